What follows belongs to an exercise in optimizing a design on an open flow for small area, a short achievable clock period and few clock cycles; a production flow would make more cautious choices.
In this exercise RTL edits were held to simulation tests only and were not proved equivalent to the original.
The runs stand in the order in which they began. Some may have run side by side, so a run need not build on the results above it, and the first need not be the original design.
Some runs may be left out. An edit can pass the tests and still lose a function that they never use.
Power and IR drop assume default switching activity.

## flow/config.mk

```make
export PLATFORM = sky130hd
export DESIGN_NAME = sliding_window_median_filter
export DESIGN_NICKNAME = sliding_window_median_filter
export VERILOG_FILES = /design/flow/design.v
export SDC_FILE = /design/flow/constraint.sdc
export NUM_CORES = 4
export LEC_CHECK = 0
export CAP_MARGIN = 20
export CELL_PAD_IN_SITES_DETAIL_PLACEMENT = 1
export CELL_PAD_IN_SITES_GLOBAL_PLACEMENT = 2
export CORE_MARGIN = 2
export CORE_UTILIZATION = 30
export PLACE_DENSITY = 0.4
export SLEW_MARGIN = 20
```

## flow/run.sh

```bash
#!/bin/bash
# synth_recipe.tcl (not shown) runs the flow's synth.tcl, then flattens the netlist and writes it again
# the make line also repeats each setting of config.mk as NAME=value (left out here)
make -C /OpenROAD-flow-scripts/flow DESIGN_CONFIG=/design/flow/config.mk WORK_HOME=/design/flow/orfs CLKGATE_MAP_FILE= SYNTH_SCRIPT=/design/flow/synth_recipe.tcl finish
```

## flow/constraint.sdc

```tcl
create_clock -name core_clock -period 7.2 [get_ports {clk}]
set_input_delay 1.4400 -clock core_clock [delete_from_list [all_inputs] [get_ports {clk}]]
set_output_delay 1.4400 -clock core_clock [all_outputs]
set_load 0.01 [all_outputs]
```

## flow/design.v

```verilog
package swmf_pkg;
    localparam int MAX_WINDOW  = 31;
    localparam int SAMPLE_BITS = 32;
    localparam int CFG_BITS    = 5;
    localparam int WS_RESET    = 5;
    localparam int WIN_BITS  = $clog2(MAX_WINDOW + 1);
    localparam int IDX_BITS  = $clog2(MAX_WINDOW);
    localparam int HALF_BITS = $clog2(MAX_WINDOW / 2 + 1);
endpackage
module swmf_cell (
    input  logic                           clk,
    input  logic                           ctl_push,
    input  logic                           ctl_start,
    input  logic [swmf_pkg::SAMPLE_BITS-1:0] ctl_sample,
    input  logic [swmf_pkg::IDX_BITS-1:0]  ctl_next_age,
    input  logic [swmf_pkg::WIN_BITS-1:0]  ctl_win,
    input  logic [swmf_pkg::IDX_BITS-1:0]  idx,
    input  logic [swmf_pkg::SAMPLE_BITS-1:0] left_value,
    input  logic [swmf_pkg::IDX_BITS-1:0]  left_age,
    input  logic                           left_gt,
    input  logic [swmf_pkg::SAMPLE_BITS-1:0] right_value,
    input  logic [swmf_pkg::IDX_BITS-1:0]  right_age,
    input  logic                           right_gt,
    input  logic                           below,
    output logic [swmf_pkg::SAMPLE_BITS-1:0] ent_value,
    output logic [swmf_pkg::IDX_BITS-1:0]  ent_age,
    output logic                           ent_gt,
    output logic                           rm
);
    logic [swmf_pkg::SAMPLE_BITS-1:0] value_reg;
    logic [swmf_pkg::SAMPLE_BITS-1:0] value_next;
    logic [swmf_pkg::IDX_BITS-1:0]    age_reg;
    logic [swmf_pkg::IDX_BITS-1:0]    age_next;
    logic                             active;
    logic                             is_last;
    logic                             gt_self;
    logic                             above;
    logic                             gt_b_here;
    logic                             gt_b_left;
    logic                             take_low;
    logic                             take_high;
    always_comb
    begin
        active    = swmf_pkg::WIN_BITS'(idx) < ctl_win;
        is_last   = swmf_pkg::WIN_BITS'(idx) == (ctl_win - 1'b1);
        gt_self   = $signed(value_reg) > $signed(ctl_sample);
        rm        = active && (age_reg == ctl_next_age);
        above     = !below && !rm;
        gt_b_here = above ? gt_self : right_gt;
        gt_b_left = below ? gt_self : left_gt;
        take_low  = !is_last && !gt_b_here;
        take_high = gt_b_left;
        value_next = value_reg;
        age_next   = age_reg;
        if (ctl_push && active)
        begin
            if (ctl_start)
            begin
                value_next = ctl_sample;
                age_next   = is_last ? '0 : idx + 1'b1;
            end
            else if (take_low)
            begin
                value_next = above ? value_reg : right_value;
                age_next   = above ? age_reg : right_age;
            end
            else if (take_high)
            begin
                value_next = below ? value_reg : left_value;
                age_next   = below ? age_reg : left_age;
            end
            else
            begin
                value_next = ctl_sample;
                age_next   = ctl_next_age;
            end
        end
        ent_value = value_reg;
        ent_age   = age_reg;
        ent_gt    = gt_self;
    end
    always_ff @(posedge clk)
    begin
        value_reg <= value_next;
        age_reg   <= age_next;
    end
endmodule
module sliding_window_median_filter (
    input  logic                                 clk,
    input  logic                                 rst_n,
    input  logic                                 cfg_wr_en,
    input  logic [swmf_pkg::CFG_BITS-1:0]        cfg_wr_data,
    input  logic                                 s_axis_tvalid,
    output logic                                 s_axis_tready,
    input  logic [swmf_pkg::SAMPLE_BITS-1:0]     s_axis_tdata,   
    input  logic                                 s_axis_tuser,   
    input  logic                                 s_axis_tlast,   
    output logic                                 m_axis_tvalid,
    input  logic                                 m_axis_tready,
    output logic [swmf_pkg::SAMPLE_BITS-1:0]     m_axis_tdata,   
    output logic                                 m_axis_tlast    
);
    localparam int MW = swmf_pkg::MAX_WINDOW;
    localparam int WB = swmf_pkg::WIN_BITS;
    localparam int IB = swmf_pkg::IDX_BITS;
    localparam int HB = swmf_pkg::HALF_BITS;
    localparam int SB = swmf_pkg::SAMPLE_BITS;
    logic [swmf_pkg::CFG_BITS-1:0] win_size_reg;
    logic [WB-1:0]                 active_reg;
    logic [HB-1:0]                 half_reg;
    logic [IB-1:0]                 med_idx_reg;
    logic [IB-1:0]                 next_age_reg;
    logic [IB-1:0]                 next_age_next;
    logic [HB-1:0]                 warmup_reg;
    logic [HB-1:0]                 warmup_next;
    logic [HB-1:0]                 flush_cnt_reg;
    logic [HB-1:0]                 flush_cnt_next;
    logic [SB-1:0]                 hold_reg;
    logic                          pend_reg;
    logic                          pend_last_reg;
    logic                          out_valid_reg;
    logic [SB-1:0]                 out_data_reg;
    logic                          out_last_reg;
    logic          pend_moves;
    logic          room;
    logic          flushing;
    logic          accept;
    logic          flush_step;
    logic          push;
    logic          start;
    logic [WB-1:0] win_clamp;
    logic [WB-1:0] w_eff;
    logic [HB-1:0] half_eff;
    logic [HB-1:0] warm_eff;
    logic          final_push;
    logic          emit;
    logic          ctl_push;
    logic          ctl_start;
    logic [SB-1:0] ctl_sample;
    logic [IB-1:0] ctl_next_age;
    logic [WB-1:0] ctl_win;
    logic [SB-1:0] cell_val [MW];
    logic [IB-1:0] cell_age [MW];
    logic [MW-1:0] cell_gt;
    logic [MW-1:0] rm_vec;
    logic [MW-1:0] below_vec;
    always_comb
    begin
        if (win_size_reg == '0)
        begin
            win_clamp = WB'(1);
        end
        else if (32'(win_size_reg) > 32'(MW))
        begin
            win_clamp = WB'(MW);
        end
        else
        begin
            win_clamp = WB'(win_size_reg);
        end
        pend_moves    = pend_reg && (!out_valid_reg || m_axis_tready);
        room          = !pend_reg || pend_moves;
        flushing      = flush_cnt_reg != '0;
        s_axis_tready = room && !flushing;
        accept        = s_axis_tvalid && s_axis_tready;
        flush_step    = flushing && room;
        push          = accept || flush_step;
        start         = accept && s_axis_tuser;
        w_eff    = start ? win_clamp : active_reg;
        half_eff = start ? HB'(win_clamp >> 1) : half_reg;
        warm_eff = start ? '0 : warmup_reg;
        final_push = (accept && s_axis_tlast && (half_eff == '0))
                     || (flush_step && (flush_cnt_reg == HB'(1)));
        emit       = push && (warm_eff >= half_eff);
        if (start)
        begin
            next_age_next = (w_eff == WB'(1)) ? '0 : IB'(1);
        end
        else if ((WB + 1)'(next_age_reg) + 1'b1 >= (WB + 1)'(w_eff))
        begin
            next_age_next = '0;
        end
        else
        begin
            next_age_next = next_age_reg + 1'b1;
        end
        if (final_push)
        begin
            warmup_next = '0;
        end
        else if (warm_eff < half_eff)
        begin
            warmup_next = warm_eff + 1'b1;
        end
        else
        begin
            warmup_next = warm_eff;
        end
        if (accept && s_axis_tlast)
        begin
            flush_cnt_next = half_eff;
        end
        else if (flush_step)
        begin
            flush_cnt_next = flush_cnt_reg - 1'b1;
        end
        else
        begin
            flush_cnt_next = flush_cnt_reg;
        end
        ctl_push     = push;
        ctl_start    = start;
        ctl_sample   = accept ? s_axis_tdata : hold_reg;
        ctl_next_age = next_age_reg;
        ctl_win      = w_eff;
    end
    for (genvar i = 0; i < MW; i++)
    begin : g_cell
        logic [SB-1:0] left_value;
        logic [IB-1:0] left_age;
        logic          left_gt;
        logic [SB-1:0] right_value;
        logic [IB-1:0] right_age;
        logic          right_gt;
        if (i == 0)
        begin : g_first
            assign left_value   = '0;
            assign left_age     = '0;
            assign left_gt      = 1'b0;
            assign below_vec[i] = 1'b0;
        end
        else
        begin : g_inner
            assign left_value   = cell_val[i-1];
            assign left_age     = cell_age[i-1];
            assign left_gt      = cell_gt[i-1];
            assign below_vec[i] = |rm_vec[i-1:0];
        end
        if (i == MW - 1)
        begin : g_end
            assign right_value = '0;
            assign right_age   = '0;
            assign right_gt    = 1'b0;
        end
        else
        begin : g_mid
            assign right_value = cell_val[i+1];
            assign right_age   = cell_age[i+1];
            assign right_gt    = cell_gt[i+1];
        end
        swmf_cell u_cell (
            .clk          (clk),
            .ctl_push     (ctl_push),
            .ctl_start    (ctl_start),
            .ctl_sample   (ctl_sample),
            .ctl_next_age (ctl_next_age),
            .ctl_win      (ctl_win),
            .idx          (IB'(i)),
            .left_value   (left_value),
            .left_age     (left_age),
            .left_gt      (left_gt),
            .right_value  (right_value),
            .right_age    (right_age),
            .right_gt     (right_gt),
            .below        (below_vec[i]),
            .ent_value    (cell_val[i]),
            .ent_age      (cell_age[i]),
            .ent_gt       (cell_gt[i]),
            .rm           (rm_vec[i])
        );
    end
    always_ff @(posedge clk or negedge rst_n)
    begin
        if (!rst_n)
        begin
            win_size_reg  <= swmf_pkg::CFG_BITS'(swmf_pkg::WS_RESET);
            active_reg    <= WB'(swmf_pkg::WS_RESET);
            half_reg      <= HB'(swmf_pkg::WS_RESET / 2);
            med_idx_reg   <= IB'(swmf_pkg::WS_RESET - 1 - swmf_pkg::WS_RESET / 2);
            next_age_reg  <= '0;
            warmup_reg    <= '0;
            flush_cnt_reg <= '0;
            pend_reg      <= 1'b0;
            pend_last_reg <= 1'b0;
            out_valid_reg <= 1'b0;
        end
        else
        begin
            if (cfg_wr_en)
            begin
                win_size_reg <= cfg_wr_data;
            end
            if (start)
            begin
                active_reg  <= win_clamp;
                half_reg    <= HB'(win_clamp >> 1);
                med_idx_reg <= IB'(win_clamp - 1'b1 - (win_clamp >> 1));
            end
            if (push)
            begin
                next_age_reg <= next_age_next;
                warmup_reg   <= warmup_next;
            end
            flush_cnt_reg <= flush_cnt_next;
            if (emit)
            begin
                pend_reg      <= 1'b1;
                pend_last_reg <= final_push;
            end
            else if (pend_moves)
            begin
                pend_reg <= 1'b0;
            end
            if (pend_moves)
            begin
                out_valid_reg <= 1'b1;
            end
            else if (m_axis_tready)
            begin
                out_valid_reg <= 1'b0;
            end
        end
    end
    always_ff @(posedge clk)
    begin
        if (accept)
        begin
            hold_reg <= s_axis_tdata;
        end
        if (pend_moves)
        begin
            out_data_reg <= cell_val[med_idx_reg];
            out_last_reg <= pend_last_reg;
        end
    end
    assign m_axis_tvalid = out_valid_reg;
    assign m_axis_tdata  = out_data_reg;
    assign m_axis_tlast  = out_last_reg;
endmodule
```

==> results of run 1 <==
-- critical path, stage by stage --
cell and delay, ps:
clkdlybuf4s50_1 500, nor4bb_4 370, nand2_4 200, buf_12 220, mux2i_4 280, buf_12 170, buf_4 190, buf_4 220
ha_1 320, nand4_1 200, nor2_1 220, nand4_1 460, a21oi_1 380, o21bai_1 250, a31oi_1 520, buf_4 210
nand2_1 90, o311ai_2 120, mux2_2 400, a221oi_4 320, buf_12 250
-- per-layer routing --
metal	up-vias	wire length, um	global-route usage (%)
li1	37700	-	-
met4	4	54400	28.5
met5	-	30	0
met2	3547	255000	56.3
met3	1054	32800	4.51
met1	45700	234000	45.7
-- worst paths after layout --
check,from,end,slack (ps),depth (start not counted)
max in group asynchronous,rst_n,next_age_reg[1],5790,1
min,pend_last_reg,out_last_reg,500,0
min reg2reg,pend_last_reg,out_last_reg,500,0
max,s_axis_tvalid,g_cell[6].u_cell.value_reg[3],160,21
max reg2reg,flush_cnt_reg[0],g_cell[6].u_cell.value_reg[3],540,22
min in group asynchronous,rst_n,warmup_reg[3],700,1
-- cell usage after synthesis (211+ instances only) --
cell type | count | share of area (%)
o221ai_1 | 267 | 2.5
a21o_1 | 211 | 1.7
nor2_1 | 347 | 1.4
a21oi_1 | 307 | 1.7
a22oi_1 | 659 | 5.4
clkbuf_1 | 530 | 2.2
nand3_1 | 491 | 2.7
ha_1 | 1011 | 14
edfxtp_1 | 1180 | 39
o21ai_0 | 364 | 2.0
nand4_1 | 246 | 1.7
mux2i_1 | 290 | 3.2
o22ai_1 | 405 | 2.8
nand2_1 | 577 | 2.4
-- layout make-up --
class	count	area, um^2
fill	33600	193000
multi-input combinational	6853	53000
sequential	1247	37000
timing repair buffer	1069	10600
tap	4100	5130
clock buffer	233	4830
inverter	176	664
clock inverter	83	594
antenna	13	32.5
-- metrics by stage --
stage,setup TNS [ps],setup WS (ps),instances
floorplan,0,5.61,9001
global placement,-123200,-471,13400
detailed placement,-179780,-532,13400
CTS,0,402,13800
global route,0,21.4,13800
finish,0,157,13800
-- placed cells by master (no fill, tap or decap), types with 38 or more instances in the layout --
cell,instances
buf_4,801
a21oi_1,293
o211ai_1,79
mux2i_1,253
nor3_1,108
a221o_1,75
a222oi_1,61
nor2_1,313
o21a_1,58
o221a_2,55
edfxtp_1,1180
and3_1,38
clkbuf_1,45
o221ai_1,267
buf_12,188
a21o_1,211
clkbuf_16,184
ha_1,1011
o21ai_0,362
a221oi_1,140
a211oi_1,66
nand2_1,573
a22o_1,125
nand4_1,246
xor2_1,80
clkdlybuf4s50_1,77
nor2b_1,99
or3_1,45
a22oi_1,659
inv_1,174
o22ai_1,402
xnor2_1,83
nand3_1,488
-- cells by family after synthesis --
family,share of synthesized area [%]
buf+inv,3.92
fa+ha+maj,13.8
flops,40.2
simple gates,11.7
mux,3.58
compound gates,25.3
xor+xnor,1.55
==> impl_metrics.toml, run 1 <==
[logic_synthesis]
synth_fp_nets = 10100
syn_area_per_cell_um2 = 10.2
netlist_area_um2 = 92000
synth_top_flop_cell = "edfxtp_1"
synth_edf_count = 1180
syn_inst = 9001
synth_async_sr_flop_share_pct = 2.81
synth-seq-area-share_pct = 40.2
synth_seq_cells = 1247
yosysUniqueCellTypes = 107
ys_warn_count = 4

[timing]
rsz0062_at_grt = "no"
clock-skew-final_ps = 35.8
slew_headroom_pct = 13.6
min_period_ps = 7040
hold_viol = 0
tightestPinTransition_ps = 1300
holdWs_ps = 501
fin_crit_sh_pct = 97.8
setup_viol = 0
max_freq_mhz = 142
slew_viol_final = 0

[drt]
drt_iter0_drc = 9028
ant_nets = 0
vias_per_cell = 6.39
wl_um = 576000
via_count = 88000
drc = 0
avgRoutedWirePerCell_um = 41.9
drtPass1Iterations = 9

[floorplanning]
dieArea_um2 = 311000
die_y_um = 558
die_w_um = 558
io_pins = 79
initial_core_util_pct = 30.1
coreArea_um2 = 305000
num_rows = 203

[outcome]
status = "complete, no violations"

[placement]
port_buffers = 78
place_hpwl_um = 450000
dpl_cell_area_um2 = 106000
gp_congestion = 0.987

[clocking]
cts_inserted_buffers = 178
clkTransAtPathRegs_ps = 60
worstSkewPairLatency_ps = 900
h-tree-depth = 4
cts.sinks = 1247
cts_setup_buffers = 0
clock_path_buffers = 4
postCtsHoldBufs = 0
cts_root_buf = "clkbuf_16"
postCtsResizedCells = 0
cts_tree = "built"

[finish]
final_nets = 10600
fin_area_um2 = 112000
synthToLayoutAreaGrowth_pct = 21.6
largest_reg_flops = 992
finish.utilization_pct = 36.6
drive_gt1_share_pct = 16.0

[critical_path]
worstSetupStartpointType = "input pin"
crit_fanout = 32
arrival_ps = 7600
critPathRequiredTime_ps = 7750
worst-setup-path-type = "input pin to flip-flop"
end_kind = "flip-flop"

[hold_path]
worstHoldPathType = "flip-flop to flip-flop"

[global_route]
grt_overflow = 0
antenna_found_initial = 18
grt_pass1_wl_um = 786000
grt_pass1_vias = 89400
grt_max_degree = 175
grt_usage_pct = 36.3

[flow_run]
cap_violations = 0
Testbench counts, summed over its fixed seeds: cycles 9,913.
Power of run 1 is not shown: default switching activity piles up to over one toggle a cycle in this logic, so the estimate is an artifact.
==> run 2, diff against run 1 <==
==> flow/design.v (replaced) <==
package swmf_pkg;
    localparam int MAX_WINDOW  = 31;
    localparam int SAMPLE_BITS = 32;
    localparam int CFG_BITS    = 5;
    localparam int WS_RESET    = 5;
    localparam int WIN_BITS  = $clog2(MAX_WINDOW + 1);
    localparam int IDX_BITS  = $clog2(MAX_WINDOW);
    localparam int HALF_BITS = $clog2(MAX_WINDOW / 2 + 1);
    function automatic logic gt_signed(input logic [SAMPLE_BITS-1:0] a,
                                       input logic [SAMPLE_BITS-1:0] b);
        logic [SAMPLE_BITS-1:0] ua;
        logic [SAMPLE_BITS-1:0] nb;
        logic [SAMPLE_BITS-1:0] g;
        logic [SAMPLE_BITS-1:0] t;
        ua = {~a[SAMPLE_BITS-1], a[SAMPLE_BITS-2:0]};
        nb = {b[SAMPLE_BITS-1], ~b[SAMPLE_BITS-2:0]};
        g  = ua & nb;
        t  = ua | nb;
        for (int n = SAMPLE_BITS / 2; n >= 1; n = n / 2)
        begin
            for (int i = 0; i < n; i++)
            begin
                g[i] = g[2*i+1] | (t[2*i+1] & g[2*i]);
                t[i] = t[2*i+1] & t[2*i];
            end
        end
        gt_signed = g[0];
    endfunction
    function automatic logic gt_rank(input logic [IDX_BITS-1:0] a,
                                     input logic [IDX_BITS-1:0] b);
        logic [7:0] g;
        logic [7:0] t;
        g = {3'b000, a & ~b};
        t = {3'b111, a | ~b};
        for (int n = 4; n >= 1; n = n / 2)
        begin
            for (int i = 0; i < n; i++)
            begin
                g[i] = g[2*i+1] | (t[2*i+1] & g[2*i]);
                t[i] = t[2*i+1] & t[2*i];
            end
        end
        gt_rank = g[0];
    endfunction
    function automatic logic [IDX_BITS-1:0] inc_rank(input logic [IDX_BITS-1:0] r);
        logic c;
        c = 1'b1;
        for (int i = 0; i < IDX_BITS; i++)
        begin
            inc_rank[i] = r[i] ^ c;
            c           = c & r[i];
        end
    endfunction
    function automatic logic [IDX_BITS-1:0] dec_rank(input logic [IDX_BITS-1:0] r);
        logic b;
        b = 1'b1;
        for (int i = 0; i < IDX_BITS; i++)
        begin
            dec_rank[i] = r[i] ^ b;
            b           = b & !r[i];
        end
    endfunction
    function automatic logic [IDX_BITS-1:0] xor_upto(input logic [WIN_BITS-1:0] n);
        logic [IDX_BITS-1:0] x;
        x = '0;
        for (int j = 1; j < MAX_WINDOW; j++)
        begin
            if (WIN_BITS'(j) < n)
            begin
                x = x ^ IDX_BITS'(j);
            end
        end
        xor_upto = x;
    endfunction
endpackage
module swmf_cell (
    input  logic                             clk,
    input  logic [swmf_pkg::SAMPLE_BITS-1:0] cmp_sample,   
    input  logic                             cmp_bypass,   
    input  logic                             cmp_byp_le,   
    input  logic                             cmp_en,       
    input  logic                             upd_push,     
    input  logic                             upd_start,    
    input  logic                             upd_write,    
    input  logic [swmf_pkg::SAMPLE_BITS-1:0] upd_sample,
    input  logic [swmf_pkg::IDX_BITS-1:0]    upd_old_rank,
    input  logic                             pend,         
    input  logic [swmf_pkg::IDX_BITS-1:0]    pend_rank,
    input  logic [swmf_pkg::IDX_BITS-1:0]    idx,
    output logic [swmf_pkg::SAMPLE_BITS-1:0] ent_value,
    output logic [swmf_pkg::IDX_BITS-1:0]    ent_rank,
    output logic                             ent_le        
);
    localparam int SB = swmf_pkg::SAMPLE_BITS;
    localparam int IB = swmf_pkg::IDX_BITS;
    logic [SB-1:0] value_reg;
    logic [IB-1:0] rank_reg;
    logic          le_reg;
    logic          le_now;
    logic          gt_old;
    logic [IB-1:0] rank_inc;
    logic [IB-1:0] rank_dec;
    always_comb
    begin
        le_now = cmp_bypass ? cmp_byp_le : !swmf_pkg::gt_signed(value_reg, cmp_sample);
        gt_old   = swmf_pkg::gt_rank(rank_reg, upd_old_rank);
        rank_inc = swmf_pkg::inc_rank(rank_reg);
        rank_dec = swmf_pkg::dec_rank(rank_reg);
    end
    always_ff @(posedge clk)
    begin
        if (cmp_en)
        begin
            le_reg <= le_now;
        end
        if (upd_start || (upd_push && upd_write))
        begin
            value_reg <= upd_sample;
        end
        if (upd_start)
        begin
            rank_reg <= idx;
        end
        else if (pend)
        begin
            rank_reg <= pend_rank;
        end
        else if (upd_push)
        begin
            if (gt_old && le_reg)
            begin
                rank_reg <= rank_dec;
            end
            else if (!gt_old && !le_reg)
            begin
                rank_reg <= rank_inc;
            end
        end
    end
    assign ent_value = value_reg;
    assign ent_rank  = rank_reg;
    assign ent_le    = le_reg;
endmodule
module sliding_window_median_filter (
    input  logic                                 clk,
    input  logic                                 rst_n,
    input  logic                                 cfg_wr_en,
    input  logic [swmf_pkg::CFG_BITS-1:0]        cfg_wr_data,
    input  logic                                 s_axis_tvalid,
    output logic                                 s_axis_tready,
    input  logic [swmf_pkg::SAMPLE_BITS-1:0]     s_axis_tdata,   
    input  logic                                 s_axis_tuser,   
    input  logic                                 s_axis_tlast,   
    output logic                                 m_axis_tvalid,
    input  logic                                 m_axis_tready,
    output logic [swmf_pkg::SAMPLE_BITS-1:0]     m_axis_tdata,   
    output logic                                 m_axis_tlast    
);
    localparam int MW = swmf_pkg::MAX_WINDOW;
    localparam int WB = swmf_pkg::WIN_BITS;
    localparam int IB = swmf_pkg::IDX_BITS;
    localparam int HB = swmf_pkg::HALF_BITS;
    localparam int SB = swmf_pkg::SAMPLE_BITS;
    logic [swmf_pkg::CFG_BITS-1:0] win_size_reg;
    logic                          s_ready_reg;
    logic [SB-1:0]                 s_b;
    logic                          v_b;
    logic                          user_b;
    logic                          last_b;
    logic [WB-1:0]                 win_b;
    logic [WB-1:0]                 active_reg;
    logic [HB-1:0]                 warmup_reg;
    logic [HB-1:0]                 flush_cnt_reg;
    logic                          v_c;
    logic                          start_c;
    logic                          emit_c;
    logic                          last_c;
    logic [SB-1:0]                 s_c;
    logic [WB-1:0]                 win_c;
    logic [WB-1:0]                 win_u;        
    logic [IB-1:0]                 med_rank;
    logic [MW-1:0]                 old_oh;       
    logic [MW-1:0]                 pend_oh;      
    logic                          pend_gt;      
    logic [IB-1:0]                 old_rank;     
    logic [SB-1:0]                 s_d;
    logic                          v_d;
    logic                          last_d;
    logic                          out_valid_reg;
    logic [SB-1:0]                 out_data_reg;
    logic                          out_last_reg;
    logic                          skid_valid_reg;
    logic [SB-1:0]                 skid_data_reg;
    logic                          skid_last_reg;
    logic          adv;
    logic          accept;
    logic [WB-1:0] win_clamp;
    logic          flushing;
    logic          consume;
    logic          flush_step;
    logic          push;
    logic          start;
    logic [WB-1:0] w_eff;
    logic [HB-1:0] half_eff;
    logic [HB-1:0] warm_eff;
    logic          emit;
    logic          final_push;
    logic [HB-1:0] warmup_next;
    logic [HB-1:0] flush_cnt_next;
    logic          v_b_next;
    logic          user_b_next;
    logic          last_b_next;
    logic [WB-1:0] win_b_next;
    logic [WB-1:0] active_next;
    logic [HB-1:0] half_b_next;
    logic          deq;
    logic          arrive;
    logic          out_valid_next;
    logic          skid_valid_next;
    logic          s_ready_next;
    logic [MW-1:0] act_mask;
    logic [MW-1:0] last_mask;
    logic [MW-1:0] old_oh_next;
    logic          byp_le;
    logic [SB-1:0] cell_val  [MW];
    logic [IB-1:0] cell_rank [MW];
    logic [MW-1:0] cell_le;
    logic [IB-1:0] next_rank;
    logic          next_le;
    logic          next_gt;
    logic          next_pend;
    logic [IB-1:0] next_old_rank;
    logic [IB-1:0] free_rank;
    logic          pend_le;
    logic [IB-1:0] pend_rank;
    logic [MW-1:0] med_hit;
    logic [SB-1:0] med_or;
    logic          med_any;
    logic [SB-1:0] med_val;
    logic          upd_push;
    logic          upd_start;
    assign adv = !skid_valid_reg;
    always_comb
    begin
        win_clamp = (win_size_reg == '0) ? WB'(1) : WB'(win_size_reg);
        accept    = s_axis_tvalid && s_ready_reg;
        flushing   = flush_cnt_reg != '0;
        consume    = adv && v_b && !flushing;
        flush_step = adv && flushing;
        push       = consume || flush_step;
        start      = consume && user_b;
        w_eff    = start ? win_b : active_reg;
        half_eff = HB'(w_eff >> 1);
        warm_eff = start ? '0 : warmup_reg;
        emit       = push && (warm_eff >= half_eff);
        final_push = (consume && last_b && (half_eff == '0))
                     || (flush_step && (flush_cnt_reg == HB'(1)));
        if (final_push)
        begin
            warmup_next = '0;
        end
        else if (warm_eff < half_eff)
        begin
            warmup_next = warm_eff + 1'b1;
        end
        else
        begin
            warmup_next = warm_eff;
        end
        if (consume && last_b)
        begin
            flush_cnt_next = half_eff;
        end
        else if (flush_step)
        begin
            flush_cnt_next = flush_cnt_reg - 1'b1;
        end
        else
        begin
            flush_cnt_next = flush_cnt_reg;
        end
        active_next = start ? win_b : active_reg;
        deq             = out_valid_reg && m_axis_tready;
        arrive          = adv && v_d;
        out_valid_next  = (out_valid_reg && !deq) || skid_valid_reg || arrive;
        skid_valid_next = (skid_valid_reg && !deq) || (out_valid_reg && !deq && arrive);
        v_b_next    = s_ready_reg ? s_axis_tvalid : (v_b && !consume);
        user_b_next = s_ready_reg ? s_axis_tuser : user_b;
        last_b_next = s_ready_reg ? s_axis_tlast : last_b;
        win_b_next  = s_ready_reg ? win_clamp : win_b;
        half_b_next = HB'((user_b_next ? win_b_next : active_next) >> 1);
        if (!skid_valid_next)
        begin
            s_ready_next = (flush_cnt_next == HB'(1))
                           || ((flush_cnt_next == '0)
                               && !(v_b_next && last_b_next && (half_b_next != '0)));
        end
        else
        begin
            s_ready_next = !v_b_next && (flush_cnt_next == '0);
        end
    end
    always_comb
    begin
        for (int i = 0; i < MW; i++)
        begin
            act_mask[i] = WB'(i) < win_u;
            last_mask[i] = WB'(i) == win_u - 1'b1;
        end
        old_oh_next[0] = |(old_oh & last_mask);
        for (int i = 1; i < MW; i++)
        begin
            old_oh_next[i] = old_oh[i-1] && !last_mask[i-1];
        end
        byp_le = !swmf_pkg::gt_signed(s_c, s_b);
        next_rank = '0;
        next_le   = 1'b0;
        for (int i = 0; i < MW; i++)
        begin
            next_rank = next_rank | (old_oh_next[i] ? cell_rank[i] : '0);
            next_le   = next_le | (old_oh_next[i] && cell_le[i]);
        end
        next_pend = |(old_oh_next & pend_oh);
        next_gt   = swmf_pkg::gt_rank(next_rank, old_rank);
        free_rank = IB'(swmf_pkg::xor_upto(WB'(MW)));
        pend_le   = 1'b0;
        for (int i = 0; i < MW; i++)
        begin
            free_rank = free_rank ^ (pend_oh[i] ? '0 : cell_rank[i]);
            pend_le   = pend_le | (pend_oh[i] && cell_le[i]);
        end
        for (int i = 0; i < MW; i++)
        begin
            med_hit[i] = !pend_oh[i] && (cell_rank[i] == med_rank);
        end
        med_any = |med_hit;
        med_or  = '0;
        for (int i = 0; i < MW; i++)
        begin
            med_or = med_or | (med_hit[i] ? cell_val[i] : '0);
        end
        med_val = med_any ? med_or : s_d;
        upd_push  = adv && v_c && !start_c;
        upd_start = adv && v_c && start_c;
        if (!upd_push)
        begin
            pend_rank = free_rank;
        end
        else if (pend_gt && pend_le)
        begin
            pend_rank = swmf_pkg::dec_rank(free_rank);
        end
        else if (!pend_gt && !pend_le)
        begin
            pend_rank = swmf_pkg::inc_rank(free_rank);
        end
        else
        begin
            pend_rank = free_rank;
        end
        if (next_pend)
        begin
            next_old_rank = pend_rank;
        end
        else if (next_gt && next_le)
        begin
            next_old_rank = swmf_pkg::dec_rank(next_rank);
        end
        else if (!next_gt && !next_le)
        begin
            next_old_rank = swmf_pkg::inc_rank(next_rank);
        end
        else
        begin
            next_old_rank = next_rank;
        end
    end
    for (genvar i = 0; i < MW; i++)
    begin : g_cell
        swmf_cell u_cell (
            .clk          (clk),
            .cmp_sample   (s_b),
            .cmp_bypass   (v_c && (start_c || old_oh[i])),
            .cmp_byp_le   (byp_le),
            .cmp_en       (adv),
            .upd_push     (upd_push && act_mask[i]),
            .upd_start    (upd_start),
            .upd_write    (old_oh[i]),
            .upd_sample   (s_c),
            .upd_old_rank (old_rank),
            .pend         (pend_oh[i]),
            .pend_rank    (pend_rank),
            .idx          (IB'(i)),
            .ent_value    (cell_val[i]),
            .ent_rank     (cell_rank[i]),
            .ent_le       (cell_le[i])
        );
    end
    always_ff @(posedge clk or negedge rst_n)
    begin
        if (!rst_n)
        begin
            win_size_reg   <= swmf_pkg::CFG_BITS'(swmf_pkg::WS_RESET);
            s_ready_reg    <= 1'b1;
            v_b            <= 1'b0;
            active_reg     <= WB'(swmf_pkg::WS_RESET);
            warmup_reg     <= '0;
            flush_cnt_reg  <= '0;
            v_c            <= 1'b0;
            v_d            <= 1'b0;
            out_valid_reg  <= 1'b0;
            skid_valid_reg <= 1'b0;
        end
        else
        begin
            if (cfg_wr_en)
            begin
                win_size_reg <= cfg_wr_data;
            end
            s_ready_reg <= s_ready_next;
            v_b         <= v_b_next;
            active_reg  <= active_next;
            if (push)
            begin
                warmup_reg <= warmup_next;
            end
            flush_cnt_reg <= flush_cnt_next;
            if (adv)
            begin
                v_c <= push;
                v_d <= v_c && emit_c;
            end
            out_valid_reg  <= out_valid_next;
            skid_valid_reg <= skid_valid_next;
        end
    end
    always_ff @(posedge clk)
    begin
        if (s_ready_reg)
        begin
            s_b    <= s_axis_tdata;
            user_b <= s_axis_tuser;
            last_b <= s_axis_tlast;
            win_b  <= win_clamp;
        end
        if (adv)
        begin
            start_c <= start;
            emit_c  <= emit;
            last_c  <= final_push;
            s_c     <= s_b;
            win_c   <= w_eff;
            last_d  <= last_c;
            s_d     <= s_c;
        end
        if (upd_start)
        begin
            win_u    <= win_c;
            med_rank <= IB'(win_c - 1'b1 - (win_c >> 1));
            old_oh   <= (win_c == WB'(1)) ? MW'(1) : MW'(2);
            old_rank <= (win_c == WB'(1)) ? IB'(0) : IB'(1);
            pend_oh  <= '0;
        end
        else if (upd_push)
        begin
            old_oh  <= old_oh_next;
            pend_oh <= old_oh;
            pend_gt <= next_le;
            old_rank <= next_old_rank;
        end
        else
        begin
            pend_oh <= '0;
        end
        if (!out_valid_reg || deq)
        begin
            out_data_reg <= skid_valid_reg ? skid_data_reg : med_val;
            out_last_reg <= skid_valid_reg ? skid_last_reg : last_d;
        end
        if (arrive)
        begin
            skid_data_reg <= med_val;
            skid_last_reg <= last_d;
        end
    end
    assign s_axis_tready = s_ready_reg;
    assign m_axis_tvalid = out_valid_reg;
    assign m_axis_tdata  = out_data_reg;
    assign m_axis_tlast  = out_last_reg;
endmodule
--- a/flow/config.mk
+++ b/flow/config.mk
@@ -7,3 +7,3 @@
 export LEC_CHECK = 0
-export CAP_MARGIN = 20
+export CAP_MARGIN = 30
 export CELL_PAD_IN_SITES_DETAIL_PLACEMENT = 1
@@ -11,4 +11,5 @@
 export CORE_MARGIN = 2
-export CORE_UTILIZATION = 30
-export PLACE_DENSITY = 0.4
-export SLEW_MARGIN = 20
+export CORE_UTILIZATION = 38
+export PLACE_DENSITY = 0.5
+export SETUP_SLACK_MARGIN = 4.0
+export SLEW_MARGIN = 30
==> impl_metrics.toml, run 2 <==
[finish]
synthToLayoutAreaGrowth_pct = 34.4
final_cell_mix = "edfxtp_1, buf_4, a22oi_1"
largest_reg_flops = 992
final_common_cell = "edfxtp_1"
fill_cells = 22100
drive_gt1_share_pct = 30.9
final_nets = 8587

[critical_path]
crit_fanout = 12
worstSetupStartpointType = "flip-flop"
worst-setup-path-type = "flip-flop to flip-flop"
reg2regPathDepth = 17
critPathRequiredTime_ps = 7770
end_kind = "flip-flop"
arrival_ps = 4670

[global_route]
grt_pass1_vias = 76800
antenna_found_initial = 34
grt_pass1_wl_um = 694000
grt_overflow = 0
grt_usage_pct = 46.7
grt_max_degree = 96

[timing]
clock-skew-final_ps = 66.9
min_period_ps = 4110
tightestPinTransition_ps = 1160
slew_headroom_pct = 21.6
setup_ws_ps = 3090
setup_viol = 0
rsz0062_at_grt = "yes"
hold_viol = 0
max_freq_mhz = 244
fin_crit_sh_pct = 57.0
setup_tns_ps = 0
slew_viol_final = 0

[clocking]
cts_root_buf = "clkbuf_16"
cts_tree = "built"
postCtsHoldBufs = 0
cts.sinks = 1458
clkTransAtPathRegs_ps = 70
clock_path_buffers = 3
h-tree-depth = 4
cts_inserted_buffers = 176
worstSkewPairLatency_ps = 900

[logic_synthesis]
ys_warn_count = 4
synth_top_cells_by_count = "edfxtp_1, clkbuf_1, a21oi_1"
netlist_area_um2 = 81600
synth.area.top_cells = "edfxtp_1, xnor2_1, dfxtp_1, a22oi_1, maj3_1"
yosysMostFrequentCell = "edfxtp_1"
synth_top_flop_cell = "edfxtp_1"
syn_inst = 7777
yosysUniqueCellTypes = 99
synth_edf_count = 1242
synth_seq_cells = 1458
synth-seq-area-share_pct = 51.2
synth_async_sr_flop_share_pct = 1.65
yosys.area.top_type_share_pct = 45.7
syn_area_per_cell_um2 = 10.5
synth_fp_nets = 7847
yosysTopAreaCell = "edfxtp_1"

[placement]
gp_congestion = 1.05
port_buffers = 78
place_hpwl_um = 340000
place_ws_ps = 1780

[hold_path]
worstHoldPathType = "flip-flop to flip-flop"
holdPathStages = 0

[outcome]
status = "complete, no violations"

[drt]
drt_iter0_drc = 12900
drtPass1Iterations = 7
wl_um = 534000
via_count = 81000
ant_nets = 0
vias_per_cell = 7.03
drc = 0
avgRoutedWirePerCell_um = 46.4

[floorplanning]
die_w_um = 467
num_rows = 170
coreArea_um2 = 214000
io_pins = 79
initial_core_util_pct = 38.1
die_y_um = 467
dieArea_um2 = 218000

[flow_run]
cap_violations = 0
-- run 2: cell types whose count changed after synthesis, moves of 210 or more --
cell      previous run  this run
ha_1              1011        25
xnor2_1             83       439
nand3_1            491       137
maj3_1               0       283
mux2i_1            290        26
inv_1              175       394
a22oi_1            659       443
o221ai_1           267        54
o22ai_1            405       195
-- run 2: path summary, 6_finish.rpt --
check                          from  slack (ps)               to
max                        win_u[1]        3090      old_rank[4]
min                          last_c         420           last_d
max reg2reg                win_u[1]        3090      old_rank[4]
min reg2reg                  last_c         420           last_d
max in group asynchronous     rst_n        5930  win_size_reg[0]
min in group asynchronous     rst_n         960   skid_valid_reg
-- run 2: worst max-delay path: stages, from the launching register on --
cell and delay (ps):
edfxtp_1 510, buf_4 230, nor2_4 150, buf_6 230, a21boi_2 220, a22oi_1 310, nand2_1 230, or4_4 600
a21oi_4 190, buf_4 140, buf_6 90, ha_4 130, ha_4 140, ha_4 120, nand2b_1 80, a21oi_4 170
o211a_1 200, a2111oi_4 50
-- run 2: stage by stage --
stage / instances / util (%) / hold WS, ps / instance area (um^2)
6_report: 11500 / 51.2 / 420 / 110000
3_3_place_gp: 10500 / 40.7 / 405 / 87100
4_1_cts: 11300 / 48.9 / 426 / 105000
5_1_grt: 11500 / 51.2 / 436 / 110000
3_5_place_dp: 10500 / 40.8 / 413 / 87300
2_1_floorplan: 7777 / - / 400 / 82000
-- run 2: what timing repair did --
item / CTS / global route
gates resized for setup: 1455 / 752
endpoints found under the setup margin: 1102 / 748
pin swaps: 397 / 444
gates cloned: 55 / 10
setup buffers: 473 / 173
-- run 2: cells by family after synthesis --
| group | share of synthesized area [%] |
|---|---|
| simple gates | 12.1 |
| flops | 51.2 |
| fa+ha+maj | 3.89 |
| xor+xnor | 5.66 |
| compound gates | 21.2 |
| mux | 1.29 |
| buf+inv | 4.64 |
-- run 2: cell type report --
type,instances,area [um^2],area share [%]
Sequential cell,1458,42000,38.3
Antenna cell,19,47.5,0.0434
Tap cell,2838,3550,3.24
Timing Repair inverter,4,31.3,0.0285
Inverter,411,1730,1.58
Timing Repair Buffer,1126,12700,11.6
Clock buffer,214,4640,4.23
Multi-Input combinational cell,5340,43700,39.8
Clock inverter,111,1250,1.14
-- run 2: metal layers --
| layer | up-vias | wire length (um) | global-route usage [%] |
|---|---|---|---|
| met5 | - | 225 | 0 |
| met4 | 28 | 55500 | 38.3 |
| met3 | 1987 | 64000 | 13.8 |
| met2 | 6416 | 223000 | 67.9 |
| met1 | 41200 | 191000 | 57.3 |
| li1 | 31400 | - | - |
Testbench counts for the RTL of run 2, summed over its fixed seeds: cycles 9,929.
Power of run 2 is left out for the same reason.
==> run 3, diff against run 2 <==
--- a/flow/design.v
+++ b/flow/design.v
@@ -85,4 +85,7 @@
     input  logic [swmf_pkg::SAMPLE_BITS-1:0] upd_sample,
-    input  logic [swmf_pkg::IDX_BITS-1:0]    upd_old_rank,
+    input  logic [swmf_pkg::IDX_BITS-1:0]    upd_next_rank,  
+    input  logic                             upd_gt_new,   
     input  logic                             pend,         
+    input  logic                             pend_gt_next,  
+    input  logic                             pend_gt_now,   
     input  logic [swmf_pkg::IDX_BITS-1:0]    pend_rank,
@@ -91,2 +94,3 @@
     output logic [swmf_pkg::IDX_BITS-1:0]    ent_rank,
+    output logic [swmf_pkg::IDX_BITS-1:0]    ent_rank_upd,  
     output logic                             ent_le        
@@ -99,5 +103,6 @@
     logic          le_now;
-    logic          gt_old;
+    logic          gt_reg;
     logic [IB-1:0] rank_inc;
     logic [IB-1:0] rank_dec;
+    logic [IB-1:0] rank_upd;
     always_comb
@@ -105,5 +110,16 @@
         le_now = cmp_bypass ? cmp_byp_le : !swmf_pkg::gt_signed(value_reg, cmp_sample);
-        gt_old   = swmf_pkg::gt_rank(rank_reg, upd_old_rank);
         rank_inc = swmf_pkg::inc_rank(rank_reg);
         rank_dec = swmf_pkg::dec_rank(rank_reg);
+        rank_upd = rank_reg;
+        if (upd_push)
+        begin
+            if (gt_reg && le_reg)
+            begin
+                rank_upd = rank_dec;
+            end
+            else if (!gt_reg && !le_reg)
+            begin
+                rank_upd = rank_inc;
+            end
+        end
     end
@@ -121,7 +137,3 @@
         begin
-            rank_reg <= idx;
-        end
-        else if (pend)
-        begin
-            rank_reg <= pend_rank;
+            gt_reg <= idx > swmf_pkg::IDX_BITS'(1);
         end
@@ -129,11 +141,31 @@
         begin
-            if (gt_old && le_reg)
+            if (upd_write)
+            begin
+                gt_reg <= upd_gt_new;
+            end
+            else if (pend)
             begin
-                rank_reg <= rank_dec;
+                gt_reg <= pend_gt_next;
             end
-            else if (!gt_old && !le_reg)
+            else
             begin
-                rank_reg <= rank_inc;
+                gt_reg <= swmf_pkg::gt_rank(rank_reg, upd_next_rank);
             end
         end
+        else if (pend)
+        begin
+            gt_reg <= pend_gt_now;
+        end
+        if (upd_start)
+        begin
+            rank_reg <= idx;
+        end
+        else if (pend)
+        begin
+            rank_reg <= pend_rank;
+        end
+        else
+        begin
+            rank_reg <= rank_upd;
+        end
     end
@@ -141,2 +173,3 @@
     assign ent_rank  = rank_reg;
+    assign ent_rank_upd = rank_upd;
     assign ent_le    = le_reg;
@@ -170,4 +203,10 @@
     logic [WB-1:0]                 win_b;
-    logic [WB-1:0]                 active_reg;
+    logic                          hz_b;         
+    logic                          ho_b;         
+    logic [HB-1:0]                 half_reg;
+    logic                          hz_reg;       
     logic [HB-1:0]                 warmup_reg;
+    logic                          warm_done_reg;
+    logic                          flushing_reg;
+    logic                          flush_one_reg;
     logic [HB-1:0]                 flush_cnt_reg;
@@ -182,5 +221,11 @@
     logic [MW-1:0]                 old_oh;       
+    logic [MW-1:0]                 old_oh_nx;    
     logic [MW-1:0]                 pend_oh;      
+    logic                          pend_v;       
     logic                          pend_gt;      
-    logic [IB-1:0]                 old_rank;     
+    logic                          pend_le;      
+    logic                          pend_gt2;     
+    logic [IB-1:0]                 xor_reg;
+    logic [IB-1:0]                 res_reg;
+    logic                          res_in;
     logic [SB-1:0]                 s_d;
@@ -197,3 +242,2 @@
     logic [WB-1:0] win_clamp;
-    logic          flushing;
     logic          consume;
@@ -202,5 +246,9 @@
     logic          start;
-    logic [WB-1:0] w_eff;
     logic [HB-1:0] half_eff;
-    logic [HB-1:0] warm_eff;
+    logic          hz_eff;
+    logic          warm_done_next;
+    logic [HB-1:0] half_next;
+    logic          hz_next;
+    logic          hz_b_next;
+    logic          hz_b_eff;
     logic          emit;
@@ -212,5 +260,2 @@
     logic          last_b_next;
-    logic [WB-1:0] win_b_next;
-    logic [WB-1:0] active_next;
-    logic [HB-1:0] half_b_next;
     logic          deq;
@@ -226,2 +271,4 @@
     logic [IB-1:0] cell_rank [MW];
+    logic [IB-1:0] cell_rank_upd [MW];
+    logic [IB-1:0] xor_next;
     logic [MW-1:0] cell_le;
@@ -229,7 +276,5 @@
     logic          next_le;
-    logic          next_gt;
-    logic          next_pend;
-    logic [IB-1:0] next_old_rank;
+    logic [MW-1:0] old_oh_next2;
+    logic          next2_le;
     logic [IB-1:0] free_rank;
-    logic          pend_le;
     logic [IB-1:0] pend_rank;
@@ -246,20 +291,24 @@
         accept    = s_axis_tvalid && s_ready_reg;
-        flushing   = flush_cnt_reg != '0;
-        consume    = adv && v_b && !flushing;
-        flush_step = adv && flushing;
+        consume    = adv && v_b && !flushing_reg;
+        flush_step = adv && flushing_reg;
         push       = consume || flush_step;
         start      = consume && user_b;
-        w_eff    = start ? win_b : active_reg;
-        half_eff = HB'(w_eff >> 1);
-        warm_eff = start ? '0 : warmup_reg;
-        emit       = push && (warm_eff >= half_eff);
-        final_push = (consume && last_b && (half_eff == '0))
-                     || (flush_step && (flush_cnt_reg == HB'(1)));
+        half_eff = start ? HB'(win_b >> 1) : half_reg;
+        hz_eff   = start ? hz_b : hz_reg;
+        emit       = push && (start ? hz_b : warm_done_reg);
+        final_push = (consume && last_b && hz_eff) || (flush_step && flush_one_reg);
         if (final_push)
         begin
-            warmup_next = '0;
+            warmup_next    = '0;
+            warm_done_next = hz_eff;
+        end
+        else if (start)
+        begin
+            warmup_next    = hz_b ? HB'(0) : HB'(1);
+            warm_done_next = hz_b || ho_b;
         end
-        else if (warm_eff < half_eff)
+        else if (warm_done_reg)
         begin
-            warmup_next = warm_eff + 1'b1;
+            warmup_next    = warmup_reg;
+            warm_done_next = 1'b1;
         end
@@ -267,3 +316,4 @@
         begin
-            warmup_next = warm_eff;
+            warmup_next    = warmup_reg + 1'b1;
+            warm_done_next = (warmup_reg + 1'b1) == half_reg;
         end
@@ -281,3 +331,4 @@
         end
-        active_next = start ? win_b : active_reg;
+        half_next = start ? HB'(win_b >> 1) : half_reg;
+        hz_next   = start ? hz_b : hz_reg;
         deq             = out_valid_reg && m_axis_tready;
@@ -289,4 +340,4 @@
         last_b_next = s_ready_reg ? s_axis_tlast : last_b;
-        win_b_next  = s_ready_reg ? win_clamp : win_b;
-        half_b_next = HB'((user_b_next ? win_b_next : active_next) >> 1);
+        hz_b_next   = s_ready_reg ? (win_clamp == WB'(1)) : hz_b;
+        hz_b_eff    = user_b_next ? hz_b_next : hz_next;
         if (!skid_valid_next)
@@ -295,3 +346,3 @@
                            || ((flush_cnt_next == '0)
-                               && !(v_b_next && last_b_next && (half_b_next != '0)));
+                               && !(v_b_next && last_b_next && !hz_b_eff));
         end
@@ -309,6 +360,7 @@
         end
-        old_oh_next[0] = |(old_oh & last_mask);
+        old_oh_next = old_oh_nx;
+        old_oh_next2[0] = |(old_oh_next & last_mask);
         for (int i = 1; i < MW; i++)
         begin
-            old_oh_next[i] = old_oh[i-1] && !last_mask[i-1];
+            old_oh_next2[i] = old_oh_next[i-1] && !last_mask[i-1];
         end
@@ -317,2 +369,3 @@
         next_le   = 1'b0;
+        next2_le  = 1'b0;
         for (int i = 0; i < MW; i++)
@@ -321,11 +374,9 @@
             next_le   = next_le | (old_oh_next[i] && cell_le[i]);
+            next2_le  = next2_le | (old_oh_next2[i] && cell_le[i]);
         end
-        next_pend = |(old_oh_next & pend_oh);
-        next_gt   = swmf_pkg::gt_rank(next_rank, old_rank);
-        free_rank = IB'(swmf_pkg::xor_upto(WB'(MW)));
-        pend_le   = 1'b0;
+        free_rank = IB'(swmf_pkg::xor_upto(WB'(MW))) ^ xor_reg ^ (res_in ? res_reg : '0);
+        xor_next  = '0;
         for (int i = 0; i < MW; i++)
         begin
-            free_rank = free_rank ^ (pend_oh[i] ? '0 : cell_rank[i]);
-            pend_le   = pend_le | (pend_oh[i] && cell_le[i]);
+            xor_next = xor_next ^ ((old_oh[i] || pend_oh[i]) ? '0 : cell_rank_upd[i]);
         end
@@ -335,3 +386,3 @@
         end
-        med_any = |med_hit;
+        med_any = !(pend_v && (free_rank == med_rank));
         med_or  = '0;
@@ -360,18 +411,2 @@
         end
-        if (next_pend)
-        begin
-            next_old_rank = pend_rank;
-        end
-        else if (next_gt && next_le)
-        begin
-            next_old_rank = swmf_pkg::dec_rank(next_rank);
-        end
-        else if (!next_gt && !next_le)
-        begin
-            next_old_rank = swmf_pkg::inc_rank(next_rank);
-        end
-        else
-        begin
-            next_old_rank = next_rank;
-        end
     end
@@ -389,3 +424,6 @@
             .upd_sample   (s_c),
-            .upd_old_rank (old_rank),
+            .upd_next_rank(next_rank),
+            .upd_gt_new   (next_le),
+            .pend_gt_next (pend_gt2),
+            .pend_gt_now  (pend_gt),
             .pend         (pend_oh[i]),
@@ -395,2 +433,3 @@
             .ent_rank     (cell_rank[i]),
+            .ent_rank_upd (cell_rank_upd[i]),
             .ent_le       (cell_le[i])
@@ -405,5 +444,9 @@
             v_b            <= 1'b0;
-            active_reg     <= WB'(swmf_pkg::WS_RESET);
+            half_reg       <= HB'(swmf_pkg::WS_RESET / 2);
+            hz_reg         <= 1'b0;
             warmup_reg     <= '0;
+            warm_done_reg  <= 1'b0;
             flush_cnt_reg  <= '0;
+            flushing_reg   <= 1'b0;
+            flush_one_reg  <= 1'b0;
             v_c            <= 1'b0;
@@ -421,8 +464,12 @@
             v_b         <= v_b_next;
-            active_reg  <= active_next;
+            half_reg    <= half_next;
+            hz_reg      <= hz_next;
             if (push)
             begin
-                warmup_reg <= warmup_next;
+                warmup_reg    <= warmup_next;
+                warm_done_reg <= warm_done_next;
             end
             flush_cnt_reg <= flush_cnt_next;
+            flushing_reg  <= flush_cnt_next != '0;
+            flush_one_reg <= flush_cnt_next == HB'(1);
             if (adv)
@@ -444,2 +491,4 @@
             win_b  <= win_clamp;
+            hz_b   <= win_clamp == WB'(1);
+            ho_b   <= (win_clamp >> 1) == WB'(1);
         end
@@ -451,3 +500,4 @@
             s_c     <= s_b;
-            win_c   <= w_eff;
+            win_c   <= win_b;
+            pend_le <= byp_le;
             last_d  <= last_c;
@@ -455,2 +505,5 @@
         end
+        xor_reg <= xor_next;
+        res_reg <= pend_rank;
+        res_in  <= |pend_oh && !(|(pend_oh & old_oh));
         if (upd_start)
@@ -460,4 +513,5 @@
             old_oh   <= (win_c == WB'(1)) ? MW'(1) : MW'(2);
-            old_rank <= (win_c == WB'(1)) ? IB'(0) : IB'(1);
+            old_oh_nx <= (win_c <= WB'(2)) ? MW'(1) : MW'(4);
             pend_oh  <= '0;
+            pend_v   <= 1'b0;
         end
@@ -466,5 +520,7 @@
             old_oh  <= old_oh_next;
+            old_oh_nx <= old_oh_next2;
             pend_oh <= old_oh;
-            pend_gt <= next_le;
-            old_rank <= next_old_rank;
+            pend_v  <= 1'b1;
+            pend_gt  <= next_le;
+            pend_gt2 <= next2_le;
         end
@@ -473,2 +529,3 @@
             pend_oh <= '0;
+            pend_v  <= 1'b0;
         end
--- a/flow/config.mk
+++ b/flow/config.mk
@@ -11,5 +11,7 @@
 export CORE_MARGIN = 2
-export CORE_UTILIZATION = 38
-export PLACE_DENSITY = 0.5
-export SETUP_SLACK_MARGIN = 4.0
+export CORE_UTILIZATION = 42
+export CTS_CLUSTER_DIAMETER = 100
+export CTS_CLUSTER_SIZE = 20
+export PLACE_DENSITY = 0.56
+export SETUP_SLACK_MARGIN = 3.6
 export SLEW_MARGIN = 30
==> impl_metrics.toml, run 3 <==
[timing]
holdWs_ps = 428
setup_viol = 0
max_freq_mhz = 247
clock-skew-final_ps = 66.4
min_period_ps = 4050
slew_viol_final = 0
hold_viol = 0
slew_headroom_pct = 24.7
tightestPinTransition_ps = 1130
fin_crit_sh_pct = 56.3
rsz0062_at_grt = "yes"
setup_tns_ps = 0

[clocking]
clock_path_buffers = 3
h-tree-depth = 3
cts.sinks = 1534
cts_tree = "built"
cts_root_buf = "clkbuf_16"
cts_inserted_buffers = 96
postCtsHoldBufs = 0
worstSkewPairLatency_ps = 860
clkTransAtPathRegs_ps = 90

[logic_synthesis]
yosys.area.top_type_share_pct = 44.6
ys_warn_count = 5
netlist_area_um2 = 85800
yosysUniqueCellTypes = 95
synth_fp_nets = 8535
yosysMostFrequentCell = "edfxtp_1"
syn_area_per_cell_um2 = 10.4
synth_top_cells_by_count = "edfxtp_1, a21oi_1, clkbuf_1"
synth.area.top_cells = "edfxtp_1, dfxtp_1, a21oi_1, xnor2_1, maj3_1"
synth_async_sr_flop_share_pct = 1.76
synth_seq_cells = 1534
synth-seq-area-share_pct = 50.8
synth_top_flop_cell = "edfxtp_1"
syn_inst = 8288
synth_edf_count = 1275
yosysTopAreaCell = "edfxtp_1"

[outcome]
status = "complete, no violations"

[flow_run]
cap_violations = 0

[drt]
via_count = 80800
avgRoutedWirePerCell_um = 46.5
vias_per_cell = 7.26
ant_nets = 0
drt_iter0_drc = 12700
drtPass1Iterations = 8
drc = 0
wl_um = 517000

[placement]
post-place-cells = 10700
dpl_cell_area_um2 = 90700
gp_congestion = 1.05
port_buffers = 78
place_hpwl_um = 354000

[critical_path]
critPathRequiredTime_ps = 7770
end_kind = "flip-flop"
arrival_ps = 4630
cp-endpoint = "g_cell[8].u_cell.le_reg"
worstSetupStartpointType = "flip-flop"
crit_start = "s_b[0]"
crit_fanout = 7
r2r-end = "g_cell[8].u_cell.le_reg"
worst-setup-path-type = "flip-flop to flip-flop"
reg2reg_from = "s_b[0]"
reg2regPathDepth = 12
worst-r2r-setup-slack_ps = 3150

[finish]
largest_reg_flops = 992
final_cell_mix = "edfxtp_1, a21oi_1, nand2_1"
synthToLayoutAreaGrowth_pct = 16.6
fin_area_um2 = 100000
final_common_cell = "edfxtp_1"
drive_gt1_share_pct = 17.3
final_cells = 11100
final_nets = 8626

[global_route]
grt_pass1_wl_um = 687000
grt_overflow = 0
antenna_found_initial = 42
grt_max_degree = 79
grt_usage_pct = 48.0
grt_pass1_vias = 78300

[floorplanning]
die_y_um = 456
num_rows = 165
io_pins = 79
coreArea_um2 = 203000
initial_core_util_pct = 42.3
dieArea_um2 = 208000
die_w_um = 456

[hold_path]
worstHoldPathType = "flip-flop to flip-flop"
## run 3: kinds of logic after synthesis
kind of cell	synth area share [%]
and+or+nand+nor	10.6
DFF	50.8
adders and majority gates	6.22
buffers and inverters	4.80
muxes	1.03
xor gates and xnor gates	4.08
AOI/OAI and AO/OA	22.5
## run 3: what timing repair did
| item | 4_1_cts | 5_1_grt |
|---|---|---|
| gates cloned | 14 | 4 |
| endpoints found under the setup margin | 913 | 178 |
| gates resized for setup | 559 | 330 |
| setup buffers | 146 | 74 |
| pin swaps | 138 | 203 |
## run 3: final cells by class
| class | count | area, um^2 |
|---|---|---|
| fillers | 21400 | 103000 |
| flip-flops and latches | 1534 | 43600 |
| multi-input cells | 5670 | 41700 |
| repair buffers | 650 | 6580 |
| well taps | 2672 | 3340 |
| clock buffers | 118 | 2540 |
| inverters | 423 | 1690 |
| clock inverters | 35 | 452 |
| diodes | 18 | 45.0 |
| repair inverters | 4 | 22.5 |
## run 3: worst min path at each step
stage | endpoint | from | slack (ps) | cells after the start
floorplan | last_d | last_c | 400 | 0
global placement | win_c[0] | win_b[0] | 410 | 0
detailed placement | last_d | last_c | 410 | 0
CTS | last_d | last_c | 430 | 0
global route | last_d | last_c | 440 | 0
finish | last_d | last_c | 430 | 0
## run 3: through the flow
step                      setup WS (ps)  util, %
final                              3150     49.3
after global routing               3150     49.3
after CTS                          3270     48.2
after detailed placement           1530     44.7
after global placement              919     44.6
after floorplan                    3420        -
## run 3: per-layer routing
metal / GRT usage, % / vias up / wire (um)
met2: 71.8 / 6084 / 221000
met1: 55.0 / 40900 / 176000
met5: 0 / - / 216
li1: - / 31800 / -
met4: 46.2 / 34 / 61600
met3: 13.5 / 1982 / 58100
## run 3: critical path, stage by stage (launching register included)
cell and delay (ps):
edfxtp_1 500, buf_4 220, nor3b_1 200, a2bb2oi_1 310, o221ai_1 200, a2bb2oi_1 260
o22ai_1 190, maj3_1 460, nand2_1 300, a221oi_4 130, o31ai_2 590, a221o_1 330
a21oi_1 100
Testbench counts for the RTL of run 3, summed over its fixed seeds: cycles 9,929.
Power of run 3 is not shown: the default activity estimate is doubtful for this run.
==> run 4, diff against run 3 <==
--- a/flow/design.v
+++ b/flow/design.v
@@ -199,2 +199,3 @@
     logic [SB-1:0]                 s_b;
+    logic [SB-1:0]                 s_bn;         
     logic                          v_b;
@@ -220,2 +221,3 @@
     logic [IB-1:0]                 med_rank;
+    logic [MW-1:0]                 hit_reg;      
     logic [MW-1:0]                 old_oh;       
@@ -280,3 +282,4 @@
     logic [IB-1:0] pend_rank;
-    logic [MW-1:0] med_hit;
+    logic [MW-1:0] hit_next;
+    logic [IB-1:0] med_rank_new;
     logic [SB-1:0] med_or;
@@ -382,6 +385,2 @@
         end
-        for (int i = 0; i < MW; i++)
-        begin
-            med_hit[i] = !pend_oh[i] && (cell_rank[i] == med_rank);
-        end
         med_any = !(pend_v && (free_rank == med_rank));
@@ -390,3 +389,3 @@
         begin
-            med_or = med_or | (med_hit[i] ? cell_val[i] : '0);
+            med_or = med_or | (hit_reg[i] ? cell_val[i] : '0);
         end
@@ -411,2 +410,22 @@
         end
+        med_rank_new = IB'(win_c - 1'b1 - (win_c >> 1));
+        for (int i = 0; i < MW; i++)
+        begin
+            if (upd_start)
+            begin
+                hit_next[i] = IB'(i) == med_rank_new;
+            end
+            else if (pend_oh[i])
+            begin
+                hit_next[i] = pend_rank == med_rank;
+            end
+            else if (upd_push && old_oh[i])
+            begin
+                hit_next[i] = 1'b0;
+            end
+            else
+            begin
+                hit_next[i] = cell_rank_upd[i] == med_rank;
+            end
+        end
     end
@@ -416,3 +435,3 @@
             .clk          (clk),
-            .cmp_sample   (s_b),
+            .cmp_sample   ((i % 2 == 0) ? s_b : ~s_bn),
             .cmp_bypass   (v_c && (start_c || old_oh[i])),
@@ -488,2 +507,3 @@
             s_b    <= s_axis_tdata;
+            s_bn   <= ~s_axis_tdata;
             user_b <= s_axis_tuser;
@@ -506,2 +526,3 @@
         xor_reg <= xor_next;
+        hit_reg <= hit_next;
         res_reg <= pend_rank;
@@ -511,3 +532,3 @@
             win_u    <= win_c;
-            med_rank <= IB'(win_c - 1'b1 - (win_c >> 1));
+            med_rank <= med_rank_new;
             old_oh   <= (win_c == WB'(1)) ? MW'(1) : MW'(2);
--- a/flow/config.mk
+++ b/flow/config.mk
@@ -11,7 +11,7 @@
 export CORE_MARGIN = 2
-export CORE_UTILIZATION = 42
+export CORE_UTILIZATION = 36
 export CTS_CLUSTER_DIAMETER = 100
 export CTS_CLUSTER_SIZE = 20
-export PLACE_DENSITY = 0.56
-export SETUP_SLACK_MARGIN = 3.6
+export PLACE_DENSITY = 0.48
+export SETUP_SLACK_MARGIN = 3.5
 export SLEW_MARGIN = 30
==> impl_metrics.toml, run 4 <==
[outcome]
status = "complete, no violations"

[finish]
drive_gt1_share_pct = 16.8
fin_area_um2 = 104000
final_common_cell = "edfxtp_1"
final_cell_mix = "edfxtp_1, nand2_1, nor2_1"
largest_reg_flops = 992
fill_cells = 26400
synthToLayoutAreaGrowth_pct = 16.9
final_nets = 9011

[floorplanning]
io_pins = 79
initial_core_util_pct = 36.1
die_w_um = 500
coreArea_um2 = 245000
die_y_um = 500
num_rows = 182
dieArea_um2 = 250000

[clocking]
cts_inserted_buffers = 107
cts_root_buf = "clkbuf_16"
clkTransAtPathRegs_ps = 90
postCtsHoldBufs = 0
clock_path_buffers = 3
worstSkewPairLatency_ps = 850
cts_tree = "built"
h-tree-depth = 3
cts.sinks = 1597

[logic_synthesis]
synth_top_cells_by_count = "edfxtp_1, nand2_1, a21oi_1"
syn_inst = 8632
yosys.area.top_type_share_pct = 44.3
synth_async_sr_flop_share_pct = 1.69
ys_warn_count = 5
synth_top_flop_cell = "edfxtp_1"
yosysMostFrequentCell = "edfxtp_1"
synth_fp_nets = 8879
yosysUniqueCellTypes = 104
syn_area_per_cell_um2 = 10.3
netlist_area_um2 = 88600
synth-seq-area-share_pct = 51.0
synth_edf_count = 1307
synth_seq_cells = 1597
synth.area.top_cells = "edfxtp_1, dfxtp_1, a21oi_1, maj3_1, nand2_1"
yosysTopAreaCell = "edfxtp_1"

[critical_path]
worst-path-buf-inv = 2
slowest_delay_ps = 530
worst-r2r-setup-slack_ps = 3170
worst-setup-path-type = "flip-flop to flip-flop"
r2r-end = "g_cell[3].u_cell.le_reg"
end_kind = "flip-flop"
crit_start = "s_bn[0]"
cp_common_cell = "maj3_2"
reg2regPathDepth = 13
worstSetupStartpointType = "flip-flop"
critPathRequiredTime_ps = 7870
reg2reg_from = "s_bn[0]"
crit_family = "compound AO/OA/AOI/OAI gates"
arrival_ps = 4700
critPathSlowestCell = "edfxtp_1"
crit_chain = "buf_4, buf_4, a31oi_1, nor3_1, a221oi_2, o21ai_4, maj3_1, maj3_2, maj3_2, maj3_2, o221a_4, o41a_1, o22ai_2"
crit_fanout = 6

[hold_path]
hold_end = "last_d"
worstHoldPathType = "flip-flop to flip-flop"
hold_start = "last_c"
holdPathStages = 0

[timing]
slew_headroom_pct = 19.2
rsz0062_at_grt = "yes"
tightestPinTransition_ps = 1210
min_period_ps = 4030
hold_viol = 0
slew_viol_final = 0
max_freq_mhz = 248
setup_tns_ps = 0
clock-skew-final_ps = 51.2
fin_crit_sh_pct = 56.0
setup_viol = 0

[global_route]
grt_max_degree = 98
antenna_found_initial = 31
grt_usage_pct = 43.8
grt_overflow = 0
grt_pass1_wl_um = 742000
grt_pass1_vias = 80500

[drt]
drc = 0
vias_per_cell = 6.89
avgRoutedWirePerCell_um = 47.3
drtPass1Iterations = 9
met1_length_um = 204000
ant_nets = 0
wl_met2_um = 252000
wl_um = 571000
via_count = 83100
top_layer = "met5"
drt_iter0_drc = 11500
routed-wl-met3_um = 47700

[placement]
port_buffers = 78
dpl_cell_area_um2 = 94100
place_hpwl_um = 406000
gp_congestion = 1.04

[flow_run]
cap_violations = 0
## run 4: cell count changes after synthesis, sizes merged, moves of 58 or more
cell    delta
a21oi     -98
nand2    +202
nand2b    -63
nor2     +161
nor3      +58
o21ai     +72
xnor2     -59
xor2      +80
## run 4: per-stage QoR
step / util, % / hold WS [ps] / std cells / setup slack [ps]
floorplan: - / 400 / 8632 / 3570
global placement: 38.2 / 410 / 11600 / 1190
detailed placement: 38.3 / 406 / 11600 / 1770
CTS: 40.9 / 429 / 11900 / 3200
global route: 42.2 / 439 / 12100 / 3130
finish: 42.2 / 425 / 12100 / 3170
## run 4: how the worst max path moves through the flow
stage,end,slack [ps],cells after the start
after global routing,g_cell[1].u_cell.le_reg,3130,12
after detailed placement,g_cell[0].u_cell.le_reg,1770,12
after floorplan,g_cell[4].u_cell.value_reg[0],3570,6
final,g_cell[3].u_cell.le_reg,3170,13
after global placement,g_cell[0].u_cell.le_reg,1190,11
after CTS,g_cell[1].u_cell.le_reg,3200,12
## run 4: area by class of cell
cell class / count / area, um^2 / share of cell area, %
flip-flops and latches: 1597 / 45300 / 43.7
multi-input cells: 6028 / 43500 / 41.9
repair buffers: 664 / 5990 / 5.78
well taps: 3220 / 4030 / 3.89
clock buffers: 119 / 2770 / 2.67
inverters: 366 / 1410 / 1.36
clock inverters: 55 / 694 / 0.670
diodes: 11 / 27.5 / 0.0266
## run 4: kinds of logic after synthesis
kind of cell    Yosys count  share of synthesized area, %
simple gates           2226                          11.6
flops                  1597                          51.0
fa+ha+maj               518                          6.46
mux                      62                         0.766
xor+xnor                411                          4.16
compound gates         2809                          21.7
buf+inv                1009                          4.37
## run 4: timing repair
item                       in CTS  in global routing
gates cloned                    1                 12
pin swaps                      98                220
setup endpoints to repair     426                139
setup buffers                  94                133
gates resized for setup       413                392
## run 4: metal layers
| layer | global-route usage, % | vias up |
|---|---|---|
| li1 | - | 33200 |
| met1 | 50.8 | 42700 |
| met2 | 68.1 | 5368 |
| met3 | 7.96 | 1787 |
| met4 | 41.4 | 10 |
| met5 | 0 | - |
Testbench counts for the RTL of run 4, summed over its fixed seeds: cycles 9,929.
Power of run 4 is not shown: the default activity estimate is doubtful for this run.
==> run 5, diff against run 4 <==
--- a/flow/design.v
+++ b/flow/design.v
@@ -289,2 +289,6 @@
     logic          upd_start;
+    logic          upd_push_reg;
+    logic          upd_start_reg;
+    logic          v_c_next;
+    logic          start_c_next;
     assign adv = !skid_valid_reg;
@@ -340,2 +344,4 @@
         skid_valid_next = (skid_valid_reg && !deq) || (out_valid_reg && !deq && arrive);
+        v_c_next        = adv ? push : v_c;
+        start_c_next    = adv ? start : start_c;
         v_b_next    = s_ready_reg ? s_axis_tvalid : (v_b && !consume);
@@ -392,4 +398,4 @@
         med_val = med_any ? med_or : s_d;
-        upd_push  = adv && v_c && !start_c;
-        upd_start = adv && v_c && start_c;
+        upd_push  = upd_push_reg;
+        upd_start = upd_start_reg;
         if (!upd_push)
@@ -472,2 +478,4 @@
             v_d            <= 1'b0;
+            upd_push_reg   <= 1'b0;
+            upd_start_reg  <= 1'b0;
             out_valid_reg  <= 1'b0;
@@ -500,2 +508,4 @@
             skid_valid_reg <= skid_valid_next;
+            upd_push_reg   <= !skid_valid_next && v_c_next && !start_c_next;
+            upd_start_reg  <= !skid_valid_next && v_c_next && start_c_next;
         end
--- a/flow/config.mk
+++ b/flow/config.mk
@@ -11,7 +11,7 @@
 export CORE_MARGIN = 2
-export CORE_UTILIZATION = 36
+export CORE_UTILIZATION = 42
 export CTS_CLUSTER_DIAMETER = 100
 export CTS_CLUSTER_SIZE = 20
-export PLACE_DENSITY = 0.48
-export SETUP_SLACK_MARGIN = 3.5
+export PLACE_DENSITY = 0.56
+export SETUP_SLACK_MARGIN = 3.6
 export SLEW_MARGIN = 30
==> impl_metrics.toml, run 5 <==
[critical_path]
crit_fanout = 25
cp-endpoint = "g_cell[15].u_cell.gt_reg"
worst-path-buf-inv = 1
critPathSlowestCell = "edfxtp_1"
reg2reg_from = "g_cell[3].u_cell.le_reg"
slowest_delay_ps = 800
critPathRequiredTime_ps = 7880
end_kind = "flip-flop"
worstSetupStartpointType = "flip-flop"
crit_family = "compound AO/OA/AOI/OAI gates"
worst-r2r-setup-slack_ps = 3440
crit_start = "g_cell[3].u_cell.le_reg"
worst-setup-path-type = "flip-flop to flip-flop"
crit_cells = 6
crit_chain = "a221oi_1, nand3_1, or4_2, buf_4, a221oi_1, o21ai_0"
r2r-end = "g_cell[15].u_cell.gt_reg"
arrival_ps = 4440
cp_common_cell = "a221oi_1"
reg2regPathDepth = 6

[clocking]
cts_tree = "built"
cts_inserted_buffers = 98
clkTransAtPathRegs_ps = 100
postCtsHoldBufs = 0
h-tree-depth = 3
clock_path_buffers = 3
worstSkewPairLatency_ps = 870
cts.sinks = 1599
cts_root_buf = "clkbuf_16"

[drt]
avgRoutedWirePerCell_um = 48.4
drt_iter0_drc = 15400
via_count = 88300
wl_um = 568000
drc = 0
drtPass1Iterations = 8
ant_nets = 0
vias_per_cell = 7.53

[finish]
final_cell_mix = "edfxtp_1, a21oi_1, nand2_1"
drive_gt1_share_pct = 16.3
fill_cells = 22600
final_nets = 9088
largest_reg_flops = 992
final_common_cell = "edfxtp_1"
synthToLayoutAreaGrowth_pct = 15.5

[logic_synthesis]
synth.area.top_cells = "edfxtp_1, dfxtp_1, a21oi_1, nand2_1, a22oi_1"
synth_async_sr_flop_share_pct = 1.81
synth_edf_count = 1306
netlist_area_um2 = 89000
synth-seq-area-share_pct = 50.8
yosysMostFrequentCell = "edfxtp_1"
synth_top_flop_cell = "edfxtp_1"
synth_fp_nets = 8930
yosysUniqueCellTypes = 111
yosysTopAreaCell = "edfxtp_1"
yosys.area.top_type_share_pct = 44.1
ys_warn_count = 5
syn_area_per_cell_um2 = 10.2
synth_seq_cells = 1599
syn_inst = 8683
synth_top_cells_by_count = "edfxtp_1, a21oi_1, nand2_1"

[global_route]
grt_pass1_wl_um = 747000
busiest_layer = "met2"
grtUsageMet1_pct = 58.5
grt_pass1_vias = 83100
grt_max_degree = 135
met2_usage_pct = 73.5
grt_overflow = 0
met3_usage_pct = 17.6
antenna_found_initial = 50
grt_usage_pct = 50.8

[placement]
gp_congestion = 1.12
place_hpwl_um = 392000
port_buffers = 78

[floorplanning]
coreArea_um2 = 210000
dieArea_um2 = 216000
die_w_um = 464
initial_core_util_pct = 42.3
die_y_um = 464
io_pins = 79
num_rows = 168

[timing]
clock-skew-final_ps = 65.9
fin_crit_sh_pct = 52.2
rsz0062_at_grt = "yes"
max_freq_mhz = 266
setup_tns_ps = 0
hold_viol = 0
min_period_ps = 3760
slew_headroom_pct = 15.2
slew_viol_final = 0
tightestPinTransition_ps = 1270
setup_viol = 0

[power_and_ir_drop]
power_density_nw_per_um2 = 549
total_power_mw = 56.4
leakage_nw = 35.9
vdd_ir_drop_max_v = 0.000375

[flow_run]
cap_violations = 0

[hold_path]
worstHoldPathType = "flip-flop to flip-flop"

[outcome]
status = "complete, no violations"
## run 5: power breakdown
| group | total (mW) | internal (mW) | switching (mW) |
|---|---|---|---|
| logic | 30.5 | 9.95 | 20.5 |
| clock network | 6.38 | 2.69 | 3.68 |
| registers | 19.6 | 14.2 | 5.40 |
## run 5: worst min-delay path by stage
stage,cells after the start,slack (ps),to,from
floorplan,0,400,last_d,last_c
CTS,0,450,win_c[0],win_b[0]
global placement,0,410,win_c[0],win_b[0]
detailed placement,0,430,win_c[0],win_b[0]
finish,0,450,win_c[0],win_b[0]
global route,0,450,win_c[0],win_b[0]
## run 5: cell families (layout without fill, tap and decap cells)
| kind of cell | count (synthesis) | count (layout) | share of synthesized area, % |
|---|---|---|---|
| simple gates | 2146 | 2150 | 11.2 |
| other cells | 0 | 38 | 0 |
| mux | 54 | 54 | 0.672 |
| fa+ha+maj | 439 | 439 | 5.54 |
| buf+inv | 1056 | 1261 | 4.58 |
| xor+xnor | 408 | 408 | 4.15 |
| flops | 1599 | 1599 | 50.8 |
| compound gates | 2981 | 2982 | 23.1 |
## run 5: repair_timing
action,4_1_cts,5_1_grt
endpoints found under the setup margin,336,110
resized for setup,415,278
setup buffers,231,91
pin swaps,66,106
cloned,13,7
## run 5: through the flow
step                      util, %  cell area (um^2)  hold WS [ps]  setup WS, ps  std cells
after floorplan                 -             89000           400          3880       8683
after global placement       44.3             93200           408          2100      11200
after detailed placement     44.4             93400           427          2050      11200
after CTS                    47.8            100000           450          3330      11600
after global routing         48.9            103000           450          3440      11700
final                        48.9            103000           448          3440      11700
## run 5: routing by layer
metal  vias up  share of wire (%)
met1     44100                 34
met2      7924                 41
li1      33700                  -
met4        38                 12
met3      2600                 13
met5         -              0.094
## run 5: layout make-up
type	instances	area, um^2	area share [%]
Clock buffer	117	2570	2.50
Timing Repair Buffer	714	6480	6.30
Clock inverter	35	442	0.430
Tap cell	2805	3510	3.41
Inverter	387	1580	1.53
Multi-Input combinational cell	6033	42700	41.6
Sequential cell	1599	45300	44.1
Antenna cell	38	95.1	0.0925
Timing Repair inverter	8	51.3	0.0499
Testbench counts for the RTL of run 5, summed over its fixed seeds: cycles 9,929.
==> run 6, diff against run 5 <==
--- a/flow/design.v
+++ b/flow/design.v
@@ -224,2 +224,3 @@
     logic [MW-1:0]                 old_oh_nx;    
+    logic [IB-1:0]                 next_rank_reg;  
     logic [MW-1:0]                 pend_oh;      
@@ -376,3 +377,2 @@
         byp_le = !swmf_pkg::gt_signed(s_c, s_b);
-        next_rank = '0;
         next_le   = 1'b0;
@@ -381,3 +381,2 @@
         begin
-            next_rank = next_rank | (old_oh_next[i] ? cell_rank[i] : '0);
             next_le   = next_le | (old_oh_next[i] && cell_le[i]);
@@ -385,2 +384,8 @@
         end
+        next_rank = '0;
+        for (int i = 0; i < MW; i++)
+        begin
+            next_rank = next_rank
+                        | ((upd_push ? old_oh_next2[i] : old_oh_next[i]) ? cell_rank_upd[i] : '0);
+        end
         free_rank = IB'(swmf_pkg::xor_upto(WB'(MW))) ^ xor_reg ^ (res_in ? res_reg : '0);
@@ -449,3 +454,3 @@
             .upd_sample   (s_c),
-            .upd_next_rank(next_rank),
+            .upd_next_rank(next_rank_reg),
             .upd_gt_new   (next_le),
@@ -536,2 +541,3 @@
         xor_reg <= xor_next;
+        next_rank_reg <= upd_start ? IB'(2) : next_rank;
         hit_reg <= hit_next;
==> impl_metrics.toml, run 6 <==
[global_route]
grt_max_degree = 121
antenna_found_initial = 31
grt_pass1_vias = 81600
grt_usage_pct = 47.1
grt_overflow = 0
grt_pass1_wl_um = 704000

[critical_path]
worstSetupStartpointType = "flip-flop"
crit_fanout = 42
critPathSlowestCell = "xnor3_1"
cp_common_cell = "nor3_1"
critPathRequiredTime_ps = 7900
worst-setup-path-type = "flip-flop to flip-flop"
arrival_ps = 4500
slowest_delay_ps = 560
crit_family = "compound AO/OA/AOI/OAI gates"
worst-path-buf-inv = 1
crit_chain = "buf_12, a21o_2, a21oi_2, nand2b_1, nor3_1, a211oi_1, o22ai_2, nor3_1, xor2_1, xnor3_1, xnor2_1"
end_kind = "flip-flop"

[floorplanning]
coreArea_um2 = 212000
initial_core_util_pct = 42.3
io_pins = 79
num_rows = 169
die_y_um = 466
die_w_um = 466
dieArea_um2 = 217000

[logic_synthesis]
synth_seq_cells = 1604
yosys.area.top_type_share_pct = 43.7
synth_async_sr_flop_share_pct = 1.81
synth_fp_nets = 8978
synth_compound_area_share_pct = 21.7
yosysTopAreaCell = "edfxtp_1"
yosysMostFrequentCell = "edfxtp_1"
yosys-mux-area-fraction_pct = 1.10
synth-seq-area-share_pct = 50.5
synth_comb_area_leader = "compound AO/OA/AOI/OAI gates"
yosys.area_share.simple_pct = 11.6
synthAdderAreaFrac_pct = 6.54
syn_inst = 8731
yosysUniqueCellTypes = 106
synth_xor_area_share_pct = 4.12
synth_top_cells_by_count = "edfxtp_1, nand2_1, a21oi_1"
synth_edf_count = 1306
syn_area_per_cell_um2 = 10.3
ys_warn_count = 5
synth_top_flop_cell = "edfxtp_1"
synth.area.top_cells = "edfxtp_1, dfxtp_1, a21oi_1, maj3_1, nand2_1"
netlist_area_um2 = 89800

[clocking]
clock_path_buffers = 3
h-tree-depth = 3
worstSkewPairLatency_ps = 860
clkTransAtPathRegs_ps = 90
cts_tree = "built"
cts_inserted_buffers = 100
cts_root_buf = "clkbuf_16"
cts.sinks = 1604

[placement]
port_buffers = 78
gp_congestion = 1.04
place_hpwl_um = 368000

[drt]
drtPass1Iterations = 9
drc = 0
via_count = 84800
drt_iter0_drc = 13500
wl_um = 527000
ant_nets = 0
vias_per_cell = 7.25
avgRoutedWirePerCell_um = 45.1

[hold_path]
worstHoldPathType = "flip-flop to flip-flop"

[power_and_ir_drop]
total_power_mw = 56.1
leakage_nw = 35.5
vdd_ir_drop_max_v = 0.000326
power_density_nw_per_um2 = 555

[timing]
setup_viol = 0
setup_tns_ps = 0
hold_viol = 0
max_freq_mhz = 263
rsz0062_at_grt = "yes"
fin_crit_sh_pct = 52.8
tightestPinTransition_ps = 1250
slew_viol_final = 0
min_period_ps = 3800
slew_headroom_pct = 15.7
clock-skew-final_ps = 68.3

[outcome]
status = "complete, no violations"

[finish]
synthToLayoutAreaGrowth_pct = 12.8
drive_gt1_share_pct = 13.1
final_nets = 9048
finish.utilization_pct = 47.7
largest_reg_flops = 992
final_common_cell = "edfxtp_1"
fill_cells = 23000
final_cell_mix = "edfxtp_1, nand2_1, a21oi_1"

[flow_run]
cap_violations = 0
run 6: timing repair:
item                                    CTS  global route
setup buffers                            94            55
hold buffers                              0             0
hold endpoints to repair                  0             0
cloned                                    5             3
endpoints found under the setup margin  378            79
pin swaps                                29            44
gates resized for setup                 214           146
run 6: layout make-up:
| cell class | count | area [um^2] | share of cell area (%) |
|---|---|---|---|
| inverters | 413 | 1610 | 1.59 |
| diodes | 19 | 47.5 | 0.0470 |
| repair inverters | 3 | 15.0 | 0.0148 |
| clock buffers | 120 | 2650 | 2.62 |
| clock inverters | 32 | 479 | 0.473 |
| well taps | 2821 | 3530 | 3.49 |
| repair buffers | 594 | 5290 | 5.23 |
| flip-flops and latches | 1604 | 45400 | 44.9 |
| multi-input cells | 6085 | 42200 | 41.6 |
run 6: layer usage:
| layer | track usage [%] | part of all wire [%] | vias to the layer above | routed length, um |
|---|---|---|---|---|
| met1 | 56.4 | 35 | 42700 | 186000 |
| met4 | 40.8 | 11 | 18 | 57700 |
| met2 | 69.6 | 42 | 6598 | 223000 |
| met5 | 0 | 0.019 | - | 101 |
| li1 | - | - | 33400 | - |
| met3 | 13.1 | 11 | 2028 | 60100 |
run 6: path summary, 6_finish.rpt:
path | from | end | slack, ps | depth (start not counted)
min reg2reg | win_b[0] | win_c[0] | 430 | 0
min | win_b[0] | win_c[0] | 430 | 0
max reg2reg | win_u[2] | xor_reg[1] | 3400 | 11
max in group asynchronous | rst_n | upd_start_reg | 5830 | 2
min in group asynchronous | rst_n | warm_done_reg | 1030 | 2
max | win_u[2] | xor_reg[1] | 3400 | 11
run 6: kinds of logic (layout without fill, tap and decap cells):
| logic type | count (synthesis) | count (layout) |
|---|---|---|
| and+or+nand+nor | 2239 | 2239 |
| xor gates and xnor gates | 407 | 407 |
| AOI/OAI and AO/OA | 2814 | 2814 |
| other | 0 | 19 |
| adders and majority gates | 533 | 533 |
| DFF | 1604 | 1604 |
| buffers and inverters | 1042 | 1162 |
| muxes | 92 | 92 |
run 6: metrics by stage:
step	hold slack [ps]	std cells	cell area, um^2	setup WS (ps)
after floorplan	400	8731	89800	3620
after global routing	436	11700	101000	3420
after detailed placement	407	11400	94700	2260
final	427	11700	101000	3400
after CTS	429	11600	99700	3470
after global placement	409	11300	94500	2300
run 6: power breakdown:
| part | switching, mW | internal (mW) | total [mW] |
|---|---|---|---|
| Combinational | 20.9 | 9.98 | 30.9 |
| Clock | 3.72 | 2.80 | 6.52 |
| Sequential | 4.50 | 14.3 | 18.8 |
Testbench counts for the RTL of run 6, summed over its fixed seeds: cycles 9,929.

## static timing again, ports no longer ideal
Ports are ideal in the flow. The routed layouts listed here were re-timed in OpenROAD. Step 1: set_driving_cell puts a clkbuf_16 on clk and a buf_2 on each other input, an assumption about the parent block. Step 2, shift: input delay + t, output delay - t, t = (earliest + latest rising clock arrival at the registers) / 2. This alone moves slack from input paths to output paths. a / b / c = no drivers / after step 1 / after step 2; a / b = the first two.
run | shift t [ns] | setup slack, ns | worst hold slack (ns) | worst setup path at the end | worst slew at a driven data input, ns
run 1 | 0.986 | 0.157 / 0.237 / -0.749 | 0.501 / 0.501 / 0.501 | input to register | 0.05
run 2 | 0.973 | 3.095 / 3.095 / 3.095 | 0.420 / 0.420 / 0.420 | register to register | 0.04
run 3 | 0.926 | 3.147 / 3.147 / 3.147 | 0.428 / 0.428 / 0.428 | register to register | 0.05
run 4 | 0.935 | 3.168 / 3.168 / 3.168 | 0.425 / 0.425 / 0.425 | register to register | 0.09
run 5 | 0.943 | 3.445 / 3.445 / 3.445 | 0.448 / 0.448 / 0.448 | register to register | 0.08
run 6 | 0.923 | 3.398 / 3.398 / 3.398 | 0.427 / 0.427 / 0.427 | register to register | 0.08
With both steps, setup timing fails in run 1, where it was met with ideal ports. For run 1, which loses most, drivers alone change the setup slack by +0.080 ns; drivers and shift together by -0.906 ns.
